What follows belongs to an exercise in optimizing a design on an open flow for small area and a short achievable clock period; a production flow would make more cautious choices.
Function was checked by simulation only, so behaviour that the tests miss may differ from the original.
The runs stand in the order in which they began. Some may have run side by side, so a run need not build on the results above it, and the first need not be the original design.
Not every run is shown, and edits may drop behaviour that the tests do not exercise.
Power figures rest on the tool's default switching activity, not on a simulated workload.

==> flow/design.v <==
module regfile_param_sb #(
  parameter int DATA_W   = 64,
  parameter int ADDR_W   = 5,
  parameter int NUM_RD   = 2,
  parameter int ZERO_REG = 31
) (
  input  logic                     clk,
  input  logic                     reset,
  input  logic                     write,
  input  logic [ADDR_W-1:0]        wrAddr,
  input  logic [DATA_W-1:0]        wrData,
  input  logic                     lock,
  input  logic [ADDR_W-1:0]        lockAddr,
  input  logic [NUM_RD*ADDR_W-1:0] rdAddr,
  output logic [NUM_RD*DATA_W-1:0] rdData,
  output logic [NUM_RD-1:0]        rdBusy,
  output logic                     anyBusy,
  output logic [ADDR_W:0]          busyCnt
);
  localparam int DEPTH = 2 ** ADDR_W;
  localparam bit HAS_ZERO = (ZERO_REG >= 0) && (ZERO_REG < DEPTH);
  localparam logic [ADDR_W-1:0] ZERO_ADDR = ADDR_W'(ZERO_REG);
  function automatic logic is_zero(input logic [ADDR_W-1:0] addr);
    is_zero = HAS_ZERO && (addr == ZERO_ADDR);
  endfunction
  logic [DATA_W-1:0] mem_q [DEPTH];
  logic [DATA_W-1:0] mem_d [DEPTH];
  logic [DEPTH-1:0]  busy_q;
  logic [DEPTH-1:0]  busy_d;
  logic [ADDR_W:0]   busy_cnt_q;
  logic [ADDR_W:0]   busy_cnt_d;
  logic              any_busy_q;
  logic              any_busy_d;
  logic              write_ok_s;
  logic              lock_ok_s;
  logic [ADDR_W-1:0] rd_addr_s;
  assign write_ok_s = write && !is_zero(wrAddr);
  assign lock_ok_s  = lock  && !is_zero(lockAddr);
  always_comb begin
    for (int k = 0; k < DEPTH; k++) begin
      mem_d[k]  = (write_ok_s && (wrAddr == ADDR_W'(k))) ? wrData : mem_q[k];
      busy_d[k] = (lock_ok_s && (lockAddr == ADDR_W'(k))) ? 1'b1 :
                  (write_ok_s && (wrAddr == ADDR_W'(k))) ? 1'b0 : busy_q[k];
    end
  end
  always_comb begin
    busy_cnt_d = '0;
    for (int k = 0; k < DEPTH; k++) begin
      busy_cnt_d = busy_cnt_d + (ADDR_W+1)'(busy_d[k]);
    end
    any_busy_d = |busy_d;
  end
  always_ff @(posedge clk or posedge reset) begin
    if (reset) begin
      for (int k = 0; k < DEPTH; k++) begin
        mem_q[k] <= '0;
      end
      busy_q     <= '0;
      busy_cnt_q <= '0;
      any_busy_q <= 1'b0;
    end else begin
      for (int k = 0; k < DEPTH; k++) begin
        mem_q[k] <= mem_d[k];
      end
      busy_q     <= busy_d;
      busy_cnt_q <= busy_cnt_d;
      any_busy_q <= any_busy_d;
    end
  end
  logic [(2*DEPTH-1)*DATA_W-1:0] rd_tree_s [NUM_RD];
  for (genvar gi = 0; gi < NUM_RD; gi++) begin : g_rd
    for (genvar gk = 0; gk < DEPTH; gk++) begin : g_leaf
      assign rd_tree_s[gi][(DEPTH-1+gk)*DATA_W +: DATA_W] = mem_q[gk];
    end
    for (genvar gd = 0; gd < ADDR_W; gd++) begin : g_lvl
      for (genvar gn = (1 << gd) - 1; gn < (1 << (gd+1)) - 1; gn++) begin : g_node
        assign rd_tree_s[gi][gn*DATA_W +: DATA_W] =
          rdAddr[gi*ADDR_W + ADDR_W-1-gd] ? rd_tree_s[gi][(2*gn+2)*DATA_W +: DATA_W]
                                          : rd_tree_s[gi][(2*gn+1)*DATA_W +: DATA_W];
      end
    end
  end
  always_comb begin
    rdData    = '0;
    rdBusy    = '0;
    rd_addr_s = '0;
    for (int i = 0; i < NUM_RD; i++) begin
      rd_addr_s = rdAddr[i*ADDR_W +: ADDR_W];
      if (is_zero(rd_addr_s)) begin
        rdData[i*DATA_W +: DATA_W] = '0;
        rdBusy[i]                  = 1'b0;
      end
      else begin
        rdData[i*DATA_W +: DATA_W] = rd_tree_s[i][0 +: DATA_W];
        rdBusy[i]                  = busy_q[rd_addr_s];
      end
    end
  end
  assign anyBusy = any_busy_q;
  assign busyCnt = busy_cnt_q;
endmodule
module regfile_sb_top (
  input  logic         clk,
  input  logic         reset,
  input  logic         write,
  input  logic [4:0]   wrAddr,
  input  logic [63:0]  wrData,
  input  logic         lock,
  input  logic [4:0]   lockAddr,
  input  logic [14:0]  rdAddr,
  output logic [191:0] rdData,
  output logic [2:0]   rdBusy,
  output logic         anyBusy,
  output logic [5:0]   busyCnt
);
  regfile_param_sb #(
    .DATA_W  (64),
    .ADDR_W  (5),
    .NUM_RD  (3),
    .ZERO_REG(31)
  ) u_rf (
    .clk     (clk),
    .reset   (reset),
    .write   (write),
    .wrAddr  (wrAddr),
    .wrData  (wrData),
    .lock    (lock),
    .lockAddr(lockAddr),
    .rdAddr  (rdAddr),
    .rdData  (rdData),
    .rdBusy  (rdBusy),
    .anyBusy (anyBusy),
    .busyCnt (busyCnt)
  );
endmodule
==> flow/run.sh <==
#!/bin/bash
# synth_recipe.tcl (not shown) runs the flow's synth.tcl, then flattens the netlist and writes it again
# the make line also repeats each setting of config.mk as NAME=value (left out here)
make -C /OpenROAD-flow-scripts/flow DESIGN_CONFIG=/design/flow/config.mk WORK_HOME=/design/flow/orfs CLKGATE_MAP_FILE= SYNTH_SCRIPT=/design/flow/synth_recipe.tcl finish
==> flow/config.mk <==
export PLATFORM = sky130hd
export DESIGN_NAME = regfile_sb_top
export DESIGN_NICKNAME = regfile_sb_top
export VERILOG_FILES = /design/flow/design.v
export SDC_FILE = /design/flow/constraint.sdc
export NUM_CORES = 4
export LEC_CHECK = 0
export CAP_MARGIN = 20
export CORE_MARGIN = 2
export CORE_UTILIZATION = 30
export SLEW_MARGIN = 20
==> flow/constraint.sdc <==
create_clock -name core_clock -period 8.0 [get_ports {clk}]
set_input_delay 1.6000 -clock core_clock [delete_from_list [all_inputs] [get_ports {clk}]]
set_output_delay 1.6000 -clock core_clock [all_outputs]
set_load 0.01 [all_outputs]
==> flow_summary.yaml, run 1 <==
global_route:
  grt_use_met2: 0.359
  gr-total-overflow: 0
  grt_pass1_vias: 91600
  top_usage_layer: "met2"
  grt_pass1_wl_um: 692000
  met1_usage: 0.271
  gr-usage-met3: 0.0441
  antenna_found_initial: 56
  grtUsageTotal: 0.219
  grt_start_max_net_pins: 151
layout:
  drive_above_1_share: 0.477
  seq_area_um2: 52200
  area_delta_synth_final_pct: 13.2
  final_cells: 14400
  fill_cells: 40600
  final_core_util: 0.341
  final_cell_area_um2: 145000
  nets: 8705
  multi_input_area_um2: 70600
place:
  place.gp.congestion: 0.848
  dp_hpwl_um: 271000
  dpl_cell_area_um2: 137000
  numPortBuffers: 294
  dp_cells: 14000
drt:
  drc: 0
  drtAntennaViolNets: 0
  dr.first_iter.drc_count: 8857
  viasPerCell: 6.10
  via_count: 88100
  first_pass_iters: 5
  wl_per_cell_um: 33.5
  drt_wl_total_um: 484000
cts:
  root_buffer: "clkbuf_16"
  cts_tree: "done"
  clkTransAtPathRegs_ns: 0.06
  clockBufferDepth: 4
  htreeDepth: 4
  clk_latency_ns: 0.88
  numClockSinks: 2087
  post_cts.repair.setup_buffers: 0
  cts_buffers: 227
  hold_buffers: 0
  ctsResizeCount: 0
logic_synthesis:
  synth_edf_count: 0
  synth_nets: 8895
  synth_comb_area_leader: "multiplexers"
  synth_xor_area_frac: 0.000205
  synthAdderAreaFrac: 0.00464
  synth_compound_area_frac: 0.0365
  ys_ff_latch: 2087
  yosysWarnings: 4
  yosysUniqueCellTypes: 47
  avgSynthCellArea_um2: 14.6
  synth_area_um2: 128000
  synth.area.top_cells: "dfrtp_1 (41%), mux4_2 (25%), mux2_2 (17%)"
  netlist_instances: 8769
  synthFlopType: "dfrtp_1"
  synth_mux_area_frac: 0.485
  synthArstFlopShare: 1.00
  synth_simple_gate_area_frac: 0.0238
  yosys.area.top_type: "dfrtp_1"
  yosysTopAreaCellShare: 0.408
  yosysSeqAreaShare: 0.408
die:
  die_area_um2: 431000
  dieHeight_um: 657
  initial_core_util: 0.302
  core_area_um2: 424000
  row_count: 239
  chipWidth_um: 657
  num_io_pins: 295
critical_path:
  timing.rr.end: "u_rf.busy_cnt_q[4]$_DFF_PP0_"
  worstPathRequired_ns: 8.81
  rr_startpoint: "u_rf.busy_q[1]$_DFF_PP0_"
  cp_cell_sequence: "clkdlybuf4s50_1, nor4b_1, a22oi_1, ha_1, fa_1, inv_1, fa_1, fa_1, inv_1, fa_1, inv_1, fa_1, fa_1, inv_1, fa_1, fa_1, a21o_1, a21oi_1, xnor2_1"
  critPathCaptureType: "flip-flop"
  path_common_cell: "fa_1"
  arrival_ns: 7.83
  regToRegSetupSlack_ns: 2.39
  critPathLaunchType: "input port"
  reg2reg_depth: 18
  crit_path_max_incr_delay_ns: 0.64
  cp_max_fo: 8
  slowest_stage: "nor4b_1"
  path_class: "in2reg"
timing:
  slew_viol_final: 0
  period_share: 0.877
  setup_viol: 0
  slew_headroom: 0.0437
  rsz0062_at_grt: "no"
  finalClockSkew_ns: 0.00426
  fmax_mhz: 142
  finalCriticalPeriod_ns: 7.02
  fin_tns_setup_ns: 0
  worst_slew_pin_slew_ns: 1.43
  finalHoldViolations: 0
power_and_ir_drop:
  ir_worst_vdd_mv: 0.523
  p_per_area_nw_per_um2: 248
  p_leak_nw: 60.6
hold_path:
  whs_path_depth: 0
  hold_start: "u_rf.mem_q[31][12]$_DFFE_PP0P_"
  min_to: "u_rf.mem_q[31][12]$_DFFE_PP0P_"
  hp-class: "reg2reg"
run:
  maxCapViolations: 0
outcome:
  outcome: "no timing/DRC/antenna violations"
-- cells by family after synthesis --
family	after synthesis
xor+xnor	3
fa+ha+maj	33
flops	2087
buf+inv	1179
compound gates	613
mux	4149
simple gates	705
-- flip-flops by register name, indices dropped and copies added, names as in the netlist --
name / cells
u_rf.busy_cnt_q: 6
u_rf.busy_q: 32
u_rf.any_busy_q: 1
u_rf.mem_q: 2048
-- synth_stat cells, drive strengths merged, types with 3 or more instances --
| cell type | n |
|---|---|
| a2111oi | 122 |
| a211oi | 114 |
| a21o | 4 |
| a21oi | 23 |
| a22o | 16 |
| a22oi | 7 |
| and3 | 5 |
| and4b | 4 |
| and4bb | 3 |
| buf | 529 |
| clkbuf | 533 |
| dfrtp | 2087 |
| fa | 24 |
| ha | 9 |
| inv | 117 |
| mux2 | 1944 |
| mux2i | 764 |
| mux4 | 1441 |
| nand2 | 239 |
| nand3 | 4 |
| nand4 | 3 |
| nand4b | 4 |
| nor2 | 274 |
| nor2b | 22 |
| nor3 | 128 |
| nor4 | 4 |
| nor4bb | 3 |
| o21a | 20 |
| o21ai | 9 |
| o221ai | 130 |
| o22ai | 165 |
-- stage by stage --
stage | worst slack, ns | hold WS [ns] | power [W]
after global placement | 0.0895 | 0.396 | 0.0248
after CTS | 1.11 | 0.422 | 0.0361
final | 0.981 | 0.426 | 0.0359
after global routing | 0.803 | 0.429 | 0.0375
after detailed placement | 0.205 | 0.407 | 0.0252
after floorplan | -22.58 | 0.456 | 0.0219
-- final cells by class --
cell class,instances,area share
Antenna cell,22,0.000380
Clock buffer,310,0.0442
Clock inverter,95,0.00738
Inverter,117,0.00306
Multi-Input combinational cell,5503,0.488
Sequential cell,2087,0.361
Tap cell,5663,0.0490
Timing Repair Buffer,643,0.0469
-- per-layer routing --
metal	part of all wire	up-vias
met5	0.00037	-
met4	0.058	28
met3	0.081	1255
met2	0.48	4741
met1	0.38	47900
li1	-	34200
-- how the worst max path moves through the flow --
stage,from,to,cells after the start
after floorplan,reset,u_rf.any_busy_q$_DFF_PP0_,1
after global placement,wrAddr[1],u_rf.busy_cnt_q[4]$_DFF_PP0_,21
after detailed placement,lockAddr[1],u_rf.busy_cnt_q[4]$_DFF_PP0_,19
after CTS,lockAddr[1],u_rf.busy_cnt_q[4]$_DFF_PP0_,19
after global routing,lockAddr[1],u_rf.busy_cnt_q[4]$_DFF_PP0_,19
final,lockAddr[1],u_rf.busy_cnt_q[4]$_DFF_PP0_,19
-- layout by cell type (no fill, tap or decap), drive strengths merged, types with 8 or more instances in the layout --
cell type         n
nor3            128
a2111oi         122
buf             387
a211oi          114
inv             121
nand2           239
o21a             20
o221ai          130
nor2b            22
mux2i           764
clkdlybuf4s50   254
a21oi            23
clkbuf          312
clkinvlp          8
clkinv           62
ha                9
o21ai             9
a22o             16
mux4           1441
fa               24
dfrtp          2087
nor2            274
diode            22
o22ai           165
bufinv           21
mux2           1944
-- power by group --
| part | switching, W | leakage, nW | internal [W] |
|---|---|---|---|
| clock | 0.00465 | 3.70 | 0.00624 |
| sequential | 0.00199 | 26.7 | 0.0126 |
| combinational | 0.00449 | 30.2 | 0.00594 |
-- worst max-delay path: cells and delay by family --
kind / cells / cell delay (ns)
buffers and inverters: 5 / 0.76
and+or+nand+nor: 1 / 0.64
xor gates and xnor gates: 1 / 0.13
adders and majority gates: 9 / 4.12
AOI/OAI and AO/OA: 3 / 0.56
==> inputs of run 2 (changes only) <==
==> flow/design.v (replaced) <==
module regfile_param_sb #(
  parameter int DATA_W   = 64,
  parameter int ADDR_W   = 5,
  parameter int NUM_RD   = 2,
  parameter int ZERO_REG = 31
) (
  input  logic                     clk,
  input  logic                     reset,
  input  logic                     write,
  input  logic [ADDR_W-1:0]        wrAddr,
  input  logic [DATA_W-1:0]        wrData,
  input  logic                     lock,
  input  logic [ADDR_W-1:0]        lockAddr,
  input  logic [NUM_RD*ADDR_W-1:0] rdAddr,
  output logic [NUM_RD*DATA_W-1:0] rdData,
  output logic [NUM_RD-1:0]        rdBusy,
  output logic                     anyBusy,
  output logic [ADDR_W:0]          busyCnt
);
  localparam int DEPTH = 2 ** ADDR_W;
  localparam int NREG  = DEPTH - 1;       
  logic [NREG-1:0]   wr_en_s;
  logic [NREG-1:0]   wr_hold_s;
  logic [NREG-1:0]   lk_en_s;
  logic [NREG-1:0]   valid_q;
  logic [NREG-1:0]   busy_q;
  logic [DATA_W-1:0] mem_q [NREG];
  logic [DATA_W-1:0] mem_d [NREG];
  for (genvar gk = 0; gk < NREG; gk++) begin : g_reg
    assign wr_en_s[gk]   = write && (wrAddr == ADDR_W'(gk));
    assign wr_hold_s[gk] = ~wr_en_s[gk];
    assign lk_en_s[gk]   = lock && (lockAddr == ADDR_W'(gk));
    for (genvar gb = 0; gb < DATA_W; gb++) begin : g_bit
      rf_ao22 u_hold (
        .a0(wr_en_s[gk]), .b0(wrData[gb]),
        .a1(wr_hold_s[gk]), .b1(mem_q[gk][gb]),
        .y(mem_d[gk][gb])
      );
    end
    always_ff @(posedge clk) begin
      mem_q[gk] <= mem_d[gk];
    end
    always_ff @(posedge clk or posedge reset) begin
      if (reset) begin
        valid_q[gk] <= 1'b0;
        busy_q[gk]  <= 1'b0;
      end else begin
        valid_q[gk] <= valid_q[gk] | wr_en_s[gk];
        busy_q[gk]  <= lk_en_s[gk] | (busy_q[gk] & ~wr_en_s[gk]);
      end
    end
  end
  for (genvar gi = 0; gi < NUM_RD; gi++) begin : g_rd
    logic [ADDR_W-1:0] addr_s;
    logic [NREG-1:0]   hit_s;
    logic [NREG-1:0]   sel_s;
    assign addr_s = rdAddr[gi*ADDR_W +: ADDR_W];
    for (genvar gk = 0; gk < NREG; gk++) begin : g_dec
      assign hit_s[gk] = (addr_s == ADDR_W'(gk));
      assign sel_s[gk] = hit_s[gk] & valid_q[gk];
    end
    assign rdBusy[gi] = |(hit_s & busy_q);
    for (genvar gb = 0; gb < DATA_W; gb++) begin : g_bit
      logic [10:0] grp_n;
      logic [2:0]  part_s;
      for (genvar gg = 0; gg < 10; gg++) begin : g_grp
        rf_aoi222 u_aoi (
          .a0(sel_s[3*gg]),   .b0(mem_q[3*gg][gb]),
          .a1(sel_s[3*gg+1]), .b1(mem_q[3*gg+1][gb]),
          .a2(sel_s[3*gg+2]), .b2(mem_q[3*gg+2][gb]),
          .y(grp_n[gg])
        );
      end
      rf_nand2 u_last (.a(sel_s[30]), .b(mem_q[30][gb]), .y(grp_n[10]));
      rf_nand4 u_n0 (.a(grp_n[0]), .b(grp_n[1]), .c(grp_n[2]), .d(grp_n[3]), .y(part_s[0]));
      rf_nand4 u_n1 (.a(grp_n[4]), .b(grp_n[5]), .c(grp_n[6]), .d(grp_n[7]), .y(part_s[1]));
      rf_nand3 u_n2 (.a(grp_n[8]), .b(grp_n[9]), .c(grp_n[10]), .y(part_s[2]));
      rf_or3   u_or (.a(part_s[0]), .b(part_s[1]), .c(part_s[2]), .y(rdData[gi*DATA_W + gb]));
    end
  end
  logic [ADDR_W:0] cnt_q;
  logic            lock_ok_s, write_ok_s, busy_l_s, busy_w_s, inc_s, dec_s;
  assign lock_ok_s  = lock  && (lockAddr != ADDR_W'(ZERO_REG));
  assign write_ok_s = write && (wrAddr   != ADDR_W'(ZERO_REG));
  always_comb begin
    busy_l_s = 1'b0;
    busy_w_s = 1'b0;
    for (int k = 0; k < NREG; k++) begin
      busy_l_s = busy_l_s | (busy_q[k] & (lockAddr == ADDR_W'(k)));
      busy_w_s = busy_w_s | (busy_q[k] & (wrAddr == ADDR_W'(k)));
    end
  end
  assign inc_s = lock_ok_s & ~busy_l_s;
  assign dec_s = write_ok_s & busy_w_s & ~(lock_ok_s && (lockAddr == wrAddr));
  always_ff @(posedge clk or posedge reset) begin
    if (reset) begin
      cnt_q <= '0;
    end else if (inc_s & ~dec_s) begin
      cnt_q <= cnt_q + 1'b1;
    end else if (dec_s & ~inc_s) begin
      cnt_q <= cnt_q - 1'b1;
    end
  end
  assign busyCnt = cnt_q;
  assign anyBusy = |cnt_q;
endmodule
module rf_ao22 (input logic a0, b0, a1, b1, output logic y);
  assign y = (a0 & b0) | (a1 & b1);
endmodule
module rf_aoi222 (input logic a0, b0, a1, b1, a2, b2, output logic y);
  assign y = ~((a0 & b0) | (a1 & b1) | (a2 & b2));
endmodule
module rf_nand2 (input logic a, b, output logic y);
  assign y = ~(a & b);
endmodule
module rf_nand3 (input logic a, b, c, output logic y);
  assign y = ~(a & b & c);
endmodule
module rf_nand4 (input logic a, b, c, d, output logic y);
  assign y = ~(a & b & c & d);
endmodule
module rf_or3 (input logic a, b, c, output logic y);
  assign y = a | b | c;
endmodule
module regfile_sb_top (
  input  logic         clk,
  input  logic         reset,
  input  logic         write,
  input  logic [4:0]   wrAddr,
  input  logic [63:0]  wrData,
  input  logic         lock,
  input  logic [4:0]   lockAddr,
  input  logic [14:0]  rdAddr,
  output logic [191:0] rdData,
  output logic [2:0]   rdBusy,
  output logic         anyBusy,
  output logic [5:0]   busyCnt
);
  regfile_param_sb #(
    .DATA_W  (64),
    .ADDR_W  (5),
    .NUM_RD  (3),
    .ZERO_REG(31)
  ) u_rf (
    .clk     (clk),
    .reset   (reset),
    .write   (write),
    .wrAddr  (wrAddr),
    .wrData  (wrData),
    .lock    (lock),
    .lockAddr(lockAddr),
    .rdAddr  (rdAddr),
    .rdData  (rdData),
    .rdBusy  (rdBusy),
    .anyBusy (anyBusy),
    .busyCnt (busyCnt)
  );
endmodule
--- a/flow/config.mk
+++ b/flow/config.mk
@@ -8,4 +8,6 @@
 export CAP_MARGIN = 20
 export CORE_MARGIN = 2
 export CORE_UTILIZATION = 30
+export SETUP_SLACK_MARGIN = 3.2
 export SLEW_MARGIN = 20
+export SYNTH_HIERARCHICAL = 1
==> flow_summary.yaml, run 2 <==
outcome:
  outcome: "did not finish"
  failed_stage: "global routing"
  error: "[ERROR GRT-0232] Routing congestion too high. Check the congestion heatmap in the GUI."
logic_synthesis:
  avgSynthCellArea_um2: 11.5
  netlist_instances: 7561
  synth_nets: 7660
  yosysTopAreaCellShare: 0.455
  synth_area_um2: 87300
  synth_mux_area_frac: 0.00287
  synthTopCellsByCount: "a22o_1 (2009), dfxtp_1 (1984), a222oi_1 (1920)"
  synthArstFlopShare: 0.0331
  yosysSeqAreaShare: 0.475
  synth.area.top_cells: "dfxtp_1 (46%), a222oi_1 (22%), a22o_1 (20%)"
  synth_edf_count: 0
  synth_comb_area_leader: "compound AO/OA/AOI/OAI gates"
  synth_simple_gate_area_frac: 0.0850
  ys_ff_latch: 2052
  synth_compound_area_frac: 0.431
  synthAdderAreaFrac: 0.000946
  synth_xor_area_frac: 0.000803
  synthFlopType: "dfxtp_1"
  synth_most_common_cell: "a22o_1"
  yosysWarnings: 10
  yosys.area.top_type: "dfxtp_1"
  yosysUniqueCellTypes: 79
place:
  numPortBuffers: 294
  place.gp.congestion: 1.01
  pre_cts_slack_ns: 0.737
  dpl_cell_area_um2: 100000
  dp_hpwl_um: 321000
cts:
  clockBufferDepth: 4
  numClockSinks: 2052
  root_buffer: "clkbuf_16"
  htreeDepth: 4
  cts_buffers: 225
  hold_buffers: 0
die:
  num_io_pins: 295
  dieHeight_um: 543
  initial_core_util: 0.301
  chipWidth_um: 543
  row_count: 198
global_route:
  grt_start_max_net_pins: 69
  gr-total-overflow: 1
  grtUsageTotal: 0.470
==> run 2: cell types whose count changed after synthesis, moves of 511 or more <==
| cell | delta |
|---|---|
| dfxtp_1 | +1984 |
| dfrtp_1 | -2019 |
| a222oi_1 | +1920 |
| mux2i_1 | -748 |
| a22o_1 | +1993 |
| clkbuf_1 | -511 |
| mux4_2 | -1441 |
| mux2_2 | -1936 |
==> run 2: worst min-delay path by stage <==
stage               cells after the start                          to  slack (ns)                  startpoint
detailed placement                      1   u_rf.cnt_q[5]$_DFFE_PP0P_        0.49   u_rf.cnt_q[5]$_DFFE_PP0P_
CTS                                     1   u_rf.cnt_q[5]$_DFFE_PP0P_        0.52   u_rf.cnt_q[5]$_DFFE_PP0P_
floorplan                               1  u_rf.valid_q[30]$_DFF_PP0_        0.45  u_rf.valid_q[30]$_DFF_PP0_
global placement                        1   u_rf.cnt_q[5]$_DFFE_PP0P_        0.49   u_rf.cnt_q[5]$_DFFE_PP0P_
==> run 2: layer usage <==
metal | overflow | global-route usage
met5 | 0 | 0.259
met4 | 0 | 0.426
met3 | 0 | 0.381
met2 | 0 | 0.568
met1 | 1 | 0.478
==> run 2: modules after synthesis, one instance, submodules excluded, excerpt <==
module | cell area (um^2) | copies in the design
rf_ao22 | 8.76 | 1984
rf_aoi222 | 10.0 | 1920
rf_nand2 | 3.75 | 192
rf_nand3 | 5.00 | 192
rf_nand4 | 6.26 | 384
rf_or3 | 6.26 | 192
==> run 2: cells by family after synthesis <==
| group | after synthesis |
|---|---|
| AOI/OAI and AO/OA | 4047 |
| and+or+nand+nor | 1335 |
| adders and majority gates | 6 |
| DFF | 2052 |
| buffers and inverters | 89 |
| muxes | 24 |
| xor gates and xnor gates | 8 |
==> run 2: power groups by stage <==
| stage | clock network, W | registers [W] | logic, W |
|---|---|---|---|
| 3_5_place_dp | 0 | 0.0146 | 0.00414 |
| 4_1_cts | 0.0107 | 0.0146 | 0.00454 |
| 3_3_place_gp | 0 | 0.0145 | 0.00404 |
| 2_1_floorplan | 0 | 0.0140 | 0.00255 |
==> run 2: per-stage QoR <==
stage	instances	utilization
after floorplan	7561	-
after global placement	12000	0.345
after detailed placement	12000	0.345
after CTS	13200	0.406
==> run 2: what timing repair did <==
action,in CTS
gates resized for setup,1504
setup buffers,579
pin swaps,884
endpoints found under the setup margin,285
gates cloned,164
==> inputs of run 3 (changes only) <==
--- a/flow/config.mk
+++ b/flow/config.mk
@@ -8,6 +8,6 @@
 export CAP_MARGIN = 20
 export CORE_MARGIN = 2
 export CORE_UTILIZATION = 30
-export SETUP_SLACK_MARGIN = 3.2
+export SETUP_SLACK_MARGIN = 2.5
 export SLEW_MARGIN = 20
 export SYNTH_HIERARCHICAL = 1
==> flow_summary.yaml, run 3 <==
logic_synthesis:
  synth_nets: 7660
  synth_area_um2: 87300
  synth.area.top_cells: "dfxtp_1 (46%), a222oi_1 (22%), a22o_1 (20%)"
  synthFlopType: "dfxtp_1"
  avgSynthCellArea_um2: 11.5
  synthTopCellsByCount: "a22o_1 (2009), dfxtp_1 (1984), a222oi_1 (1920)"
  ys_ff_latch: 2052
  synth_edf_count: 0
  synthArstFlopShare: 0.0331
  yosysUniqueCellTypes: 79
  yosysSeqAreaShare: 0.475
  yosysWarnings: 10
  yosys.area.top_type: "dfxtp_1"
  netlist_instances: 7561
  synth_most_common_cell: "a22o_1"
  yosysTopAreaCellShare: 0.455
outcome:
  outcome: "did not finish"
  error: "[ERROR GRT-0232] Routing congestion too high. Check the congestion heatmap in the GUI."
  failed_stage: "global routing"
die:
  dieHeight_um: 543
  chipWidth_um: 543
  row_count: 198
  initial_core_util: 0.301
  num_io_pins: 295
place:
  dpl_cell_area_um2: 98900
  numPortBuffers: 294
  pre_cts_slack_ns: 0.703
  dp_hpwl_um: 323000
  place.gp.congestion: 0.975
global_route:
  grtUsageTotal: 0.499
  grt_start_max_net_pins: 69
  gr-total-overflow: 6
cts:
  numClockSinks: 2052
  cts_buffers: 225
  hold_buffers: 0
  htreeDepth: 4
  clockBufferDepth: 4
  root_buffer: "clkbuf_16"
-- run 3: logic make-up after synthesis --
logic type	synth area share
muxes	0.00287
adders and majority gates	0.000946
AOI/OAI and AO/OA	0.431
and+or+nand+nor	0.0850
buffers and inverters	0.00454
DFF	0.475
xor gates and xnor gates	0.000803
-- run 3: worst min-delay path by stage --
stage,end,cells after the start,slack [ns]
4_1_cts,u_rf.mem_q[10][8]$_DFF_P_,1,0.52
3_5_place_dp,u_rf.mem_q[25][9]$_DFF_P_,1,0.50
3_3_place_gp,u_rf.mem_q[0][8]$_DFF_P_,1,0.49
2_1_floorplan,u_rf.valid_q[0]$_DFF_PP0_,1,0.45
-- run 3: metrics by stage --
stage / power, W / utilization / cells / hold WS [ns]
2_1_floorplan: 0.0164 / - / 7561 / 0.453
3_3_place_gp: 0.0183 / 0.341 / 12000 / 0.494
3_5_place_dp: 0.0186 / 0.341 / 12000 / 0.505
4_1_cts: 0.0299 / 0.405 / 13200 / 0.519
-- run 3: Yosys stat by module, one instance, submodules excluded, excerpt --
| module | times used | flip-flops and latches | area [um^2] | cells inside |
|---|---|---|---|---|
| rf_aoi222 | 1920 | 0 | 10.0 | 1 |
| rf_ao22 | 1984 | 0 | 8.76 | 1 |
| rf_nand4 | 384 | 0 | 6.26 | 1 |
| rf_or3 | 192 | 0 | 6.26 | 1 |
| rf_nand3 | 192 | 0 | 5.00 | 1 |
| rf_nand2 | 192 | 0 | 3.75 | 1 |
-- run 3: power by group through the flow --
stage	Combinational (W)	Clock, W	Sequential, W
after CTS	0.00447	0.0109	0.0146
after global placement	0.00390	0	0.0144
after detailed placement	0.00400	0	0.0146
after floorplan	0.00239	0	0.0140
-- run 3: timing repair --
action,4_1_cts
setup buffers,604
endpoints found under the setup margin,195
pin swaps,1014
cloned,175
gates resized for setup,1474
-- run 3: per-layer routing --
layer  overflow  global-route usage
met4          0               0.457
met3          3               0.433
met2          0               0.583
met5          3               0.342
met1          0               0.499
==> inputs of run 4 (changes only) <==
==> flow/design.v (replaced) <==
module regfile_param_sb #(
  parameter int DATA_W   = 64,
  parameter int ADDR_W   = 5,
  parameter int NUM_RD   = 2,
  parameter int ZERO_REG = 31
) (
  input  logic                     clk,
  input  logic                     reset,
  input  logic                     write,
  input  logic [ADDR_W-1:0]        wrAddr,
  input  logic [DATA_W-1:0]        wrData,
  input  logic                     lock,
  input  logic [ADDR_W-1:0]        lockAddr,
  input  logic [NUM_RD*ADDR_W-1:0] rdAddr,
  output logic [NUM_RD*DATA_W-1:0] rdData,
  output logic [NUM_RD-1:0]        rdBusy,
  output logic                     anyBusy,
  output logic [ADDR_W:0]          busyCnt
);
  localparam int DEPTH = 2 ** ADDR_W;
  localparam bit HAS_ZERO = (ZERO_REG >= 0) && (ZERO_REG < DEPTH);
  logic [DEPTH-1:0]  wr_en_s;
  logic [DEPTH-1:0]  lk_en_s;
  logic [DEPTH-1:0]  valid_q;
  logic [DEPTH-1:0]  busy_q;
  logic [DATA_W-1:0] mem_q [DEPTH];
  logic [DEPTH-1:0]  valid_s;    
  logic [DEPTH-1:0]  busy_s;     
  logic [DATA_W-1:0] word_s [DEPTH];
  for (genvar gk = 0; gk < DEPTH; gk++) begin : g_reg
    if (HAS_ZERO && gk == ZERO_REG) begin : g_zero
      assign wr_en_s[gk] = 1'b0;
      assign lk_en_s[gk] = 1'b0;
      assign valid_s[gk] = 1'b0;
      assign busy_s[gk]  = 1'b0;
      assign word_s[gk]  = '0;
    end else begin : g_real
      assign wr_en_s[gk] = write && (wrAddr == ADDR_W'(gk));
      assign lk_en_s[gk] = lock  && (lockAddr == ADDR_W'(gk));
      assign valid_s[gk] = valid_q[gk];
      assign busy_s[gk]  = busy_q[gk];
      assign word_s[gk]  = mem_q[gk];
      always_ff @(posedge clk) begin
        if (wr_en_s[gk]) mem_q[gk] <= wrData;
      end
      always_ff @(posedge clk or posedge reset) begin
        if (reset) begin
          valid_q[gk] <= 1'b0;
          busy_q[gk]  <= 1'b0;
        end else begin
          valid_q[gk] <= valid_q[gk] | wr_en_s[gk];
          busy_q[gk]  <= lk_en_s[gk] | (busy_q[gk] & ~wr_en_s[gk]);
        end
      end
    end
  end
  logic [(2*DEPTH-1)*DATA_W-1:0] rd_tree_s [NUM_RD];
  for (genvar gi = 0; gi < NUM_RD; gi++) begin : g_rd
    logic [ADDR_W-1:0] addr_s;
    assign addr_s = rdAddr[gi*ADDR_W +: ADDR_W];
    for (genvar gk = 0; gk < DEPTH; gk++) begin : g_leaf
      assign rd_tree_s[gi][(DEPTH-1+gk)*DATA_W +: DATA_W] = word_s[gk];
    end
    for (genvar gd = 0; gd < ADDR_W; gd++) begin : g_lvl
      for (genvar gn = (1 << gd) - 1; gn < (1 << (gd+1)) - 1; gn++) begin : g_node
        assign rd_tree_s[gi][gn*DATA_W +: DATA_W] =
          addr_s[ADDR_W-1-gd] ? rd_tree_s[gi][(2*gn+2)*DATA_W +: DATA_W]
                              : rd_tree_s[gi][(2*gn+1)*DATA_W +: DATA_W];
      end
    end
    assign rdData[gi*DATA_W +: DATA_W] =
      rd_tree_s[gi][0 +: DATA_W] & {DATA_W{valid_s[addr_s]}};
    assign rdBusy[gi] = busy_s[addr_s];
  end
  logic [ADDR_W:0] cnt_q;
  logic            inc_s, dec_s;
  assign inc_s = (|lk_en_s) & ~busy_s[lockAddr];
  assign dec_s = (|wr_en_s) & busy_s[wrAddr] & ~(lock && (lockAddr == wrAddr));
  always_ff @(posedge clk or posedge reset) begin
    if (reset) begin
      cnt_q <= '0;
    end else if (inc_s & ~dec_s) begin
      cnt_q <= cnt_q + 1'b1;
    end else if (dec_s & ~inc_s) begin
      cnt_q <= cnt_q - 1'b1;
    end
  end
  assign busyCnt = cnt_q;
  assign anyBusy = |cnt_q;
endmodule
module regfile_sb_top (
  input  logic         clk,
  input  logic         reset,
  input  logic         write,
  input  logic [4:0]   wrAddr,
  input  logic [63:0]  wrData,
  input  logic         lock,
  input  logic [4:0]   lockAddr,
  input  logic [14:0]  rdAddr,
  output logic [191:0] rdData,
  output logic [2:0]   rdBusy,
  output logic         anyBusy,
  output logic [5:0]   busyCnt
);
  regfile_param_sb #(
    .DATA_W  (64),
    .ADDR_W  (5),
    .NUM_RD  (3),
    .ZERO_REG(31)
  ) u_rf (
    .clk     (clk),
    .reset   (reset),
    .write   (write),
    .wrAddr  (wrAddr),
    .wrData  (wrData),
    .lock    (lock),
    .lockAddr(lockAddr),
    .rdAddr  (rdAddr),
    .rdData  (rdData),
    .rdBusy  (rdBusy),
    .anyBusy (anyBusy),
    .busyCnt (busyCnt)
  );
endmodule
--- a/flow/config.mk
+++ b/flow/config.mk
@@ -8,6 +8,4 @@
 export CAP_MARGIN = 20
 export CORE_MARGIN = 2
 export CORE_UTILIZATION = 30
-export SETUP_SLACK_MARGIN = 2.5
 export SLEW_MARGIN = 20
-export SYNTH_HIERARCHICAL = 1
==> flow_summary.yaml, run 4 <==
timing:
  setup_viol: 0
  fmax_mhz: 135
  fin_tns_setup_ns: 0
  slew_headroom: 0.131
  slew_viol_final: 0
  finalClockSkew_ns: 0.0192
  rsz0062_at_grt: "no"
  finalHoldViolations: 0
  period_share: 0.927
  finalCriticalPeriod_ns: 7.41
  worst_slew_pin_slew_ns: 1.29
die:
  initial_core_util: 0.301
  core_area_um2: 381000
  chipWidth_um: 622
  dieHeight_um: 622
  num_io_pins: 295
  die_area_um2: 387000
  row_count: 227
layout:
  largest_reg_flops: 1984
  final_common_cell: "edfxtp_1"
  final_cells: 12900
  multi_input_area_um2: 49900
  area_delta_synth_final_pct: 14.4
  regMostFlops: "u_rf.mem_q"
  reg_top3: "u_rf.mem_q x1984, u_rf.busy_q x31, u_rf.valid_q x31"
  nets: 7787
  drive_above_1_share: 0.199
  layout_common_cells: "edfxtp_1 (1984), mux2i_1 (1466), mux4_2 (738), o22ai_1 (302), o21ai_0 (268)"
  seq_area_um2: 61300
  fill_cells: 36100
critical_path:
  critPathCaptureType: "output port"
  regToRegSetupSlack_ns: 4.01
  critPathLaunchType: "input port"
  path_class: "in2out"
  timing.rr.end: "u_rf.cnt_q[5]$_DFFE_PP0P_"
  rr_startpoint: "u_rf.busy_q[16]$_DFF_PP0_"
  arrival_ns: 5.81
  worstPathRequired_ns: 6.40
  reg2reg_depth: 11
  cp_max_fo: 56
cts:
  root_buffer: "clkbuf_16"
  cts_tree: "done"
  ctsResizeCount: 0
  clkTransAtPathRegs_ns: 0.05
  clk_latency_ns: 0.90
  post_cts.repair.setup_buffers: 0
  htreeDepth: 4
  cts_buffers: 224
  numClockSinks: 2052
  hold_buffers: 0
  clockBufferDepth: 4
global_route:
  grtUsageTotal: 0.248
  grt_pass1_vias: 83800
  grt_pass1_wl_um: 683000
  grt_start_max_net_pins: 119
  gr-total-overflow: 0
  antenna_found_initial: 79
power_and_ir_drop:
  p_per_area_nw_per_um2: 212
  ir_worst_vdd_mv: 0.189
  total_power_w: 0.0279
  p_leak_nw: 44.4
logic_synthesis:
  yosysWarnings: 4
  ys_ff_latch: 2052
  synthTopCellsByCount: "edfxtp_1 (1984), mux2i_1 (1466), mux4_2 (738)"
  synth.area.top_cells: "edfxtp_1 (52%), mux4_2 (14%), mux2i_1 (13%)"
  avgSynthCellArea_um2: 15.0
  yosys.area.top_type: "edfxtp_1"
  synthFlopType: "edfxtp_1"
  synth_edf_count: 1984
  synth_most_common_cell: "edfxtp_1"
  yosysUniqueCellTypes: 51
  synthArstFlopShare: 0.0331
  synth_nets: 7755
  yosysTopAreaCellShare: 0.520
  yosysSeqAreaShare: 0.534
  synth_area_um2: 115000
  netlist_instances: 7656
hold_path:
  min_to: "u_rf.cnt_q[5]$_DFFE_PP0P_"
  hold_start: "u_rf.cnt_q[5]$_DFFE_PP0P_"
  whs_path_depth: 1
  hp-class: "reg2reg"
drt:
  first_pass_iters: 9
  via_count: 86600
  wl_met1_um: 174000
  viasPerCell: 6.69
  dr.max_layer_used: "met5"
  dr.first_iter.drc_count: 13400
  drtAntennaViolNets: 0
  wl_per_cell_um: 38.7
  drt_wl_total_um: 501000
  drc: 0
  route.met3.wl_um: 63700
  wl_met2_um: 219000
run:
  maxCapViolations: 0
place:
  numPortBuffers: 294
  place.gp.congestion: 0.914
  dp_cells: 12500
  dp_hpwl_um: 288000
outcome:
  outcome: "no timing/DRC/antenna violations"
## run 4: cell types whose count changed after synthesis, sizes merged, moves of 239 or more
cell,before,now
o21ai,31,270
clkbuf,23,435
a22o,2009,12
edfxtp,0,1984
a222oi,1920,0
mux4,0,738
buf,28,333
o22ai,2,302
nand4,389,3
dfxtp,1984,0
mux2i,16,1469
## run 4: layout make-up
type	count	area share
Clock buffer	276	0.0454
Inverter	88	0.00307
Sequential cell	2052	0.467
Tap cell	5038	0.0481
Timing Repair Buffer	574	0.0447
Antenna cell	40	0.000763
Clock inverter	128	0.00987
Multi-Input combinational cell	4748	0.381
## run 4: how the worst max path moves through the flow
stage | end | from | slack (ns) | depth (start not counted)
finish | rdData[121] | rdAddr[5] | 0.59 | 9
detailed placement | rdData[121] | rdAddr[5] | 0.66 | 9
global placement | rdData[7] | rdAddr[0] | 0.76 | 9
CTS | rdData[121] | rdAddr[5] | 0.66 | 9
floorplan | u_rf.mem_q[20][0]$_DFFE_PP_ | wrAddr[0] | 2.23 | 5
global route | rdData[121] | rdAddr[5] | 0.57 | 9
## run 4: power by group
part	total [W]	leakage [nW]	switching (W)	internal, W
clock network	0.0106	3.53	0.00459	0.00598
logic	0.00507	22.2	0.00317	0.00189
registers	0.0122	18.7	0.000212	0.0120
## run 4: kinds of logic after synthesis
logic type / count (synthesis) / share of synthesized area
AND/OR/NAND/NOR: 539 / 0.0256
AO/OA/AOI/OAI: 1894 / 0.123
multiplexers: 2299 / 0.283
adder cells (fa/ha/maj): 6 / 0.000720
flip-flops: 2052 / 0.534
XOR/XNOR: 10 / 0.000764
buffers and inverters: 856 / 0.0329
## run 4: metrics by stage
stage	hold slack, ns	setup slack, ns	instance area (um^2)	util
floorplan	0.451	2.23	115000	-
global placement	0.487	0.758	124000	0.325
detailed placement	0.500	0.656	124000	0.325
CTS	0.513	0.655	131000	0.344
global route	0.542	0.570	131000	0.344
finish	0.503	0.586	131000	0.344
## run 4: critical path, stage by stage
cell and delay (ns):
buf_8 0.53, buf_12 0.37, buf_4 0.43, mux2i_1 0.15, a221oi_1 0.43, nor2_1 0.10, o211a_1 0.28, a311oi_1 1.04
clkdlybuf4s50_1 0.73
## run 4: layer usage
layer,up-vias,GRT usage
li1,32700,-
met1,44700,0.300
met2,7273,0.375
met3,1885,0.0698
met4,48,0.190
met5,-,0
==> inputs of run 5 (changes only) <==
--- a/flow/config.mk
+++ b/flow/config.mk
@@ -8,4 +8,5 @@
 export CAP_MARGIN = 20
 export CORE_MARGIN = 2
 export CORE_UTILIZATION = 30
+export SETUP_SLACK_MARGIN = 2.0
 export SLEW_MARGIN = 20
==> flow_summary.yaml, run 5 <==
outcome:
  outcome: "no timing/DRC/antenna violations"
timing:
  setup_viol: 0
  finalCriticalPeriod_ns: 6.13
  slew_viol_final: 0
  fin_tns_setup_ns: 0
  rsz0062_at_grt: "yes"
  finalClockSkew_ns: 0.0277
  worst_slew_pin_slew_ns: 1.27
  finalHoldViolations: 0
  fmax_mhz: 163
  slew_headroom: 0.153
  period_share: 0.767
place:
  dp_hpwl_um: 288000
  place.gp.congestion: 0.914
  numPortBuffers: 294
  dp_cells: 12500
drt:
  drt_wl_total_um: 533000
  drc: 0
  viasPerCell: 6.82
  wl_per_cell_um: 40.6
  first_pass_iters: 8
  wl_met1_um: 179000
  drtAntennaViolNets: 0
  route.met3.wl_um: 73600
  dr.max_layer_used: "met5"
  wl_met2_um: 230000
  dr.first_iter.drc_count: 14900
  via_count: 89400
logic_synthesis:
  synth_nets: 7755
  avgSynthCellArea_um2: 15.0
  yosysSeqAreaShare: 0.534
  netlist_instances: 7656
  synth_most_common_cell: "edfxtp_1"
  synth_edf_count: 1984
  synthTopCellsByCount: "edfxtp_1 (1984), mux2i_1 (1466), mux4_2 (738)"
  synth.area.top_cells: "edfxtp_1 (52%), mux4_2 (14%), mux2i_1 (13%)"
  yosysTopAreaCellShare: 0.520
  synthFlopType: "edfxtp_1"
  ys_ff_latch: 2052
  synthArstFlopShare: 0.0331
  synth_area_um2: 115000
  yosys.area.top_type: "edfxtp_1"
  yosysUniqueCellTypes: 51
  yosysWarnings: 4
cts:
  clk_latency_ns: 0.90
  cts_buffers: 224
  clockBufferDepth: 4
  clkTransAtPathRegs_ns: 0.05
  htreeDepth: 4
  root_buffer: "clkbuf_16"
  numClockSinks: 2052
  cts_tree: "done"
layout:
  largest_reg_flops: 1984
  fill_cells: 35800
  reg_top3: "u_rf.mem_q x1984, u_rf.busy_q x31, u_rf.valid_q x31"
  drive_above_1_share: 0.222
  regMostFlops: "u_rf.mem_q"
  final_common_cell: "edfxtp_1"
  area_delta_synth_final_pct: 17.7
  final_cells: 13100
  nets: 7923
  layout_common_cells: "edfxtp_1 (1984), mux2i_1 (1466), mux4_2 (738), o22ai_1 (302), o21ai_0 (266)"
power_and_ir_drop:
  p_leak_nw: 46.6
  swShare: 0.292
  pwr-share-clk: 0.371
  sequentialPowerShare: 0.429
  p_int_w: 0.0202
  p_per_area_nw_per_um2: 211
  power.switching_w: 0.00831
  p_comb_frac: 0.200
  ir_worst_vdd_mv: 0.193
critical_path:
  critPathLaunchType: "input port"
  arrival_ns: 4.53
  critPathCaptureType: "output port"
  regToRegSetupSlack_ns: 4.00
  worstPathRequired_ns: 6.40
  cp_max_fo: 75
  path_class: "in2out"
die:
  dieHeight_um: 622
  num_io_pins: 295
  row_count: 227
  chipWidth_um: 622
  initial_core_util: 0.301
  core_area_um2: 381000
  die_area_um2: 387000
global_route:
  grtUsageTotal: 0.262
  grt_pass1_wl_um: 714000
  grt_pass1_vias: 85300
  gr-total-overflow: 0
  grt_start_max_net_pins: 93
  antenna_found_initial: 100
hold_path:
  hp-class: "reg2reg"
run:
  maxCapViolations: 0
run 5: repair_timing:
action	CTS	global route
hold endpoints to repair	0	0
hold buffers	0	0
gates cloned	54	7
resized for setup	245	80
pin swaps	17	12
setup buffers	55	19
endpoints found under the setup margin	195	100
run 5: worst paths after layout:
check                                     startpoint                        end  cells past startpoint
hold / removal             u_rf.cnt_q[5]$_DFFE_PP0P_  u_rf.cnt_q[5]$_DFFE_PP0P_                      1
setup reg to reg           u_rf.busy_q[26]$_DFF_PP0_  u_rf.cnt_q[5]$_DFFE_PP0P_                     11
hold reg to reg            u_rf.cnt_q[5]$_DFFE_PP0P_  u_rf.cnt_q[5]$_DFFE_PP0P_                      1
setup / recovery                           rdAddr[7]                 rdData[92]                      8
max in group asynchronous                      reset  u_rf.busy_q[10]$_DFF_PP0_                      3
min in group asynchronous                      reset  u_rf.cnt_q[1]$_DFFE_PP0P_                      3
run 5: stage by stage:
step | worst slack [ns] | util | cell area [um^2] | hold WS (ns) | power (W)
after global placement | 0.758 | 0.325 | 124000 | 0.487 | 0.0173
final | 1.87 | 0.354 | 135000 | 0.506 | 0.0285
after floorplan | 2.23 | - | 115000 | 0.451 | 0.0148
after detailed placement | 0.656 | 0.325 | 124000 | 0.500 | 0.0173
after global routing | 1.88 | 0.354 | 135000 | 0.542 | 0.0289
after CTS | 1.95 | 0.352 | 134000 | 0.513 | 0.0282
run 5: cell type report:
cell class,instances,area [um^2],area share
Antenna cell,69,173,0.00128
Clock inverter,128,1290,0.00958
Tap cell,5038,6300,0.0467
Inverter,88,418,0.00310
Timing Repair Buffer,702,8940,0.0663
Multi-Input combinational cell,4756,50600,0.375
Sequential cell,2052,61300,0.454
Clock buffer,276,5950,0.0441
run 5: power groups by stage:
stage | combinational (W) | sequential, W | clock (W)
after floorplan | 0.00249 | 0.0124 | 0
after global placement | 0.00485 | 0.0124 | 0
after detailed placement | 0.00490 | 0.0124 | 0
after CTS | 0.00541 | 0.0122 | 0.0106
after global routing | 0.00569 | 0.0122 | 0.0110
final | 0.00569 | 0.0122 | 0.0106
run 5: logic make-up (layout without fill, tap and decap cells):
logic type                 after synthesis  count (layout)  share of synthesized area
AOI/OAI and AO/OA                     1894            1894                      0.123
xor gates and xnor gates                10              10                   0.000764
adders and majority gates                6               6                   0.000720
buffers and inverters                  856            1194                     0.0329
DFF                                   2052            2052                      0.534
muxes                                 2299            2299                      0.283
other                                    0              69                          0
and+or+nand+nor                        539             547                     0.0256
run 5: critical path: stages:
cell,delay [ns]
buf_16,0.20
nor2_4,0.08
buf_12,0.21
a221oi_4,0.46
a21oi_1,0.07
o211ai_1,0.75
and3b_1,0.32
clkdlybuf4s50_1,0.55
run 5: metal layers:
metal | global-route usage | vias up
met1 | 0.311 | 45900
met5 | 0 | -
met3 | 0.0854 | 2139
met2 | 0.387 | 8212
met4 | 0.217 | 44
li1 | - | 33100
==> inputs of run 6 (changes only) <==
--- a/flow/design.v
+++ b/flow/design.v
@@ -54,23 +54,45 @@
       end
     end
   end
-  logic [(2*DEPTH-1)*DATA_W-1:0] rd_tree_s [NUM_RD];
   for (genvar gi = 0; gi < NUM_RD; gi++) begin : g_rd
     logic [ADDR_W-1:0] addr_s;
+    logic [7:0]        vld_s;           
+    logic [7:0]        hit_s;           
+    logic [7:0]        sel_s [4];       
     assign addr_s = rdAddr[gi*ADDR_W +: ADDR_W];
-    for (genvar gk = 0; gk < DEPTH; gk++) begin : g_leaf
-      assign rd_tree_s[gi][(DEPTH-1+gk)*DATA_W +: DATA_W] = word_s[gk];
-    end
-    for (genvar gd = 0; gd < ADDR_W; gd++) begin : g_lvl
-      for (genvar gn = (1 << gd) - 1; gn < (1 << (gd+1)) - 1; gn++) begin : g_node
-        assign rd_tree_s[gi][gn*DATA_W +: DATA_W] =
-          addr_s[ADDR_W-1-gd] ? rd_tree_s[gi][(2*gn+2)*DATA_W +: DATA_W]
-                              : rd_tree_s[gi][(2*gn+1)*DATA_W +: DATA_W];
+    assign rdBusy[gi] = busy_s[addr_s];
+    for (genvar gj = 0; gj < 8; gj++) begin : g_grp
+      assign vld_s[gj] = valid_s[{3'(gj), addr_s[1:0]}];
+      assign hit_s[gj] = (addr_s[4:2] == 3'(gj));
+      for (genvar gq = 0; gq < 4; gq++) begin : g_sel
+        rf_and2 u_sel (.a(vld_s[gj]), .b(hit_s[gj]), .y(sel_s[gq][gj]));
       end
     end
-    assign rdData[gi*DATA_W +: DATA_W] =
-      rd_tree_s[gi][0 +: DATA_W] & {DATA_W{valid_s[addr_s]}};
-    assign rdBusy[gi] = busy_s[addr_s];
+    for (genvar gb = 0; gb < DATA_W; gb++) begin : g_bit
+      logic [7:0] l1_s;
+      logic [2:0] or_n;
+      for (genvar gj = 0; gj < 8; gj++) begin : g_l1
+        rf_mux4 u_m (
+          .a0(word_s[4*gj][gb]), .a1(word_s[4*gj+1][gb]),
+          .a2(word_s[4*gj+2][gb]),
+          .a3(word_s[(4*gj+3 == ZERO_REG) ? 4*gj+2 : 4*gj+3][gb]),
+          .s0(addr_s[0]), .s1(addr_s[1]), .y(l1_s[gj])
+        );
+      end
+      rf_aoi222 u_o0 (
+        .a0(sel_s[gb/16][0]), .b0(l1_s[0]), .a1(sel_s[gb/16][1]), .b1(l1_s[1]),
+        .a2(sel_s[gb/16][2]), .b2(l1_s[2]), .y(or_n[0])
+      );
+      rf_aoi222 u_o1 (
+        .a0(sel_s[gb/16][3]), .b0(l1_s[3]), .a1(sel_s[gb/16][4]), .b1(l1_s[4]),
+        .a2(sel_s[gb/16][5]), .b2(l1_s[5]), .y(or_n[1])
+      );
+      rf_aoi22 u_o2 (
+        .a0(sel_s[gb/16][6]), .b0(l1_s[6]), .a1(sel_s[gb/16][7]), .b1(l1_s[7]),
+        .y(or_n[2])
+      );
+      rf_nand3 u_or (.a(or_n[0]), .b(or_n[1]), .c(or_n[2]), .y(rdData[gi*DATA_W + gb]));
+    end
   end
   logic [ADDR_W:0] cnt_q;
   logic            inc_s, dec_s;
@@ -87,6 +109,21 @@
   end
   assign busyCnt = cnt_q;
   assign anyBusy = |cnt_q;
+endmodule
+module rf_mux4 (input logic a0, a1, a2, a3, s0, s1, output logic y);
+  assign y = s1 ? (s0 ? a3 : a2) : (s0 ? a1 : a0);
+endmodule
+module rf_aoi222 (input logic a0, b0, a1, b1, a2, b2, output logic y);
+  assign y = ~((a0 & b0) | (a1 & b1) | (a2 & b2));
+endmodule
+module rf_aoi22 (input logic a0, b0, a1, b1, output logic y);
+  assign y = ~((a0 & b0) | (a1 & b1));
+endmodule
+module rf_nand3 (input logic a, b, c, output logic y);
+  assign y = ~(a & b & c);
+endmodule
+module rf_and2 (input logic a, b, output logic y);
+  assign y = a & b;
 endmodule
 module regfile_sb_top (
   input  logic         clk,
--- a/flow/config.mk
+++ b/flow/config.mk
@@ -8,5 +8,8 @@
 export CAP_MARGIN = 20
 export CORE_MARGIN = 2
 export CORE_UTILIZATION = 30
-export SETUP_SLACK_MARGIN = 2.0
+export CTS_CLUSTER_DIAMETER = 100
+export CTS_CLUSTER_SIZE = 24
+export SETUP_SLACK_MARGIN = 3.0
 export SLEW_MARGIN = 20
+export SYNTH_HIERARCHICAL = 1
==> flow_summary.yaml, run 6 <==
outcome:
  outcome: "no timing/DRC/antenna violations"
logic_synthesis:
  synth_xor_area_frac: 0.000737
  netlist_instances: 4843
  synth_compound_area_frac: 0.0631
  synthTopCellsByCount: "edfxtp_1 (1984), mux4_2 (1596), a222oi_1 (384)"
  synth.area.top_cells: "edfxtp_1 (56%), mux4_2 (34%), a222oi_1 (3.6%)"
  yosys.area.top_type: "edfxtp_1"
  synth_nets: 4942
  yosysTopAreaCellShare: 0.557
  yosysWarnings: 14
  synth_comb_area_leader: "multiplexers"
  synthArstFlopShare: 0.0331
  synthFlopType: "edfxtp_1"
  synth_area_um2: 107000
  synth_most_common_cell: "edfxtp_1"
  synthAdderAreaFrac: 0.000772
  synth_mux_area_frac: 0.337
  avgSynthCellArea_um2: 22.1
  synth_simple_gate_area_frac: 0.0230
  synth_edf_count: 1984
  yosysSeqAreaShare: 0.573
  yosysUniqueCellTypes: 47
  ys_ff_latch: 2052
timing:
  finalCriticalPeriod_ns: 5.85
  slew_headroom: 0.187
  finalHoldViolations: 0
  finalClockSkew_ns: 0.0194
  period_share: 0.731
  worst_slew_pin_slew_ns: 1.22
  slew_viol_final: 0
  rsz0062_at_grt: "yes"
  fin_tns_setup_ns: 0
  fmax_mhz: 171
  setup_viol: 0
layout:
  layout_common_cells: "edfxtp_1 (1984), mux4_2 (1596), a222oi_1 (384), buf_4 (333), a22oi_2 (193)"
  drive_above_1_share: 0.520
  final_cells: 10800
  reg_top3: "u_rf.mem_q x1984, u_rf.busy_q x31, u_rf.valid_q x31"
  nets: 6101
  area_delta_synth_final_pct: 22.8
  final_common_cell: "edfxtp_1"
  regMostFlops: "u_rf.mem_q"
  fill_cells: 32100
  seq_area_um2: 61300
  multi_input_area_um2: 46200
  largest_reg_flops: 1984
die:
  num_io_pins: 295
  dieHeight_um: 601
  core_area_um2: 355000
  die_area_um2: 361000
  row_count: 219
  chipWidth_um: 601
  initial_core_util: 0.301
cts:
  htreeDepth: 3
  clk_latency_ns: 0.82
  hold_buffers: 0
  root_buffer: "clkbuf_16"
  cts_buffers: 104
  clkTransAtPathRegs_ns: 0.08
  cts_tree: "done"
  numClockSinks: 2052
  clockBufferDepth: 3
global_route:
  grt_pass1_vias: 70500
  grt_pass1_wl_um: 596000
  gr-total-overflow: 0
  grt_start_max_net_pins: 102
  grtUsageTotal: 0.237
  antenna_found_initial: 52
drt:
  viasPerCell: 6.69
  via_count: 72400
  dr.first_iter.drc_count: 13600
  drc: 0
  drt_wl_total_um: 446000
  first_pass_iters: 10
  drtAntennaViolNets: 0
  wl_per_cell_um: 41.1
critical_path:
  critPathCaptureType: "output port"
  cp_cell_sequence: "buf_16, mux4_2, buf_6, and2_4, buf_12, buf_12, buf_4, a222oi_1, nand3_2, buf_6"
  path_class: "in2out"
  crit_path_max_incr_delay_ns: 0.59
  critPathLaunchType: "input port"
  worstPathRequired_ns: 6.40
  cp_max_fo: 7
  slowest_stage: "mux4_2"
  arrival_ns: 4.25
power_and_ir_drop:
  p_leak_nw: 41.6
  p_per_area_nw_per_um2: 176
  ir_worst_vdd_mv: 0.173
run:
  maxCapViolations: 0
place:
  place.gp.congestion: 0.866
  numPortBuffers: 294
  dp_cells: 10100
  dp_hpwl_um: 234000
hold_path:
  hp-class: "reg2reg"
==> run 6: modules after synthesis, one instance, submodules excluded, excerpt <==
| module | cells | area, um^2 | flops+latches |
|---|---|---|---|
| rf_mux4 | 1 | 22.5 | 0 |
| rf_aoi22 | 1 | 12.5 | 0 |
| rf_aoi222 | 1 | 10.0 | 0 |
| rf_and2 | 1 | 6.26 | 0 |
| rf_nand3 | 1 | 5.00 | 0 |
==> run 6: what timing repair did <==
| action | in CTS | in global routing |
|---|---|---|
| resized for setup | 1416 | 198 |
| gates cloned | 103 | 10 |
| endpoints found under the setup margin | 200 | 197 |
| pin swaps | 460 | 226 |
| setup buffers | 302 | 177 |
==> run 6: critical path, delay by kind of cell <==
family / cells / cell delay (ns)
AOI/OAI and AO/OA: 1 / 0.56
buffers and inverters: 6 / 0.96
muxes: 1 / 0.59
and+or+nand+nor: 2 / 0.47
==> run 6: per-stage QoR <==
stage,hold slack (ns),area (um^2),total power (W),utilization,worst slack [ns]
global placement,0.483,118000,0.0162,0.332,0.878
CTS,0.509,129000,0.0230,0.363,2.34
floorplan,0.463,107000,0.0142,-,2.36
detailed placement,0.495,118000,0.0162,0.332,0.986
global route,0.544,131000,0.0237,0.370,2.18
finish,0.498,131000,0.0232,0.370,2.15
==> run 6: area by class of cell <==
class	count	share of cell area
Antenna cell	31	0.000590
Clock buffer	126	0.0210
Clock inverter	33	0.00322
Inverter	20	0.00122
Multi-Input combinational cell	2740	0.352
Sequential cell	2052	0.466
Tap cell	4751	0.0452
Timing Repair Buffer	1084	0.111
==> run 6: final timing paths <==
check	slack (ns)	start	endpoint	depth (start not counted)
max	2.15	rdAddr[0]	rdData[6]	10
min	0.50	u_rf.cnt_q[5]$_DFFE_PP0P_	u_rf.cnt_q[5]$_DFFE_PP0P_	1
max reg2reg	4.29	u_rf.busy_q[7]$_DFF_PP0_	u_rf.cnt_q[5]$_DFFE_PP0P_	11
min reg2reg	0.50	u_rf.cnt_q[5]$_DFFE_PP0P_	u_rf.cnt_q[5]$_DFFE_PP0P_	1
max in group asynchronous	5.70	reset	u_rf.cnt_q[2]$_DFFE_PP0P_	3
min in group asynchronous	1.10	reset	u_rf.valid_q[30]$_DFF_PP0_	2
==> run 6: kinds of logic (layout without fill, tap and decap cells) <==
group,Yosys count,in the layout
and+or+nand+nor,458,461
xor gates and xnor gates,9,9
other,0,31
muxes,1611,1611
AOI/OAI and AO/OA,653,653
buffers and inverters,54,1263
adders and majority gates,6,6
DFF,2052,2052
==> run 6: power breakdown <==
| group | leakage (nW) | switching (W) | internal (W) | total, W |
|---|---|---|---|---|
| registers | 18.7 | 0.000221 | 0.0120 | 0.0122 |
| clock network | 1.53 | 0.00373 | 0.00262 | 0.00635 |
| logic | 21.4 | 0.00246 | 0.00215 | 0.00461 |
| total | 41.6 | 0.00642 | 0.0168 | 0.0232 |
==> run 6: routing by layer <==
| layer | part of all wire | up-vias | routed length, um | global-route usage |
|---|---|---|---|---|
| met1 | 0.34 | 38800 | 152000 | 0.302 |
| met2 | 0.46 | 6344 | 205000 | 0.368 |
| met5 | 0.00031 | - | 138 | 0 |
| met3 | 0.14 | 1130 | 62900 | 0.0730 |
| met4 | 0.057 | 20 | 25500 | 0.115 |
| li1 | - | 26200 | - | - |
==> inputs of run 7 (changes only) <==
--- a/flow/design.v
+++ b/flow/design.v
@@ -40,8 +40,17 @@
       assign valid_s[gk] = valid_q[gk];
       assign busy_s[gk]  = busy_q[gk];
       assign word_s[gk]  = mem_q[gk];
+      logic              hold_s;
+      logic [DATA_W-1:0] mem_d;
+      assign hold_s = ~wr_en_s[gk];
+      for (genvar gb = 0; gb < DATA_W; gb++) begin : g_bit
+        rf_ao22 u_hold (
+          .a0(wr_en_s[gk]), .b0(wrData[gb]), .a1(hold_s), .b1(mem_q[gk][gb]),
+          .y(mem_d[gb])
+        );
+      end
       always_ff @(posedge clk) begin
-        if (wr_en_s[gk]) mem_q[gk] <= wrData;
+        mem_q[gk] <= mem_d;
       end
       always_ff @(posedge clk or posedge reset) begin
         if (reset) begin
@@ -125,6 +134,9 @@
 module rf_and2 (input logic a, b, output logic y);
   assign y = a & b;
 endmodule
+module rf_ao22 (input logic a0, b0, a1, b1, output logic y);
+  assign y = (a0 & b0) | (a1 & b1);
+endmodule
 module regfile_sb_top (
   input  logic         clk,
   input  logic         reset,
==> flow_summary.yaml, run 7 <==
timing:
  slew_viol_final: 0
  setup_viol: 0
  finalClockSkew_ns: 0.0492
  finalWorstSetupSlack_ns: 2.03
  finalHoldViolations: 0
  rsz0062_at_grt: "yes"
  worst_slew_pin_slew_ns: 1.36
  fmax_mhz: 167
  slew_headroom: 0.0962
  fin_tns_setup_ns: 0
  period_share: 0.747
  finalCriticalPeriod_ns: 5.97
global_route:
  grtUsageTotal: 0.284
  grt_pass1_vias: 90000
  antenna_found_initial: 69
  grt_start_max_net_pins: 71
  gr-total-overflow: 0
  grt_pass1_wl_um: 722000
place:
  pre_cts_slack_ns: 0.969
  place.gp.congestion: 0.918
  dp_hpwl_um: 287000
  dp_cells: 11900
  numPortBuffers: 294
logic_synthesis:
  synth_area_um2: 105000
  yosysWarnings: 14
  synth_nets: 6918
  synth_edf_count: 0
  yosys.area.top_type: "dfxtp_1"
  synthTopCellsByCount: "a22o_1 (1999), dfxtp_1 (1984), mux4_2 (1598)"
  yosysUniqueCellTypes: 51
  synthArstFlopShare: 0.0331
  yosysSeqAreaShare: 0.396
  avgSynthCellArea_um2: 15.3
  yosysTopAreaCellShare: 0.380
  ys_ff_latch: 2052
  synth_most_common_cell: "a22o_1"
  netlist_instances: 6819
  synth.area.top_cells: "dfxtp_1 (38%), mux4_2 (34%), a22o_1 (17%)"
  synthFlopType: "dfxtp_1"
critical_path:
  path_common_cell: "buf_12"
  path_class: "in2out"
  cp_cell_sequence: "buf_16, buf_12, mux4_2, and2_4, buf_12, a222oi_1, nand3_1, buf_2"
  worstPathRequired_ns: 6.40
  cp_max_fo: 7
  slowest_stage: "a222oi_1"
  arrival_ns: 4.37
  crit_path_max_incr_delay_ns: 1.03
  critPathLaunchType: "input port"
  critPathCaptureType: "output port"
layout:
  drive_above_1_share: 0.400
  final_cells: 12600
  area_delta_synth_final_pct: 22.6
  reg_top3: "u_rf.mem_q x1984, u_rf.busy_q x31, u_rf.valid_q x31"
  largest_reg_flops: 1984
  final_common_cell: "a22o_1"
  regMostFlops: "u_rf.mem_q"
  layout_common_cells: "a22o_1 (1999), dfxtp_1 (1984), mux4_2 (1598), a222oi_1 (384), buf_4 (383)"
  nets: 8095
die:
  initial_core_util: 0.302
  row_count: 216
  num_io_pins: 295
  dieHeight_um: 594
  chipWidth_um: 594
  die_area_um2: 353000
  core_area_um2: 346000
cts:
  clkTransAtPathRegs_ns: 0.08
  hold_buffers: 0
  clk_latency_ns: 0.93
  htreeDepth: 3
  cts_tree: "done"
  clockBufferDepth: 4
  numClockSinks: 2052
  root_buffer: "clkbuf_16"
  cts_buffers: 105
outcome:
  outcome: "no timing/DRC/antenna violations"
drt:
  dr.first_iter.drc_count: 18600
  first_pass_iters: 10
  drtAntennaViolNets: 0
  viasPerCell: 7.37
  via_count: 93200
  drc: 0
  drt_wl_total_um: 526000
  wl_per_cell_um: 41.6
power_and_ir_drop:
  ir_worst_vdd_mv: 0.199
  total_power_w: 0.0294
  p_leak_nw: 49.7
  p_per_area_nw_per_um2: 229
run:
  maxCapViolations: 0
hold_path:
  hp-class: "reg2reg"
==> run 7: cell count changes after synthesis, moves of 14 or more <==
cell	delta
a22o_1	+1983
dfxtp_1	+1984
edfxtp_1	-1984
inv_1	+17
nand2_1	+18
o21ai_0	-27
or2_2	-14
==> run 7: final cells by class <==
cell class,instances,area (um^2)
clock buffer,118,2730
timing repair buffer,1099,14000
inverter,37,220
fill,32500,218000
multi-input combinational,4701,63700
tap,4578,5730
clock inverter,15,221
antenna,41,103
sequential,2052,41400
==> run 7: path summary, 6_finish.rpt <==
check / cells past startpoint / to / slack, ns / from
min in group asynchronous: 2 / u_rf.valid_q[4]$_DFF_PP0_ / 1.03 / reset
setup reg to reg: 11 / u_rf.cnt_q[5]$_DFFE_PP0P_ / 4.21 / u_rf.busy_q[26]$_DFF_PP0_
max in group asynchronous: 3 / u_rf.cnt_q[5]$_DFFE_PP0P_ / 5.73 / reset
setup / recovery: 8 / rdData[72] / 2.03 / rdAddr[5]
hold / removal: 1 / u_rf.cnt_q[5]$_DFFE_PP0P_ / 0.51 / u_rf.cnt_q[5]$_DFFE_PP0P_
hold reg to reg: 1 / u_rf.cnt_q[5]$_DFFE_PP0P_ / 0.51 / u_rf.cnt_q[5]$_DFFE_PP0P_
==> run 7: kinds of logic after synthesis <==
kind of cell / share of synthesized area
AO/OA/AOI/OAI: 0.231
buffers and inverters: 0.00283
AND/OR/NAND/NOR: 0.0226
multiplexers: 0.346
adder cells (fa/ha/maj): 0.000790
flip-flops: 0.396
XOR/XNOR: 0.000754
==> run 7: critical path: cells and delay by family <==
family | cells | cell delay, ns
buffers and inverters | 4 | 0.65
AO/OA/AOI/OAI | 1 | 1.03
AND/OR/NAND/NOR | 2 | 0.49
multiplexers | 1 | 0.56
==> run 7: timing repair <==
action | 4_1_cts | 5_1_grt
resized for setup | 1451 | 172
cloned | 106 | 7
pin swaps | 434 | 225
setup buffers | 282 | 144
setup endpoints to repair | 256 | 226
==> run 7: metal layers <==
metal	GRT usage	up-vias	wire length, um
met5	0.00325	-	448
met4	0.209	52	46300
met3	0.108	2374	79900
met2	0.409	9158	221000
met1	0.345	47400	178000
li1	-	34200	-
==> run 7: modules after synthesis, one instance, submodules excluded, a selection <==
module	flip-flops and latches	cells	times used	cell area, um^2
rf_nand3	0	1	192	5.00
rf_and2	0	1	96	6.26
rf_mux4	0	1	1536	22.5
rf_aoi22	0	1	192	12.5
rf_ao22	0	1	1984	8.76
rf_aoi222	0	1	384	10.0
==> run 7: report_power, final <==
group	switching (W)	internal, W	leakage [nW]
Clock	0.00379	0.00251	1.44
Combinational	0.00360	0.00514	31.0
Sequential	0.00206	0.0123	17.3
Total	0.00945	0.0199	49.7
==> run 7: metrics by stage <==
| step | util | area, um^2 | hold WS, ns |
|---|---|---|---|
| floorplan | - | 105000 | 0.463 |
| global placement | 0.334 | 116000 | 0.481 |
| detailed placement | 0.334 | 116000 | 0.490 |
| CTS | 0.364 | 126000 | 0.517 |
| global route | 0.370 | 128000 | 0.531 |
| finish | 0.370 | 128000 | 0.514 |
==> inputs of run 8 (changes only) <==
--- a/flow/design.v
+++ b/flow/design.v
@@ -40,17 +40,8 @@
       assign valid_s[gk] = valid_q[gk];
       assign busy_s[gk]  = busy_q[gk];
       assign word_s[gk]  = mem_q[gk];
-      logic              hold_s;
-      logic [DATA_W-1:0] mem_d;
-      assign hold_s = ~wr_en_s[gk];
-      for (genvar gb = 0; gb < DATA_W; gb++) begin : g_bit
-        rf_ao22 u_hold (
-          .a0(wr_en_s[gk]), .b0(wrData[gb]), .a1(hold_s), .b1(mem_q[gk][gb]),
-          .y(mem_d[gb])
-        );
-      end
       always_ff @(posedge clk) begin
-        mem_q[gk] <= mem_d;
+        if (wr_en_s[gk]) mem_q[gk] <= wrData;
       end
       always_ff @(posedge clk or posedge reset) begin
         if (reset) begin
@@ -65,21 +56,15 @@
   end
   for (genvar gi = 0; gi < NUM_RD; gi++) begin : g_rd
     logic [ADDR_W-1:0] addr_s;
-    logic [7:0]        vld_s;           
-    logic [7:0]        hit_s;           
-    logic [7:0]        sel_s [4];       
-    assign addr_s = rdAddr[gi*ADDR_W +: ADDR_W];
+    logic              vld_s, sel_lo_s, sel_hi_s;
+    assign addr_s   = rdAddr[gi*ADDR_W +: ADDR_W];
+    assign vld_s    = valid_s[addr_s];
+    assign sel_lo_s = vld_s & ~addr_s[4];
+    assign sel_hi_s = vld_s &  addr_s[4];
     assign rdBusy[gi] = busy_s[addr_s];
-    for (genvar gj = 0; gj < 8; gj++) begin : g_grp
-      assign vld_s[gj] = valid_s[{3'(gj), addr_s[1:0]}];
-      assign hit_s[gj] = (addr_s[4:2] == 3'(gj));
-      for (genvar gq = 0; gq < 4; gq++) begin : g_sel
-        rf_and2 u_sel (.a(vld_s[gj]), .b(hit_s[gj]), .y(sel_s[gq][gj]));
-      end
-    end
     for (genvar gb = 0; gb < DATA_W; gb++) begin : g_bit
       logic [7:0] l1_s;
-      logic [2:0] or_n;
+      logic [1:0] l2_s;
       for (genvar gj = 0; gj < 8; gj++) begin : g_l1
         rf_mux4 u_m (
           .a0(word_s[4*gj][gb]), .a1(word_s[4*gj+1][gb]),
@@ -88,19 +73,16 @@
           .s0(addr_s[0]), .s1(addr_s[1]), .y(l1_s[gj])
         );
       end
-      rf_aoi222 u_o0 (
-        .a0(sel_s[gb/16][0]), .b0(l1_s[0]), .a1(sel_s[gb/16][1]), .b1(l1_s[1]),
-        .a2(sel_s[gb/16][2]), .b2(l1_s[2]), .y(or_n[0])
+      for (genvar gj = 0; gj < 2; gj++) begin : g_l2
+        rf_mux4 u_m (
+          .a0(l1_s[4*gj]), .a1(l1_s[4*gj+1]), .a2(l1_s[4*gj+2]), .a3(l1_s[4*gj+3]),
+          .s0(addr_s[2]), .s1(addr_s[3]), .y(l2_s[gj])
+        );
+      end
+      rf_ao22 u_out (
+        .a0(sel_lo_s), .b0(l2_s[0]), .a1(sel_hi_s), .b1(l2_s[1]),
+        .y(rdData[gi*DATA_W + gb])
       );
-      rf_aoi222 u_o1 (
-        .a0(sel_s[gb/16][3]), .b0(l1_s[3]), .a1(sel_s[gb/16][4]), .b1(l1_s[4]),
-        .a2(sel_s[gb/16][5]), .b2(l1_s[5]), .y(or_n[1])
-      );
-      rf_aoi22 u_o2 (
-        .a0(sel_s[gb/16][6]), .b0(l1_s[6]), .a1(sel_s[gb/16][7]), .b1(l1_s[7]),
-        .y(or_n[2])
-      );
-      rf_nand3 u_or (.a(or_n[0]), .b(or_n[1]), .c(or_n[2]), .y(rdData[gi*DATA_W + gb]));
     end
   end
   logic [ADDR_W:0] cnt_q;
@@ -121,18 +103,6 @@
 endmodule
 module rf_mux4 (input logic a0, a1, a2, a3, s0, s1, output logic y);
   assign y = s1 ? (s0 ? a3 : a2) : (s0 ? a1 : a0);
-endmodule
-module rf_aoi222 (input logic a0, b0, a1, b1, a2, b2, output logic y);
-  assign y = ~((a0 & b0) | (a1 & b1) | (a2 & b2));
-endmodule
-module rf_aoi22 (input logic a0, b0, a1, b1, output logic y);
-  assign y = ~((a0 & b0) | (a1 & b1));
-endmodule
-module rf_nand3 (input logic a, b, c, output logic y);
-  assign y = ~(a & b & c);
-endmodule
-module rf_and2 (input logic a, b, output logic y);
-  assign y = a & b;
 endmodule
 module rf_ao22 (input logic a0, b0, a1, b1, output logic y);
   assign y = (a0 & b0) | (a1 & b1);
--- a/flow/config.mk
+++ b/flow/config.mk
@@ -7,9 +7,10 @@
 export LEC_CHECK = 0
 export CAP_MARGIN = 20
 export CORE_MARGIN = 2
-export CORE_UTILIZATION = 30
+export CORE_UTILIZATION = 40
 export CTS_CLUSTER_DIAMETER = 100
 export CTS_CLUSTER_SIZE = 24
+export PLACE_DENSITY = 0.75
 export SETUP_SLACK_MARGIN = 3.0
 export SLEW_MARGIN = 20
 export SYNTH_HIERARCHICAL = 1
==> flow_summary.yaml, run 8 <==
outcome:
  outcome: "no timing/DRC/antenna violations"
layout:
  drive_above_1_share: 0.553
  final_common_cell: "edfxtp_1"
  area_delta_synth_final_pct: 19.7
  reg_top3: "u_rf.mem_q x1984, u_rf.busy_q x31, u_rf.valid_q x31"
  layout_common_cells: "edfxtp_1 (1984), mux4_2 (1971), buf_6 (220), buf_4 (150), buf_16 (139)"
  nets: 5590
  regMostFlops: "u_rf.mem_q"
  final_cell_area_um2: 131000
  largest_reg_flops: 1984
global_route:
  grt_pass1_wl_um: 552000
  top_usage_layer: "met2"
  antenna_found_initial: 48
  grt_use_met2: 0.423
  gr-usage-met3: 0.100
  met1_usage: 0.372
  grtUsageTotal: 0.286
  grt_pass1_vias: 68100
  gr-total-overflow: 0
  grt_start_max_net_pins: 77
die:
  num_io_pins: 295
  chipWidth_um: 528
  die_area_um2: 278000
  dieHeight_um: 528
  core_area_um2: 273000
  initial_core_util: 0.402
  row_count: 192
drt:
  wl_per_cell_um: 44.6
  via_count: 68900
  drc: 0
  first_pass_iters: 6
  dr.first_iter.drc_count: 13000
  drtAntennaViolNets: 0
  drt_wl_total_um: 407000
  viasPerCell: 7.55
timing:
  setup_viol: 0
  fin_tns_setup_ns: 0
  slew_headroom: 0.175
  rsz0062_at_grt: "yes"
  finalCriticalPeriod_ns: 5.77
  worst_slew_pin_slew_ns: 1.24
  finalHoldViolations: 0
  finalClockSkew_ns: 0.0323
  period_share: 0.722
  fmax_mhz: 173
  slew_viol_final: 0
cts:
  cts_buffers: 101
  htreeDepth: 3
  clkTransAtPathRegs_ns: 0.08
  clk_latency_ns: 0.82
  root_buffer: "clkbuf_16"
  numClockSinks: 2052
  clockBufferDepth: 3
  cts_tree: "done"
power_and_ir_drop:
  p_per_area_nw_per_um2: 182
  p_comb_frac: 0.239
  sequentialPowerShare: 0.510
  p_int_w: 0.0174
  swShare: 0.274
  ir_worst_vdd_mv: 0.241
  p_leak_nw: 41.6
  power.switching_w: 0.00657
  pwr-share-clk: 0.251
critical_path:
  cp_max_fo: 5
  critPathLaunchType: "input port"
  arrival_ns: 4.17
  cp_cell_sequence: "buf_16, buf_12, mux4_2, mux4_2, and2_4, buf_12, buf_16, buf_16, buf_12, a22o_4, buf_6"
  reg2reg_depth: 10
  crit_path_max_incr_delay_ns: 0.53
  critPathCaptureType: "output port"
  slowest_stage: "mux4_2"
  worstPathRequired_ns: 6.40
  path_class: "in2out"
logic_synthesis:
  synth_nets: 4648
  yosysWarnings: 11
  synth.area.top_cells: "edfxtp_1 (54%), mux4_2 (40%), a22o_1 (1.6%)"
  synthArstFlopShare: 0.0331
  synth_most_common_cell: "edfxtp_1"
  synthTopCellsByCount: "edfxtp_1 (1984), mux4_2 (1955), a22o_1 (204)"
  synthFlopType: "edfxtp_1"
  yosysTopAreaCellShare: 0.543
  yosysUniqueCellTypes: 51
  netlist_instances: 4549
  synth_area_um2: 110000
  synth_edf_count: 1984
  ys_ff_latch: 2052
  yosys.area.top_type: "edfxtp_1"
  avgSynthCellArea_um2: 24.1
  yosysSeqAreaShare: 0.559
place:
  dp_hpwl_um: 190000
  place.gp.congestion: 0.854
  dpl_cell_area_um2: 119000
  numPortBuffers: 294
hold_path:
  whs_path_depth: 1
  hp-class: "reg2reg"
run:
  maxCapViolations: 0
[run 8: changes by cell type in the layout (fill, tap and decap cells not counted), moves of 110 or more]
cell	change
a222oi_1	-384
a22o_1	-1906
a22o_4	+110
a22oi_2	-192
buf_4	-233
dfxtp_1	-1984
edfxtp_1	+1984
mux4_2	+373
nand3_1	-129
[run 8: Yosys stat by module, one instance, submodules excluded, excerpt]
module,flip-flops and latches,cells inside,copies in the design,cell area (um^2)
rf_mux4,0,1,1920,22.5
rf_ao22,0,1,192,8.76
[run 8: power by group through the flow]
stage	Sequential [W]	Combinational, W	Clock [W]
final	0.0122	0.00573	0.00600
after detailed placement	0.0124	0.00417	0
after CTS	0.0122	0.00522	0.00603
after global routing	0.0122	0.00586	0.00637
after floorplan	0.0124	0.00202	0
after global placement	0.0124	0.00414	0
[run 8: timing repair]
item                                     CTS  global route
setup buffers                            195           108
resized for setup                       1176           379
endpoints found under the hold margin      0             0
endpoints found under the setup margin   200           198
hold buffers                               0             0
cloned                                   112            26
pin swaps                                125           135
[run 8: final cells by class]
class	instances	area [um^2]
inverter	21	163
tap	3589	4490
antenna	14	35.0
fill	21200	142000
sequential	2052	61300
clock inverter	22	308
timing repair buffer	863	13100
clock buffer	118	2640
multi-input combinational	2452	49300
[run 8: kinds of logic after synthesis]
logic type / Yosys count / synth area share
DFF: 2052 / 0.559
muxes: 2003 / 0.410
AOI/OAI and AO/OA: 268 / 0.0202
and+or+nand+nor: 162 / 0.00762
buffers and inverters: 49 / 0.00234
xor gates and xnor gates: 9 / 0.000719
adders and majority gates: 6 / 0.000753
[run 8: final timing paths]
check	start	endpoint	slack (ns)
max in group asynchronous	reset	u_rf.valid_q[29]$_DFF_PP0_	5.95
setup / recovery	rdAddr[0]	rdData[24]	2.23
min in group asynchronous	reset	u_rf.cnt_q[3]$_DFFE_PP0P_	1.35
hold reg to reg	u_rf.cnt_q[5]$_DFFE_PP0P_	u_rf.cnt_q[5]$_DFFE_PP0P_	0.51
setup reg to reg	u_rf.busy_q[7]$_DFF_PP0_	u_rf.cnt_q[4]$_DFFE_PP0P_	4.45
hold / removal	u_rf.cnt_q[5]$_DFFE_PP0P_	u_rf.cnt_q[5]$_DFFE_PP0P_	0.51
[run 8: metal layers]
layer	wire (um)	vias to the layer above	share of wire
li1	-	24300	-
met1	131000	36600	0.32
met2	184000	6827	0.45
met3	67300	1205	0.17
met4	24600	54	0.061
met5	678	-	0.0017
[run 8: critical path, delay by kind of cell]
kind | cells | cell delay (ns)
multiplexers | 2 | 1.06
AO/OA/AOI/OAI | 1 | 0.26
AND/OR/NAND/NOR | 1 | 0.22
buffers and inverters | 7 | 0.99
[run 8: per-stage QoR]
step                      total power, W   util  cells  hold WS [ns]  setup slack [ns]
after floorplan                   0.0144      -   4549         0.454              2.35
after global placement            0.0165  0.435   8534         0.484             0.723
after detailed placement          0.0166  0.435   8536         0.491              1.09
after CTS                         0.0234  0.471   8983         0.512              2.20
after global routing              0.0245  0.481   9124         0.537              2.26
final                             0.0239  0.481   9131         0.513              2.23
==> inputs of run 9 (changes only) <==
--- a/flow/design.v
+++ b/flow/design.v
@@ -40,8 +40,17 @@
       assign valid_s[gk] = valid_q[gk];
       assign busy_s[gk]  = busy_q[gk];
       assign word_s[gk]  = mem_q[gk];
+      logic              hold_s;
+      logic [DATA_W-1:0] mem_d;
+      assign hold_s = ~wr_en_s[gk];
+      for (genvar gb = 0; gb < DATA_W; gb++) begin : g_bit
+        rf_ao22 u_hold (
+          .a0(wr_en_s[gk]), .b0(wrData[gb]), .a1(hold_s), .b1(mem_q[gk][gb]),
+          .y(mem_d[gb])
+        );
+      end
       always_ff @(posedge clk) begin
-        if (wr_en_s[gk]) mem_q[gk] <= wrData;
+        mem_q[gk] <= mem_d;
       end
       always_ff @(posedge clk or posedge reset) begin
         if (reset) begin
@@ -56,15 +65,21 @@
   end
   for (genvar gi = 0; gi < NUM_RD; gi++) begin : g_rd
     logic [ADDR_W-1:0] addr_s;
-    logic              vld_s, sel_lo_s, sel_hi_s;
-    assign addr_s   = rdAddr[gi*ADDR_W +: ADDR_W];
-    assign vld_s    = valid_s[addr_s];
-    assign sel_lo_s = vld_s & ~addr_s[4];
-    assign sel_hi_s = vld_s &  addr_s[4];
+    logic [7:0]        vld_s;           
+    logic [7:0]        hit_s;           
+    logic [7:0]        sel_s [4];       
+    assign addr_s = rdAddr[gi*ADDR_W +: ADDR_W];
     assign rdBusy[gi] = busy_s[addr_s];
+    for (genvar gj = 0; gj < 8; gj++) begin : g_grp
+      assign vld_s[gj] = valid_s[{3'(gj), addr_s[1:0]}];
+      assign hit_s[gj] = (addr_s[4:2] == 3'(gj));
+      for (genvar gq = 0; gq < 4; gq++) begin : g_sel
+        rf_and2 u_sel (.a(vld_s[gj]), .b(hit_s[gj]), .y(sel_s[gq][gj]));
+      end
+    end
     for (genvar gb = 0; gb < DATA_W; gb++) begin : g_bit
       logic [7:0] l1_s;
-      logic [1:0] l2_s;
+      logic [3:0] or_n;
       for (genvar gj = 0; gj < 8; gj++) begin : g_l1
         rf_mux4 u_m (
           .a0(word_s[4*gj][gb]), .a1(word_s[4*gj+1][gb]),
@@ -73,16 +88,15 @@
           .s0(addr_s[0]), .s1(addr_s[1]), .y(l1_s[gj])
         );
       end
-      for (genvar gj = 0; gj < 2; gj++) begin : g_l2
-        rf_mux4 u_m (
-          .a0(l1_s[4*gj]), .a1(l1_s[4*gj+1]), .a2(l1_s[4*gj+2]), .a3(l1_s[4*gj+3]),
-          .s0(addr_s[2]), .s1(addr_s[3]), .y(l2_s[gj])
+      for (genvar gp = 0; gp < 4; gp++) begin : g_or
+        rf_aoi22 u_o (
+          .a0(sel_s[gb/16][2*gp]),   .b0(l1_s[2*gp]),
+          .a1(sel_s[gb/16][2*gp+1]), .b1(l1_s[2*gp+1]),
+          .y(or_n[gp])
         );
       end
-      rf_ao22 u_out (
-        .a0(sel_lo_s), .b0(l2_s[0]), .a1(sel_hi_s), .b1(l2_s[1]),
-        .y(rdData[gi*DATA_W + gb])
-      );
+      rf_nand4 u_or (.a(or_n[0]), .b(or_n[1]), .c(or_n[2]), .d(or_n[3]),
+                     .y(rdData[gi*DATA_W + gb]));
     end
   end
   logic [ADDR_W:0] cnt_q;
@@ -103,6 +117,15 @@
 endmodule
 module rf_mux4 (input logic a0, a1, a2, a3, s0, s1, output logic y);
   assign y = s1 ? (s0 ? a3 : a2) : (s0 ? a1 : a0);
+endmodule
+module rf_aoi22 (input logic a0, b0, a1, b1, output logic y);
+  assign y = ~((a0 & b0) | (a1 & b1));
+endmodule
+module rf_nand4 (input logic a, b, c, d, output logic y);
+  assign y = ~(a & b & c & d);
+endmodule
+module rf_and2 (input logic a, b, output logic y);
+  assign y = a & b;
 endmodule
 module rf_ao22 (input logic a0, b0, a1, b1, output logic y);
   assign y = (a0 & b0) | (a1 & b1);
--- a/flow/config.mk
+++ b/flow/config.mk
@@ -7,10 +7,9 @@
 export LEC_CHECK = 0
 export CAP_MARGIN = 20
 export CORE_MARGIN = 2
-export CORE_UTILIZATION = 40
+export CORE_UTILIZATION = 30
 export CTS_CLUSTER_DIAMETER = 100
 export CTS_CLUSTER_SIZE = 24
-export PLACE_DENSITY = 0.75
 export SETUP_SLACK_MARGIN = 3.0
 export SLEW_MARGIN = 20
 export SYNTH_HIERARCHICAL = 1
==> flow_summary.yaml, run 9 <==
layout:
  final_common_cell: "a22o_1"
  drive_above_1_share: 0.469
  area_delta_synth_final_pct: 23.4
  fill_cells: 33600
  nets: 8463
  regMostFlops: "u_rf.mem_q"
  largest_reg_flops: 1984
  layout_common_cells: "a22o_1 (1999), dfxtp_1 (1984), mux4_2 (1598), a22oi_2 (769), buf_4 (454)"
  multi_input_area_um2: 67300
  final_core_util: 0.372
  seq_area_um2: 41400
  reg_top3: "u_rf.mem_q x1984, u_rf.busy_q x31, u_rf.valid_q x31"
  final_cell_area_um2: 133000
place:
  dpl_cell_area_um2: 119000
  place.gp.congestion: 0.910
  numPortBuffers: 294
  dp_hpwl_um: 290000
drt:
  wl_per_cell_um: 42.2
  via_count: 95600
  drc: 0
  viasPerCell: 7.24
  drtAntennaViolNets: 0
  drt_wl_total_um: 557000
  first_pass_iters: 9
  dr.first_iter.drc_count: 16200
cts:
  clkTransAtPathRegs_ns: 0.08
  root_buffer: "clkbuf_16"
  cts_buffers: 100
  numClockSinks: 2052
  clockBufferDepth: 3
  cts_tree: "done"
  clk_latency_ns: 0.87
  htreeDepth: 3
logic_synthesis:
  synth.area.top_cells: "dfxtp_1 (37%), mux4_2 (33%), a22o_1 (16%)"
  synth_most_common_cell: "a22o_1"
  yosys.area.top_type: "dfxtp_1"
  synth_area_um2: 108000
  synth_edf_count: 0
  avgSynthCellArea_um2: 15.4
  yosysWarnings: 14
  yosysSeqAreaShare: 0.383
  netlist_instances: 7011
  ys_ff_latch: 2052
  synth_nets: 7110
  yosysUniqueCellTypes: 51
  synthTopCellsByCount: "a22o_1 (1999), dfxtp_1 (1984), mux4_2 (1598)"
  yosysTopAreaCellShare: 0.367
  synthFlopType: "dfxtp_1"
  synthArstFlopShare: 0.0331
timing:
  fin_tns_setup_ns: 0
  period_share: 0.701
  fin_hold_ws_ns: 0.507
  worst_slew_pin_slew_ns: 1.35
  slew_headroom: 0.0990
  finalCriticalPeriod_ns: 5.61
  fmax_mhz: 178
  finalHoldViolations: 0
  slew_viol_final: 0
  setup_viol: 0
  finalClockSkew_ns: 0.0390
  rsz0062_at_grt: "yes"
die:
  core_area_um2: 359000
  dieHeight_um: 604
  chipWidth_um: 604
  row_count: 220
  die_area_um2: 365000
  initial_core_util: 0.301
  num_io_pins: 295
run:
  maxCapViolations: 0
hold_path:
  hp-class: "reg2reg"
  hold_start: "u_rf.cnt_q[5]$_DFFE_PP0P_"
global_route:
  grt_pass1_wl_um: 753000
  grt_start_max_net_pins: 69
  antenna_found_initial: 62
  gr-total-overflow: 0
  grt_pass1_vias: 92000
  grtUsageTotal: 0.290
critical_path:
  path_class: "in2out"
  cp_max_fo: 10
  critPathCaptureType: "output port"
  arrival_ns: 4.01
  crit_start: "rdAddr[2]"
  critPathLaunchType: "input port"
  rr_startpoint: "u_rf.busy_q[24]$_DFF_PP0_"
  worstPathRequired_ns: 6.40
outcome:
  outcome: "no timing/DRC/antenna violations"
power_and_ir_drop:
  p_per_area_nw_per_um2: 225
  ir_worst_vdd_mv: 0.201
  p_leak_nw: 50.3
-- run 9: cell type report --
| type | instances | share of cell area |
|---|---|---|
| clock inverter | 17 | 0.00194 |
| tap | 4773 | 0.0448 |
| multi-input combinational | 4912 | 0.505 |
| inverter | 37 | 0.00189 |
| sequential | 2052 | 0.310 |
| timing repair buffer | 1261 | 0.116 |
| clock buffer | 115 | 0.0197 |
| antenna | 30 | 0.000563 |
-- run 9: critical path, cell delays in order --
cell             delay [ns]
clkdlybuf4s18_2        0.45
and3_1                 0.39
and2_4                 0.25
buf_4                  0.19
buf_4                  0.14
a22oi_2                0.25
nand4_1                0.42
buf_2                  0.29
-- run 9: cell families after synthesis --
logic type	Yosys count	share of synthesized area
adders and majority gates	6	0.000764
buffers and inverters	72	0.00273
xor gates and xnor gates	9	0.000729
DFF	2052	0.383
AOI/OAI and AO/OA	2817	0.254
muxes	1612	0.334
and+or+nand+nor	443	0.0240
-- run 9: modules after synthesis (local to each module, per instance), a selection --
| module | cell area, um^2 | cells | times used | flops+latches |
|---|---|---|---|---|
| rf_mux4 | 22.5 | 1 | 1536 | 0 |
| rf_aoi22 | 12.5 | 1 | 768 | 0 |
| rf_ao22 | 8.76 | 1 | 1984 | 0 |
| rf_and2 | 6.26 | 1 | 96 | 0 |
| rf_nand4 | 6.26 | 1 | 192 | 0 |
-- run 9: metal layers --
metal  vias up  GRT usage  share of wire
met3      2499      0.119           0.15
met2      9092      0.422           0.42
met5         -          0        0.00088
met1     49000      0.338           0.33
li1      34900          -              -
met4        50      0.229          0.092
-- run 9: metrics by stage --
stage	total power, W	instances	setup slack [ns]
2_1_floorplan	0.0195	7011	2.94
5_1_grt	0.0308	13200	2.43
3_5_place_dp	0.0226	12200	1.06
4_1_cts	0.0294	13000	2.52
6_report	0.0301	13200	2.39
3_3_place_gp	0.0222	12200	1.01
-- run 9: final timing paths --
path,to,cells after the start,slack (ns)
worst max-delay path,rdData[56],8,2.39
worst min-delay path,u_rf.cnt_q[5]$_DFFE_PP0P_,1,0.51
worst max register to register,u_rf.cnt_q[5]$_DFFE_PP0P_,11,4.20
worst min register to register,u_rf.cnt_q[5]$_DFFE_PP0P_,1,0.51
max in group asynchronous,u_rf.cnt_q[4]$_DFFE_PP0P_,3,6.16
min in group asynchronous,u_rf.valid_q[2]$_DFF_PP0_,3,1.25
-- run 9: power breakdown --
group	leakage (nW)	switching (W)	internal [W]
Sequential	17.3	0.00206	0.0123
Clock	1.41	0.00386	0.00240
Combinational	31.5	0.00410	0.00536
-- run 9: timing repair --
action | CTS | global route
gates resized for setup | 1341 | 191
hold buffers | 0 | 0
setup buffers | 505 | 195
endpoints found under the setup margin | 655 | 430
gates cloned | 103 | 16
endpoints found under the hold margin | 0 | 0
pin swaps | 435 | 295
==> inputs of run 10 (changes only) <==
==> flow/design.v: back to that of run 8 <==
==> flow/flow/run.sh (new file) <==
#!/bin/bash
set -euo pipefail
bash standard.sh RECOVER_POWER=100 finish > standard.log 2>&1
==> flow/standard.sh (new file) <==
#!/bin/bash
# synth_recipe.tcl (not shown) runs the flow's synth.tcl, then flattens the netlist and writes it again
# the make line also repeats each setting of config.mk as NAME=value (left out here)
make -C /OpenROAD-flow-scripts/flow DESIGN_CONFIG=/design/flow/config.mk WORK_HOME=/design/flow/orfs CLKGATE_MAP_FILE= SYNTH_SCRIPT=/design/flow/synth_recipe.tcl "${@:-finish}"
removed: flow/run.sh
==> flow_summary.yaml, run 10 <==
die:
  row_count: 222
  core_area_um2: 365000
  chipWidth_um: 609
  num_io_pins: 295
  initial_core_util: 0.301
  die_area_um2: 371000
  dieHeight_um: 609
power_and_ir_drop:
  p_leak_nw: 40.4
  p_comb_frac: 0.224
  p_int_w: 0.0172
  pwr-share-clk: 0.264
  ir_worst_vdd_mv: 0.221
  p_per_area_nw_per_um2: 182
  swShare: 0.279
  sequentialPowerShare: 0.512
  power.switching_w: 0.00665
timing:
  slew_viol_final: 1582
  period_share: 0.860
  finalClockSkew_ns: 0.0124
  finalHoldViolations: 0
  finalCriticalPeriod_ns: 6.88
  slew_headroom: -2.62
  worst_slew_pin_slew_ns: 5.43
  fin_hold_ws_ns: 0.502
  fmax_mhz: 145
  rsz0062_at_grt: "yes"
  fin_tns_setup_ns: 0
  setup_viol: 0
place:
  numPortBuffers: 294
  dp_hpwl_um: 215000
  place.gp.congestion: 0.818
critical_path:
  critPathCaptureType: "output port"
  critPathLaunchType: "input port"
  path_class: "in2out"
  worstPathRequired_ns: 6.40
  cp_max_fo: 17
  arrival_ns: 5.28
global_route:
  gr-total-overflow: 0
  grt_start_max_net_pins: 80
  grt_pass1_wl_um: 582000
  grt_pass1_vias: 66800
  antenna_found_initial: 62
  grtUsageTotal: 0.227
logic_synthesis:
  netlist_instances: 4549
  synth_nets: 4648
  synth_area_um2: 110000
  synth_most_common_cell: "edfxtp_1"
  synth_edf_count: 1984
  synthFlopType: "edfxtp_1"
  synthTopCellsByCount: "edfxtp_1 (1984), mux4_2 (1955), a22o_1 (204)"
  yosysWarnings: 11
  synthArstFlopShare: 0.0331
  yosysUniqueCellTypes: 51
  avgSynthCellArea_um2: 24.1
  yosysSeqAreaShare: 0.559
  yosys.area.top_type: "edfxtp_1"
  ys_ff_latch: 2052
  synth.area.top_cells: "edfxtp_1 (54%), mux4_2 (40%), a22o_1 (1.6%)"
  yosysTopAreaCellShare: 0.543
drt:
  first_pass_iters: 7
  wl_per_cell_um: 41.7
  via_count: 66700
  drc: 0
  viasPerCell: 6.46
  drtAntennaViolNets: 0
  dr.first_iter.drc_count: 9619
  drt_wl_total_um: 431000
outcome:
  outcome: "failed layout checks"
  so.violations: "capacitance limit, slew limit"
cts:
  numClockSinks: 2052
  clkTransAtPathRegs_ns: 0.08
  htreeDepth: 3
  cts_tree: "done"
  clockBufferDepth: 3
  root_buffer: "clkbuf_16"
  cts_buffers: 104
  clk_latency_ns: 0.79
layout:
  reg_top3: "u_rf.mem_q x1984, u_rf.busy_q x31, u_rf.valid_q x31"
  nets: 5535
  drive_above_1_share: 0.515
  largest_reg_flops: 1984
  regMostFlops: "u_rf.mem_q"
  area_delta_synth_final_pct: 19.2
  final_common_cell: "edfxtp_1"
  layout_common_cells: "edfxtp_1 (1984), mux4_2 (1973), clkbuf_1 (160), buf_6 (148), buf_16 (145)"
hold_path:
  hp-class: "reg2reg"
run:
  maxCapViolations: 64
run 10: power groups by stage:
stage	combinational (W)	sequential, W	clock [W]
2_1_floorplan	0.00202	0.0124	0
3_3_place_gp	0.00430	0.0124	0
3_5_place_dp	0.00431	0.0124	0
4_1_cts	0.00538	0.0122	0.00640
5_1_grt	0.00548	0.0122	0.00670
6_report	0.00532	0.0122	0.00629
run 10: layout make-up:
class	count	area [um^2]
multi-input combinational	2450	48900
antenna	30	75.1
tap	4816	6030
fill	33000	234000
clock inverter	32	462
timing repair buffer	807	11300
inverter	21	123
sequential	2052	61300
clock buffer	118	2680
run 10: worst max-delay path, cell delays in order:
cell	delay, ns
buf_16	0.24
mux2i_1	0.11
o21ai_0	0.29
mux4_2	0.30
and2_0	0.39
clkbuf_1	1.29
clkbuf_1	0.57
a22o_1	0.28
buf_6	0.16
run 10: timing repair:
item                                    in CTS  in global routing
cloned                                     132                 15
resized for setup                         1298                246
setup buffers                              131                 68
hold buffers                                 0                  0
pin swaps                                  146                122
endpoints found under the setup margin     199                197
run 10: per-module statistics from Yosys, one instance, submodules excluded, a selection:
module	flops+latches	times used	cell area, um^2	cells
rf_mux4	0	1920	22.5	1
rf_ao22	0	192	8.76	1
run 10: logic make-up after synthesis:
logic type,share of synthesized area
flops,0.559
mux,0.410
compound gates,0.0202
simple gates,0.00762
buf+inv,0.00234
xor+xnor,0.000719
fa+ha+maj,0.000753
run 10: metal layers:
layer	vias to the layer above	wire length, um	global-route usage
li1	24200	-	-
met1	36800	158000	0.292
met2	4737	204000	0.363
met3	905	46400	0.0554
met4	52	22900	0.103
met5	-	334	0
run 10: final timing paths:
check	from	to	slack, ns	cells past startpoint
worst max-delay path	rdAddr[6]	rdData[103]	1.12	9
worst max register to register	u_rf.busy_q[23]$_DFF_PP0_	u_rf.cnt_q[5]$_DFFE_PP0P_	4.16	11
worst min register to register	u_rf.cnt_q[5]$_DFFE_PP0P_	u_rf.cnt_q[5]$_DFFE_PP0P_	0.50	1
min in group asynchronous	reset	u_rf.cnt_q[3]$_DFFE_PP0P_	1.29	2
worst min-delay path	u_rf.cnt_q[5]$_DFFE_PP0P_	u_rf.cnt_q[5]$_DFFE_PP0P_	0.50	1
max in group asynchronous	reset	u_rf.busy_q[20]$_DFF_PP0_	2.89	3
run 10: metrics by stage:
stage          cells  area [um^2]   util  setup WS (ns)  power [W]
2_1_floorplan   4549       110000      -           2.35     0.0144
4_1_cts        10200       131000  0.360           2.44     0.0240
3_3_place_gp    9798       121000  0.331          0.983     0.0167
3_5_place_dp    9799       121000  0.331          0.973     0.0167
6_report       10300       131000  0.359           1.12     0.0238
5_1_grt        10300       131000  0.359           1.24     0.0244
==> inputs of run 11 (changes only) <==
==> flow/design.v: back to that of run 9 <==
==> flow/run.sh (new file) <==
#!/bin/bash
# synth_recipe.tcl (not shown) runs the flow's synth.tcl, then flattens the netlist and writes it again
# the make line also repeats each setting of config.mk as NAME=value (left out here)
make -C /OpenROAD-flow-scripts/flow DESIGN_CONFIG=/design/flow/config.mk WORK_HOME=/design/flow/orfs CLKGATE_MAP_FILE= SYNTH_SCRIPT=/design/flow/synth_recipe.tcl finish
--- a/flow/config.mk
+++ b/flow/config.mk
@@ -13,3 +13,4 @@
 export SETUP_SLACK_MARGIN = 3.0
 export SLEW_MARGIN = 20
 export SYNTH_HIERARCHICAL = 1
+export TNS_END_PERCENT = 30
removed: flow/flow/run.sh
removed: flow/standard.sh
==> flow_summary.yaml, run 11 <==
power_and_ir_drop:
  ir_worst_vdd_mv: 0.200
  p_per_area_nw_per_um2: 226
  p_leak_nw: 50.1
layout:
  layout_common_cells: "a22o_1 (1999), dfxtp_1 (1984), mux4_2 (1598), a22oi_2 (769), buf_4 (469)"
  seq_area_um2: 41400
  largest_reg_flops: 1984
  reg_top3: "u_rf.mem_q x1984, u_rf.busy_q x31, u_rf.valid_q x31"
  nets: 8439
  drive_above_1_share: 0.467
  final_cells: 13200
  area_delta_synth_final_pct: 23.0
  final_common_cell: "a22o_1"
  regMostFlops: "u_rf.mem_q"
  final_cell_area_um2: 133000
  multi_input_area_um2: 67300
  fill_cells: 33600
timing:
  worst_slew_pin_slew_ns: 1.31
  period_share: 0.703
  fin_hold_ws_ns: 0.507
  rsz0062_at_grt: "yes"
  fin_tns_setup_ns: 0
  setup_viol: 0
  slew_headroom: 0.127
  slew_viol_final: 0
  finalHoldViolations: 0
  fmax_mhz: 178
  finalClockSkew_ns: 0.0429
  finalCriticalPeriod_ns: 5.62
die:
  num_io_pins: 295
  core_area_um2: 359000
  chipWidth_um: 604
  initial_core_util: 0.301
  row_count: 220
  die_area_um2: 365000
  dieHeight_um: 604
critical_path:
  path_class: "in2out"
  cp_max_fo: 8
  critPathCaptureType: "output port"
  critPathLaunchType: "input port"
  worstPathRequired_ns: 6.40
  arrival_ns: 4.02
global_route:
  grtUsageTotal: 0.291
  grt_start_max_net_pins: 69
  grt_pass1_vias: 91900
  gr-total-overflow: 0
  antenna_found_initial: 66
  grt_pass1_wl_um: 754000
run:
  maxCapViolations: 0
drt:
  drt_wl_total_um: 557000
  viasPerCell: 7.28
  drtAntennaViolNets: 0
  drc: 0
  via_count: 96000
  dr.first_iter.drc_count: 16400
  wl_per_cell_um: 42.3
  first_pass_iters: 7
cts:
  clk_latency_ns: 0.87
  clockBufferDepth: 3
  root_buffer: "clkbuf_16"
  cts_buffers: 100
  htreeDepth: 3
  cts_tree: "done"
  hold_buffers: 0
  numClockSinks: 2052
  clkTransAtPathRegs_ns: 0.08
logic_synthesis:
  synth_edf_count: 0
  synthArstFlopShare: 0.0331
  yosys.area.top_type: "dfxtp_1"
  synth_most_common_cell: "a22o_1"
  ys_ff_latch: 2052
  yosysWarnings: 14
  yosysTopAreaCellShare: 0.367
  yosysSeqAreaShare: 0.383
  netlist_instances: 7011
  synth.area.top_cells: "dfxtp_1 (37%), mux4_2 (33%), a22o_1 (16%)"
  synth_area_um2: 108000
  synthTopCellsByCount: "a22o_1 (1999), dfxtp_1 (1984), mux4_2 (1598)"
  synth_nets: 7110
  yosysUniqueCellTypes: 51
  synthFlopType: "dfxtp_1"
  avgSynthCellArea_um2: 15.4
outcome:
  outcome: "no timing/DRC/antenna violations"
place:
  dp_cells: 12200
  dpl_cell_area_um2: 119000
  place.gp.congestion: 0.910
  dp_hpwl_um: 290000
  numPortBuffers: 294
hold_path:
  hp-class: "reg2reg"
run 11: cell families (layout without fill, tap and decap cells):
logic type                 after synthesis  in the layout  share of synthesized area
AOI/OAI and AO/OA                     2817           2817                      0.254
xor gates and xnor gates                 9              9                   0.000729
adders and majority gates                6              6                   0.000764
buffers and inverters                   72           1406                    0.00273
DFF                                   2052           2052                      0.383
muxes                                 1612           1612                      0.334
other                                    0             34                          0
and+or+nand+nor                        443            468                     0.0240
run 11: worst paths after layout:
kind | from | endpoint | slack (ns) | cells after the start
max | rdAddr[0] | rdData[55] | 2.38 | 8
min | u_rf.cnt_q[5]$_DFFE_PP0P_ | u_rf.cnt_q[5]$_DFFE_PP0P_ | 0.51 | 1
max reg2reg | u_rf.busy_q[15]$_DFF_PP0_ | u_rf.cnt_q[5]$_DFFE_PP0P_ | 4.20 | 10
min reg2reg | u_rf.cnt_q[5]$_DFFE_PP0P_ | u_rf.cnt_q[5]$_DFFE_PP0P_ | 0.51 | 1
max in group asynchronous | reset | u_rf.cnt_q[4]$_DFFE_PP0P_ | 6.14 | 3
min in group asynchronous | reset | u_rf.valid_q[3]$_DFF_PP0_ | 1.23 | 3
run 11: layer usage:
| layer | vias to the layer above | global-route usage | wire [um] |
|---|---|---|---|
| li1 | 34900 | - | - |
| met1 | 49100 | 0.338 | 185000 |
| met2 | 9379 | 0.424 | 236000 |
| met3 | 2574 | 0.120 | 83000 |
| met4 | 58 | 0.227 | 52400 |
| met5 | - | 0.00131 | 528 |
run 11: layout make-up:
cell class,count,area share
multi-input cells,4912,0.506
flip-flops and latches,2052,0.311
repair buffers,1237,0.113
well taps,4773,0.0449
clock buffers,115,0.0198
clock inverters,17,0.00195
inverters,37,0.00179
diodes,34,0.000640
run 11: worst max-delay path, stage by stage:
cell     delay [ns]
buf_16         0.17
buf_12         0.16
mux4_2         0.64
buf_12         0.20
and2_4         0.23
a22oi_2        0.23
nand4_1        0.41
buf_2          0.31
run 11: modules after synthesis (local to each module, per instance), excerpt:
module / area (um^2) / flip-flops and latches
rf_mux4: 22.5 / 0
rf_aoi22: 12.5 / 0
rf_ao22: 8.76 / 0
rf_and2: 6.26 / 0
rf_nand4: 6.26 / 0
run 11: power by group:
| group | internal [W] | leakage, nW | total (W) | switching [W] |
|---|---|---|---|---|
| Sequential | 0.0123 | 17.3 | 0.0143 | 0.00206 |
| Combinational | 0.00534 | 31.3 | 0.00943 | 0.00410 |
| Clock | 0.00240 | 1.41 | 0.00624 | 0.00384 |
| Total | 0.0200 | 50.1 | 0.0300 | 0.0100 |
run 11: timing repair:
item                                    4_1_cts  5_1_grt
cloned                                      103       15
endpoints found under the setup margin      655      623
setup buffers                               505      172
pin swaps                                   435      209
gates resized for setup                    1326      138
run 11: through the flow:
stage	power, W	worst slack, ns	utilization
after detailed placement	0.0226	1.06	0.331
after floorplan	0.0195	2.94	-
after global placement	0.0222	1.01	0.332
after global routing	0.0308	2.41	0.370
after CTS	0.0294	2.52	0.365
final	0.0300	2.38	0.371

[static timing again, ports no longer ideal]
The results above use ideal ports. As a check the final layouts listed here were re-extracted and re-timed, cells and wires unchanged. Step 1, drivers: a clkbuf_16 drives clk and a buf_2 each remaining input, both assumed. Step 2, shift: input delay + t, output delay - t, t = (earliest + latest rising clock arrival at the registers) / 2. This alone moves slack from input paths to output paths. Three values: ideal ports, drivers, drivers and shift; two values: the first two.
run	t (ns)	setup WS [ns]	latest minus earliest clock arrival (ns)	worst register clock-pin slew, ns	worst slew at a driven data input, ns
run 1	1.012	0.981 / 1.063 / 0.051	0.062 / 0.062	0.07 / 0.07	0.27
run 7	1.004	2.026 / 1.570 / 1.570	0.098 / 0.097	0.11 / 0.11	0.58
run 8	0.905	2.227 / 1.681 / 1.681	0.058 / 0.058	0.10 / 0.10	0.68
run 9	0.936	2.392 / 1.846 / 1.846	0.068 / 0.068	0.12 / 0.12	0.72
run 10	0.887	1.118 / 0.691 / 0.220	0.060 / 0.059	0.11 / 0.11	0.97
For run 1, which loses most, drivers alone change the setup slack by +0.082 ns; drivers and shift together by -0.930 ns.
